This design comes from an exercise in tuning for small area, a short achievable clock period and few clock cycles on the open sky130 flow, not from production work. Function was checked by simulation only, so behaviour that the tests miss may differ from the original. Order is by start time. A run may have started before the one above it ended, and the first run may already hold edits. Some runs may be left out. An edit can pass the tests and still lose a function that they never use. Power and IR drop assume default switching activity.

**run.sh**
```bash
#!/bin/bash
# synth_recipe.tcl (not shown) runs the flow's synth.tcl, then flattens the netlist and writes it again
# the make line also repeats each setting of config.mk as NAME=value (left out here)
make -C /OpenROAD-flow-scripts/flow DESIGN_CONFIG=/design/flow/config.mk WORK_HOME=/design/flow/orfs CLKGATE_MAP_FILE= SYNTH_SCRIPT=/design/flow/synth_recipe.tcl finish
```
**config.mk**
```make
export PLATFORM = sky130hd
export DESIGN_NAME = arc4_gen
export DESIGN_NICKNAME = arc4_gen
export VERILOG_FILES = /design/flow/design.v
export SDC_FILE = /design/flow/constraint.sdc
export NUM_CORES = 4
export LEC_CHECK = 0
export CAP_MARGIN = 40
export CORE_MARGIN = 2
export CORE_UTILIZATION = 30
export PLACE_DENSITY = 0.5
export SLEW_MARGIN = 20
```
**constraint.sdc**
```tcl
create_clock -name core_clock -period 10.0 [get_ports {clk}]
set_input_delay 2.0000 -clock core_clock [delete_from_list [all_inputs] [get_ports {clk}]]
set_output_delay 2.0000 -clock core_clock [all_outputs]
set_load 0.01 [all_outputs]
```
**design.v**
```verilog
module arc4_gen #(
  parameter int KEY_BYTES  = 3,
  parameter int ADDR_W     = 8,
  parameter int DROP_BYTES = 256
) (
  input  logic                   clk,
  input  logic                   rst,
  input  logic                   en,
  output logic                   rdy,
  output logic                   done,
  input  logic [8*KEY_BYTES-1:0] key,
  output logic [ADDR_W-1:0]      ct_addr,
  input  logic [7:0]             ct_rddata,
  output logic [ADDR_W-1:0]      pt_addr,
  output logic [7:0]             pt_wrdata,
  output logic                   pt_wren
);
  localparam int KW = 8 * KEY_BYTES;
  localparam logic [3:0] S_IDLE   = 4'd0;
  localparam logic [3:0] S_INIT   = 4'd1;
  localparam logic [3:0] S_KSA_RI = 4'd2;
  localparam logic [3:0] S_KSA_J  = 4'd3;
  localparam logic [3:0] S_KSA_WI = 4'd4;
  localparam logic [3:0] S_KSA_WJ = 4'd5;
  localparam logic [3:0] S_LEN    = 4'd6;
  localparam logic [3:0] S_P_RI   = 4'd7;
  localparam logic [3:0] S_P_J    = 4'd8;
  localparam logic [3:0] S_P_WI   = 4'd9;
  localparam logic [3:0] S_P_WJ   = 4'd10;
  localparam logic [3:0] S_P_RK   = 4'd11;
  localparam logic [3:0] S_P_OUT  = 4'd12;
  localparam logic [3:0] S_DONE   = 4'd13;
  logic [3:0]        r_state;
  logic [7:0]        r_i;
  logic [7:0]        r_j;
  logic [7:0]        r_k;
  logic [7:0]        r_len;
  logic [7:0]        r_si;
  logic [7:0]        r_sj;
  logic [KW-1:0]     r_key;
  logic [ADDR_W-1:0] r_ct_addr;
  logic [ADDR_W-1:0] r_pt_addr;
  logic [7:0]        r_pt_wrdata;
  logic              r_pt_wren;
  logic [7:0]        r_rdata;
  logic [7:0]        r_s [256];
  logic [7:0]    w_kbyte;
  logic [KW-1:0] w_krot;
  logic [7:0]    w_i1;
  logic [7:0]    w_k1;
  logic [7:0]    w_jk;
  logic [7:0]    w_jp;
  logic [7:0]    w_pidx;
  logic [7:0]    w_addr;
  logic [7:0]    w_wdata;
  logic          w_we;
  assign w_kbyte = r_key[KW-1 -: 8];
  generate
    if (KEY_BYTES == 1) begin : g_rot1
      assign w_krot = r_key;
    end else begin : g_rotn
      assign w_krot = {r_key[KW-9:0], r_key[KW-1 -: 8]};
    end
  endgenerate
  assign w_i1   = r_i + 8'd1;
  assign w_k1   = r_k + 8'd1;
  assign w_jk   = r_j + r_rdata + w_kbyte;
  assign w_jp   = r_j + r_rdata;
  assign w_pidx = r_si + r_sj;
  assign rdy       = (r_state == S_IDLE);
  assign done      = (r_state == S_DONE);
  assign ct_addr   = r_ct_addr;
  assign pt_addr   = r_pt_addr;
  assign pt_wrdata = r_pt_wrdata;
  assign pt_wren   = r_pt_wren;
  always_comb begin
    w_addr  = r_i;
    w_wdata = r_i;
    w_we    = 1'b0;
    unique case (r_state)
      S_INIT: begin
        w_we = 1'b1;
      end
      S_KSA_J:  w_addr = w_jk;
      S_KSA_WI: begin
        w_we    = 1'b1;
        w_wdata = r_rdata;
      end
      S_KSA_WJ: begin
        w_addr  = r_j;
        w_we    = 1'b1;
        w_wdata = r_si;
      end
      S_P_RI: w_addr = w_i1;
      S_P_J:  w_addr = w_jp;
      S_P_WI: begin
        w_we    = 1'b1;
        w_wdata = r_rdata;
      end
      S_P_WJ: begin
        w_addr  = r_j;
        w_we    = 1'b1;
        w_wdata = r_si;
      end
      S_P_RK: w_addr = w_pidx;
      default: ;
    endcase
  end
  always_ff @(posedge clk) begin
    if (w_we) r_s[w_addr] <= w_wdata;
    r_rdata <= r_s[w_addr];
  end
  always_ff @(posedge clk) begin
    if (rst) begin
      r_state     <= S_IDLE;
      r_i         <= '0;
      r_j         <= '0;
      r_k         <= '0;
      r_len       <= '0;
      r_si        <= '0;
      r_sj        <= '0;
      r_key       <= '0;
      r_ct_addr   <= '0;
      r_pt_addr   <= '0;
      r_pt_wrdata <= '0;
      r_pt_wren   <= 1'b0;
    end else begin
      r_pt_wren <= 1'b0;
      unique case (r_state)
        S_IDLE: begin
          if (en) begin
            r_key     <= key;
            r_i       <= '0;
            r_j       <= '0;
            r_ct_addr <= '0;
            r_state   <= S_INIT;
          end
        end
        S_INIT: begin
          r_i <= w_i1;
          if (r_i == 8'hFF) r_state <= S_KSA_RI;
        end
        S_KSA_RI: r_state <= S_KSA_J;
        S_KSA_J: begin
          r_si    <= r_rdata;
          r_j     <= w_jk;
          r_state <= S_KSA_WI;
        end
        S_KSA_WI: r_state <= S_KSA_WJ;
        S_KSA_WJ: begin
          r_key <= w_krot;
          r_i   <= w_i1;
          if (r_i == 8'hFF) begin
            r_j <= '0;
            r_state <= S_LEN;
          end else begin
            r_state <= S_KSA_RI;
          end
        end
        S_LEN: begin
          r_len       <= ct_rddata;
          r_k         <= 8'd1;
          r_pt_addr   <= '0;
          r_pt_wrdata <= ct_rddata;
          r_pt_wren   <= 1'b1;
          if (ct_rddata == 8'd0) begin
            r_state <= S_DONE;
          end else begin
            r_ct_addr <= ADDR_W'(8'd1);
            r_state   <= S_P_RI;
          end
        end
        S_P_RI: begin
          r_i     <= w_i1;
          r_state <= S_P_J;
        end
        S_P_J: begin
          r_si    <= r_rdata;
          r_j     <= w_jp;
          r_state <= S_P_WI;
        end
        S_P_WI: begin
          r_sj    <= r_rdata;
          r_state <= S_P_WJ;
        end
        S_P_WJ: r_state <= S_P_RK;
        S_P_RK: r_state <= S_P_OUT;
        S_P_OUT: begin
          begin
            r_pt_wren   <= 1'b1;
            r_pt_addr   <= ADDR_W'(r_k);
            r_pt_wrdata <= ct_rddata ^ r_rdata;
            if (r_k == r_len) begin
              r_state <= S_DONE;
            end else begin
              r_k       <= w_k1;
              r_ct_addr <= ADDR_W'(w_k1);
              r_state   <= S_P_RI;
            end
          end
        end
        S_DONE:  r_state <= S_IDLE;
        default: r_state <= S_IDLE;
      endcase
    end
  end
endmodule
```
==> results of run 1 <==
[synthesized netlist by cell type, drive strengths merged (14+ instances only)]
cell type | instances | area share, %
a221oi | 110 | 1.1
o31ai | 15 | 0.13
xnor2 | 16 | 0.16
dfxtp | 109 | 2.5
o22ai | 111 | 0.80
edfxtp | 2048 | 70
and3 | 84 | 0.60
or4 | 24 | 0.20
nand3 | 485 | 2.8
o21ai | 71 | 0.40
a21oi | 531 | 3.0
nor3 | 190 | 1.1
xor2 | 18 | 0.18
nand2b | 17 | 0.12
a21o | 14 | 0.12
a22oi | 108 | 0.92
nor2 | 223 | 0.96
buf | 324 | 1.8
a31oi | 108 | 0.78
clkbuf | 177 | 0.76
a211oi | 145 | 1.2
mux2i | 259 | 2.9
ha | 23 | 0.33
nand2 | 1295 | 5.5
inv | 24 | 0.10
[metal layers]
| layer | global-route usage (%) | up-vias | part of all wire (%) |
|---|---|---|---|
| met5 | 0 | - | 0.19 |
| met4 | 5.36 | 12 | 3.0 |
| met3 | 3.59 | 430 | 7.5 |
| met2 | 28.7 | 2254 | 46 |
| met1 | 25.5 | 29252 | 43 |
| li1 | - | 25403 | - |
[sequential cells by signal, indices dropped and copies added, names as in the netlist]
name and count:
r_pt_wren 1, r_pt_addr 8, r_rdata 8, r_pt_wrdata 8
r_j 8, r_s 2048, r_k 8, r_ct_addr 8
r_state 4, r_si 8, r_len 8, r_key 24
r_i 8, r_sj 8
[per-stage QoR]
| stage | total power [W] | hold WS, ns | instance area [µm²] | util, % | worst slack (ns) |
|---|---|---|---|---|---|
| detailed placement | 0.0138 | 0.449 | 94100 | 32.3 | 2.61 |
| finish | 0.0216 | 0.463 | 101000 | 34.7 | 2.50 |
| floorplan | 0.0124 | 0.448 | 88000 | - | 4.42 |
| global placement | 0.0138 | 0.455 | 92900 | 31.9 | 2.45 |
| global route | 0.0223 | 0.485 | 101000 | 34.7 | 2.24 |
| CTS | 0.0217 | 0.458 | 101000 | 34.6 | 2.56 |
[cell families (layout without fill, tap and decap cells)]
family	Yosys count	in the layout	synth area share, %
AND/OR/NAND/NOR	2366	2366	11.7
flip-flops	2157	2157	72.4
AO/OA/AOI/OAI	1302	1302	9.39
buffers and inverters	525	771	2.68
multiplexers	269	269	3.15
XOR/XNOR	34	34	0.338
adder cells (fa/ha/maj)	26	26	0.395
other	0	6	0
[worst max path at each step]
stage	from	end	slack, ns	cells after the start
after detailed placement	r_rdata[0]	r_rdata[5]	2.61	19
after floorplan	r_state[2]	r_s[0][0]	4.42	7
final	r_rdata[0]	r_rdata[5]	2.50	19
after global routing	r_rdata[0]	r_rdata[5]	2.24	19
after CTS	r_rdata[0]	r_rdata[5]	2.56	19
after global placement	r_rdata[0]	r_rdata[0]	2.45	19
[power groups by stage]
stage                     registers [W]  logic, W  clock network [W]
after floorplan                  0.0102   0.00220                  0
after global placement           0.0102   0.00354                  0
after detailed placement         0.0102   0.00360                  0
after CTS                        0.0101   0.00361            0.00800
after global routing             0.0101   0.00389            0.00834
final                            0.0101   0.00364            0.00787
[final cells by class]
type	instances	area [µm²]	area share (%)
timing repair buffer	343	3060	3.03
inverter	24	150	0.148
multi-input combinational	3997	22600	22.4
antenna	6	15.0	0.0148
clock buffer	272	5740	5.68
clock inverter	132	1010	0.999
sequential	2157	63700	63.0
tap	3900	4880	4.82
[critical path, delay by kind of cell (launching register included)]
kind	cells	cell delay, ns
buffers and inverters	5	1.95
and+or+nand+nor	4	1.65
AOI/OAI and AO/OA	5	1.43
adders and majority gates	3	1.13
muxes	2	0.59
DFF	1	0.46
==> impl_metrics.env, run 1 <==
export IMPL_crit_path_frequent_cell="buf_4"
export IMPL_core_region_area_mm2=0.291
export IMPL_ctsResizeCount=0
export IMPL_drt_pre_antenna_iters=13
export IMPL_hold_depth=2
export IMPL_hold_buffers=0
export IMPL_critical_path_max_stage_delay_ns=0.73
export IMPL_timing_hold_violations_final=0
export IMPL_grt_antenna_before_repair=8
export IMPL_slew_headroom_pct=29.1
export IMPL_clk_latency_ns=0.88
export IMPL_postSynthNetCount=6740
export IMPL_crit_fanout=47
export IMPL_fin_skew_ns=0.0630
export IMPL_h_tree_depth=4
export IMPL_startpoint_type="flip-flop"
export IMPL_post_dr_wirelength_cell_um=25.9
export IMPL_reg2reg_to="r_rdata[5]"
export IMPL_drc=0
export IMPL_place_gp_congestion=0.865
export IMPL_synth_edff_count=2048
export IMPL_timing_final_setup_violations=0
export IMPL_worst_slew_pin_transition_ns=1.06
export IMPL_worstPathCellList="ha_1 -> fa_1 -> inv_1 -> fa_1 -> nor2_1 -> a32oi_1 -> o221ai_4 -> buf_4 -> buf_4 -> and2_4 -> buf_4 -> buf_4 -> mux2i_1 -> a221oi_1 -> a311oi_1 -> nor3_1 -> nor3_1 -> a22oi_1 -> mux2_2"
export IMPL_drt_antenna_violating_nets=0
export IMPL_globalRoute_totalOverflow=0
export IMPL_worst_setup_path_type="flip-flop to flip-flop"
export IMPL_finish_cell_count_without_fillers=10831
export IMPL_ctsRootBufferMaster="clkbuf_16"
export IMPL_post_route_period_util_pct=75.0
export IMPL_avg_vias_per_cell=5.30
export IMPL_number_of_vias_after_detailed_routing=57351
export IMPL_yosys_most_used_dff="edfxtp_1"
export IMPL_power_ir_vdd_worst_v=0.000191
export IMPL_power_switching_w=0.00624
export IMPL_final_max_slew_viol_count=0
export IMPL_power_leakage_nw=34.0
export IMPL_timing_hold_worst_class="flip-flop to flip-flop"
export IMPL_power_clock_fraction_pct=36.5
export IMPL_cellPowerDensity_mw_per_mm2=213
export IMPL_layout_common_cells="2048 x edfxtp_1, 1286 x nand2_1, 530 x a21oi_1"
export IMPL_synth_cells=6679
export IMPL_area_growth_syn_to_layout_pct=15.0
export IMPL_cts_post_setup_buffers_inserted=0
export IMPL_synth_cell_types=79
export IMPL_timing_rr_start="r_rdata[0]"
export IMPL_portBuffers=61
export IMPL_synth_async_sr_flop_share_pct=0
export IMPL_finish_net_count=6803
export IMPL_max_freq_mhz=133
export IMPL_i_o_pins=62
export IMPL_first_global_vias=54874
export IMPL_final_fill_count=28443
export IMPL_critical_path_endpoint_type="flip-flop"
export IMPL_final_min_clock_period_ns=7.50
export IMPL_drive_above_1_share_pct=10.6
export IMPL_tritoncts_num_buffers=219
export IMPL_syn_mean_instance_area_um2=13.2
export IMPL_clk_pin_slew_worst_paths_ns=0.07
export IMPL_synth_area_mm2=0.0880
export IMPL_synth_seq_cells=2157
export IMPL_dieWidth_um=546
export IMPL_tritoncts="built"
export IMPL_cp_slowest_cell="and2_4"
export IMPL_synth_yosys_warnings=1
export IMPL_reg2regPathDepth=19
export IMPL_p_int_w=0.0153
export IMPL_post_dp_hpwl_mm=165
export IMPL_grt_first_pass_wirelength_mm=405
export IMPL_sequential_share_of_the_synthesized_area_pct=72.4
export IMPL_drv_cap=0
export IMPL_initial_util_pct=30.2
export IMPL_outcome="complete, no violations"
export IMPL_place_inst=10383
export IMPL_min_from="r_ct_addr[6]"
export IMPL_timing_reg2reg_setup_slack_ns=2.50
export IMPL_max_clock_path_buffers=3
export IMPL_power_switching_fraction_pct=29.0
export IMPL_fin_setup_tns_ns=0
export IMPL_num_rows=198
export IMPL_grt_start_max_net_pins=162
export IMPL_layout_cells_most_common="edfxtp_1"
export IMPL_cts_sinks=2157
export IMPL_critical_path_arrival_ns=8.26
export IMPL_unrepaired_setup_endpoints_after_global_routing="no"
export IMPL_share_of_power_burned_in_registers_pct=46.6
export IMPL_final_wirelength_mm=280
export IMPL_worst_ep_required_time_ns=10.76
export IMPL_floorplan_die_area_mm2=0.298
export IMPL_dr_first_iter_drc_count=6751
export IMPL_combPwrFrac_pct=16.9
export IMPL_holdPathEnd="r_ct_addr[6]"
export IMPL_grtUsageTotal_pct=18.3
export IMPL_dieHeight_um=546
Testbench counts, summed over its fixed seeds: cycles 232,698.
==> run 2, diff against run 1 <==
==> design.v (replaced) <==
module arc4_gen #(
  parameter int KEY_BYTES  = 3,
  parameter int ADDR_W     = 8,
  parameter int DROP_BYTES = 256
) (
  input  logic                   clk,
  input  logic                   rst,
  input  logic                   en,
  output logic                   rdy,
  output logic                   done,
  input  logic [8*KEY_BYTES-1:0] key,
  output logic [ADDR_W-1:0]      ct_addr,
  input  logic [7:0]             ct_rddata,
  output logic [ADDR_W-1:0]      pt_addr,
  output logic [7:0]             pt_wrdata,
  output logic                   pt_wren
);
  localparam int KW = 8 * KEY_BYTES;
  logic r_idle;    
  logic r_done;
  logic r_first;   
  logic r_ksa;     
  logic r_prga;    
  logic r_vb;      
  logic r_vc;
  logic r_vd;
  logic r_len0;
  logic r_nop1;     
  logic [7:0]        r_o;       
  logic [7:0]        r_ctr;     
  logic [7:0]        r_q;       
  logic [7:0]        r_lm1;     
  logic [KW-1:0]     r_key;     
  logic [7:0]        r_si;      
  logic [7:0]        r_si2;
  logic [7:0]        r_sj;      
  logic [7:0]        r_tb2;     
  logic [255:0]      r_hot;     
  logic [255:0]      r_thot;    
  logic              r_fi;      
  logic              r_fj;      
  logic [ADDR_W-1:0] r_pt_addr;
  logic [7:0]        r_pt_wrdata;
  logic              r_pt_wren;
  logic [255:0][7:0] r_s;
  logic       w_step;
  logic [7:0] w_si;
  logic [7:0] w_kn;
  logic [7:0] w_jr;
  logic [7:0] w_qn;
  logic [7:0] w_sj;
  logic [7:0] w_t1;
  logic [7:0] w_st;
  logic [7:0] w_ks;
  logic       w_last;
  logic       w_end;
  assign rdy       = r_idle;
  assign done      = r_done;
  assign ct_addr   = ADDR_W'(r_ctr);
  assign pt_addr   = r_pt_addr;
  assign pt_wrdata = r_pt_wrdata;
  assign pt_wren   = r_pt_wren;
  function automatic logic [7:0] add2(input logic [7:0] a, input logic [7:0] b);
    logic [7:0] g, p, gg, pp;
    g = a & b;
    p = a ^ b;
    gg = g;
    pp = p;
    for (int l = 0; l < 3; l++)
      for (int k = 7; k >= 1; k--)
        if (k >= (1 << l)) begin
          gg[k] = gg[k] | (pp[k] & gg[k-(1<<l)]);
          pp[k] = pp[k] & pp[k-(1<<l)];
        end
    add2 = p ^ {gg[6:0], 1'b0};
  endfunction
  function automatic logic [7:0] add3(input logic [7:0] a, input logic [7:0] b,
                                      input logic [7:0] c);
    add3 = add2(a ^ b ^ c, {(a[6:0] & b[6:0]) | (a[6:0] & c[6:0]) | (b[6:0] & c[6:0]), 1'b0});
  endfunction
  assign w_step = r_ksa | r_prga;
  assign w_si   = r_hot[1] ? r_si : r_s[1];
  assign w_jr   = r_hot[1] ? add2(r_q, r_si) : add2(r_q, r_s[1]);    
  assign w_kn   = r_ksa ? r_key[KW-9 -: 8] : 8'hFF;
  assign w_qn   = r_hot[1] ? add3(r_q, r_si, w_kn) : add3(r_q, r_s[1], w_kn);
  always_comb begin
    w_sj = 8'd0;
    for (int k = 0; k < 256; k++) w_sj = w_sj | (r_s[k] & {8{r_hot[k]}});
  end
  assign w_t1 = add2(r_tb2, r_sj);                 
  always_comb begin
    w_st = 8'd0;
    for (int k = 0; k < 256; k++) w_st = w_st | (r_s[k] & {8{r_thot[k]}});
  end
  assign w_ks = r_fi ? r_si2 : (r_fj ? r_sj : w_st);
  always_ff @(posedge clk) begin
    if (r_idle) begin
      for (int p = 0; p < 256; p++) r_s[p] <= 8'(p + 255);
    end else begin
      for (int q = 0; q < 255; q++) r_s[q] <= r_hot[q+1] ? r_si : r_s[q+1];
      r_s[255] <= w_sj;
    end
  end
  always_ff @(posedge clk) begin
    for (int q = 0; q < 256; q++) begin
      r_hot[q]  <= w_step ? (w_jr == 8'(q + 1)) : (q == 0);
      r_thot[q] <= (w_t1 == 8'(q + 1));
    end
    r_fi  <= (w_t1 == 8'd0);
    r_fj  <= (w_t1 == r_q);
    r_si  <= w_si;
    r_si2 <= r_si;
    r_sj  <= w_sj;
    r_tb2 <= r_si + ~r_o;
    r_q   <= r_idle ? key[KW-1 -: 8] + 8'd1 : (w_step ? w_qn : 8'd0);
    r_o   <= r_idle ? 8'hFF : r_o + 8'd1;
    for (int b = 0; b < KEY_BYTES; b++)
      if (r_idle) r_key[8*b +: 8] <= key[8*b +: 8] - 8'd1;
    if (!r_idle) r_key <= {r_key[KW-9:0], r_key[KW-1 -: 8]};
    if (r_first) begin
      r_lm1  <= ct_rddata - 8'd1;
      r_len0 <= (ct_rddata == 8'd0);
    end
  end
  assign w_last = r_ksa & (r_o == 8'hFE) & r_len0;    
  assign w_end  = r_vd & ~r_vc;                         
  always_ff @(posedge clk) begin
    if (rst) begin
      r_idle      <= 1'b1;
      r_done      <= 1'b0;
      r_first     <= 1'b0;
      r_ksa       <= 1'b0;
      r_prga      <= 1'b0;
      r_nop1      <= 1'b0;
      r_vb        <= 1'b0;
      r_vc        <= 1'b0;
      r_vd        <= 1'b0;
      r_ctr       <= '0;
      r_pt_addr   <= '0;
      r_pt_wrdata <= '0;
      r_pt_wren   <= 1'b0;
    end else begin
      r_done      <= 1'b0;
      r_first     <= 1'b0;
      r_vb        <= r_prga;
      r_vc        <= r_vb;
      r_vd        <= r_vc;
      r_pt_wren   <= r_first | r_vd;
      r_pt_addr   <= r_first ? '0 : ADDR_W'(r_ctr + 8'hFF);
      r_pt_wrdata <= ct_rddata ^ (r_vd ? w_ks : 8'd0);
      r_ctr       <= (r_idle | w_last | w_end) ? 8'h00 :
                     r_first ? 8'hFF : r_ctr + 8'd1;
      if (r_idle && en) begin
        r_idle  <= 1'b0;
        r_ksa   <= 1'b1;
        r_first <= 1'b1;
      end
      r_nop1      <= r_ksa & (r_o == 8'hFE) & ~r_len0;
      if (r_ksa && r_o == 8'hFE) r_ksa <= 1'b0;
      if (r_nop1) r_prga <= 1'b1;
      if (r_prga && r_o == r_lm1) r_prga <= 1'b0;
      if (w_last || w_end) begin
        r_done <= 1'b1;
        r_idle <= 1'b1;
        r_ksa  <= 1'b0;
        r_prga <= 1'b0;
      end
    end
  end
endmodule
==> flow/run.sh (new file) <==
#!/bin/bash
set -o pipefail
MARGIN=7.5
sed -e 's/ SETUP_SLACK_MARGIN=[^ ]*//' \
    -e "s/\"\${@:-finish}\"/SETUP_SLACK_MARGIN=$MARGIN \"\${@:-finish}\"/" \
    standard.sh > standard_margin.sh
bash standard_margin.sh > standard.log 2>&1
==> standard.sh (new file) <==
#!/bin/bash
# synth_recipe.tcl (not shown) runs the flow's synth.tcl, then flattens the netlist and writes it again
# the make line also repeats each setting of config.mk as NAME=value (left out here)
make -C /OpenROAD-flow-scripts/flow DESIGN_CONFIG=/design/flow/config.mk WORK_HOME=/design/flow/orfs CLKGATE_MAP_FILE= SYNTH_SCRIPT=/design/flow/synth_recipe.tcl "${@:-finish}"
--- a/config.mk
+++ b/config.mk
@@ -9,4 +9,5 @@
 export CORE_MARGIN = 2
-export CORE_UTILIZATION = 30
-export PLACE_DENSITY = 0.5
+export CORE_UTILIZATION = 60
+export PLACE_DENSITY = 0.7
+export SETUP_SLACK_MARGIN = 5
 export SLEW_MARGIN = 20
removed: run.sh
==> impl_metrics.env, run 2 <==
export IMPL_synth_top_cell_by_area="dfxtp_1"
export IMPL_synth_area_mm2=0.115
export IMPL_synth_async_sr_flop_share_pct=0
export IMPL_initial_util_pct=60.5
export IMPL_stop_stage="5_1_grt"
export IMPL_num_rows=160
export IMPL_grt_start_max_net_pins=254
export IMPL_run_stop_error="[ERROR GRT-0116] Global routing finished with congestion. Check the congestion regions in the DRC Viewer."
export IMPL_dieWidth_um=443
export IMPL_first_global_vias=140876
export IMPL_grtUsageTotal_pct=112
export IMPL_cts_sinks=2676
export IMPL_yosys_area_top_type_share_pct=46.3
export IMPL_synth_cells=11927
export IMPL_synth_seq_cells=2676
export IMPL_synth_cell_types=72
export IMPL_i_o_pins=62
export IMPL_yosys_most_used_dff="dfxtp_1"
export IMPL_synthMostInstantiatedCell="dfxtp_1"
export IMPL_max_clock_path_buffers=4
export IMPL_outcome="aborted with a tool error"
export IMPL_place_inst=13892
export IMPL_portBuffers=61
export IMPL_ctsRootBufferMaster="clkbuf_16"
export IMPL_sequential_share_of_the_synthesized_area_pct=46.5
export IMPL_postSynthNetCount=12032
export IMPL_synth_yosys_warnings=1
export IMPL_dieHeight_um=443
export IMPL_synth_commonest_cells="2667 x dfxtp_1, 1525 x nor2_1, 1049 x clkbuf_1"
export IMPL_place_gp_congestion=1.80
export IMPL_syn_mean_instance_area_um2=9.68
export IMPL_hold_buffers=0
export IMPL_grt_first_pass_wirelength_mm=1490
export IMPL_tritoncts_num_buffers=290
export IMPL_h_tree_depth=5
export IMPL_post_dp_hpwl_mm=664
export IMPL_synth_edff_count=9
export IMPL_ys_top_cells_by_area="dfxtp_1 46%, mux2i_1 9.0%, a211o_1 7.7%"
export IMPL_globalRoute_totalOverflow=25777
==> run 2: changes by cell type after synthesis, moves of 612 or more <==
cell | previous run | this run
dfxtp_1 | 109 | 2667
edfxtp_1 | 2048 | 9
nor2_1 | 219 | 1525
nand2_1 | 1293 | 137
nor2b_1 | 9 | 1031
a211o_1 | 2 | 1010
clkbuf_1 | 177 | 1049
mux2i_1 | 259 | 1038
a22oi_1 | 108 | 804
a22o_1 | 0 | 612
==> run 2: power by group through the flow <==
stage	clock, W	combinational, W	sequential [W]
after global placement	0	0.00412	0.0121
after detailed placement	0	0.00429	0.0120
after CTS	0.0108	0.00551	0.0117
after floorplan	0	0.00217	0.0115
==> run 2: metrics by stage <==
step	setup WS (ns)	hold WS, ns	utilization (%)	power, W	cell area (µm²)
4_1_cts	6.53	0.448	74.4	0.0281	142000
3_5_place_dp	6.16	0.427	63.6	0.0163	121000
3_3_place_gp	6.07	0.432	62.8	0.0162	120000
2_1_floorplan	6.97	0.329	-	0.0136	116000
==> run 2: how the worst min path moves through the flow <==
stage,endpoint,from,depth (start not counted)
detailed placement,r_vc,r_vb,1
global placement,r_vc,r_vb,1
CTS,r_key[12],r_key[4],2
floorplan,r_si2[7],r_si[7],0
==> run 2: repair_timing <==
item                                     CTS
resized for setup                       1857
pin swaps                                302
endpoints found under the setup margin  1648
setup buffers                            386
gates cloned                              35
==> run 2: logic make-up after synthesis <==
group / after synthesis / share of synthesized area, %
DFF: 2676 / 46.5
muxes: 1041 / 9.03
adders and majority gates: 70 / 0.889
xor gates and xnor gates: 96 / 0.729
AOI/OAI and AO/OA: 3223 / 23.2
buffers and inverters: 1381 / 4.71
and+or+nand+nor: 3440 / 14.9
==> run 2: layer usage <==
metal,overflow,GRT usage (%)
met1,5772,107
met2,13012,129
met3,3511,102
met4,3092,108
met5,390,94.2
Testbench counts for the RTL of run 2, summed over its fixed seeds: cycles 44,067.
==> run 3, diff against run 2 <==
--- a/design.v
+++ b/design.v
@@ -23,2 +23,3 @@
   logic r_prga;    
+  logic r_nop1;    
   logic r_vb;      
@@ -27,4 +28,5 @@
   logic r_len0;
-  logic r_nop1;     
   logic [7:0]        r_o;       
+  logic [7:0]        r_i;       
+  logic [7:0]        r_oa;      
   logic [7:0]        r_ctr;     
@@ -35,6 +37,11 @@
   logic [7:0]        r_si2;
+  logic              r_fwd;     
+  logic [7:0]        r_jr;      
+  logic [15:0]       r_jh;      
+  logic [15:0]       r_jl;
   logic [7:0]        r_sj;      
   logic [7:0]        r_tb2;     
-  logic [255:0]      r_hot;     
-  logic [255:0]      r_thot;    
+  logic [15:0]       r_th;      
+  logic [15:0]       r_tl;
+  logic [7:0]        r_tx;      
   logic              r_fi;      
@@ -46,2 +53,3 @@
   logic       w_step;
+  logic [7:0] w_s1;
   logic [7:0] w_si;
@@ -50,8 +58,13 @@
   logic [7:0] w_qn;
-  logic [7:0] w_sj;
+  logic [7:0] w_jlog;
+  logic [7:0] w_xo;
+  logic [7:0] w_rb;
   logic [7:0] w_t1;
-  logic [7:0] w_st;
+  logic [7:0] w_tlog;
+  logic [7:0] w_rd;
   logic [7:0] w_ks;
+  logic [254:0] w_sel;
   logic       w_last;
   logic       w_end;
+  logic       w_next_idle;
   assign rdy       = r_idle;
@@ -80,38 +93,50 @@
   endfunction
+  function automatic logic [15:0] onehot4(input logic [3:0] v);
+    for (int k = 0; k < 16; k++) onehot4[k] = (v == 4'(k));
+  endfunction
+  function automatic logic [7:0] rd(input logic [255:0][7:0] s,
+                                    input logic [15:0] h, input logic [15:0] l);
+    logic [7:0] g;
+    rd = 8'd0;
+    for (int a = 0; a < 16; a++) begin
+      g = 8'd0;
+      for (int b = 0; b < 16; b++) g = g | (s[(16*a + b + 255) % 256] & {8{l[b]}});
+      rd = rd | (g & {8{h[a]}});
+    end
+  endfunction
   assign w_step = r_ksa | r_prga;
-  assign w_si   = r_hot[1] ? r_si : r_s[1];
-  assign w_jr   = r_hot[1] ? add2(r_q, r_si) : add2(r_q, r_s[1]);    
+  assign w_s1   = r_s[1] ^ ~r_i;                 
+  assign w_si   = r_fwd ? r_si : w_s1;
+  assign w_jr   = r_fwd ? add2(r_q, r_si) : add2(r_q, w_s1);   
   assign w_kn   = r_ksa ? r_key[KW-9 -: 8] : 8'hFF;
-  assign w_qn   = r_hot[1] ? add3(r_q, r_si, w_kn) : add3(r_q, r_s[1], w_kn);
+  assign w_qn   = r_fwd ? add3(r_q, r_si, w_kn) : add3(r_q, w_s1, w_kn);
+  assign w_jlog = add2(r_jr, r_oa);
+  assign w_xo   = r_idle ? 8'h00 : (r_si ^ w_jlog);     
+  assign w_rb   = rd(r_s, r_jh, r_jl);
   always_comb begin
-    w_sj = 8'd0;
-    for (int k = 0; k < 256; k++) w_sj = w_sj | (r_s[k] & {8{r_hot[k]}});
-  end
-  assign w_t1 = add2(r_tb2, r_sj);                 
-  always_comb begin
-    w_st = 8'd0;
-    for (int k = 0; k < 256; k++) w_st = w_st | (r_s[k] & {8{r_thot[k]}});
-  end
-  assign w_ks = r_fi ? r_si2 : (r_fj ? r_sj : w_st);
+    for (int q = 0; q < 255; q++)
+      w_sel[q] = r_jh[((q + 2) % 256) / 16] & r_jl[(q + 2) % 16];
+  end
+  assign w_t1   = add2(r_tb2, r_sj);             
+  assign w_tlog = add2(r_si2, r_sj);             
+  assign w_rd = rd(r_s, r_th, r_tl) ^ r_tx;
+  assign w_ks = r_fi ? r_si2 : (r_fj ? r_sj : w_rd);
   always_ff @(posedge clk) begin
-    if (r_idle) begin
-      for (int p = 0; p < 256; p++) r_s[p] <= 8'(p + 255);
-    end else begin
-      for (int q = 0; q < 255; q++) r_s[q] <= r_hot[q+1] ? r_si : r_s[q+1];
-      r_s[255] <= w_sj;
-    end
-  end
+    for (int q = 0; q < 255; q++)
+      r_s[q] <= ~(w_sel[q] ? ((q % 2 == 1) ? w_xo : ~w_xo) : r_s[q+1]);
+    r_s[255] <= r_idle ? 8'hFF : (w_rb ^ w_jlog ^ r_o ^ {8{r_jr[0]}});
+  end
+  assign w_last      = r_ksa & (r_o == 8'hFE) & r_len0;    
+  assign w_end       = r_vd & ~r_vc;                         
+  assign w_next_idle = rst | (r_idle & ~en) | w_last | w_end;
   always_ff @(posedge clk) begin
-    for (int q = 0; q < 256; q++) begin
-      r_hot[q]  <= w_step ? (w_jr == 8'(q + 1)) : (q == 0);
-      r_thot[q] <= (w_t1 == 8'(q + 1));
-    end
-    r_fi  <= (w_t1 == 8'd0);
-    r_fj  <= (w_t1 == r_q);
+    r_fwd <= w_step & (w_jr == 8'd2);
     r_si  <= w_si;
-    r_si2 <= r_si;
-    r_sj  <= w_sj;
-    r_tb2 <= r_si + ~r_o;
+    r_jr  <= w_step ? w_jr : 8'd1;
+    r_jh  <= w_next_idle ? 16'hFFFF : (w_step ? onehot4(w_jr[7:4]) : 16'h0001);
+    r_jl  <= w_next_idle ? 16'hFFFF : (w_step ? onehot4(w_jr[3:0]) : 16'h0002);
     r_q   <= r_idle ? key[KW-1 -: 8] + 8'd1 : (w_step ? w_qn : 8'd0);
+    r_oa  <= r_idle ? 8'hFE : r_o;
     r_o   <= r_idle ? 8'hFF : r_o + 8'd1;
+    r_i   <= r_idle ? 8'h00 : r_i + 8'd1;
     for (int b = 0; b < KEY_BYTES; b++)
@@ -119,2 +144,10 @@
     if (!r_idle) r_key <= {r_key[KW-9:0], r_key[KW-1 -: 8]};
+    r_si2 <= r_si;
+    r_sj  <= w_rb ^ w_jlog ^ {8{~r_jr[0]}};
+    r_tb2 <= r_si + ~r_o;
+    r_th  <= onehot4(w_t1[7:4]);
+    r_tl  <= onehot4(w_t1[3:0]);
+    r_tx  <= w_tlog ^ {8{~w_t1[0]}};
+    r_fi  <= (w_t1 == 8'd0);
+    r_fj  <= (w_t1 == r_q);
     if (r_first) begin
@@ -124,4 +157,2 @@
   end
-  assign w_last = r_ksa & (r_o == 8'hFE) & r_len0;    
-  assign w_end  = r_vd & ~r_vc;                         
   always_ff @(posedge clk) begin
@@ -152,2 +183,3 @@
                      r_first ? 8'hFF : r_ctr + 8'd1;
+      r_nop1      <= r_ksa & (r_o == 8'hFE) & ~r_len0;
       if (r_idle && en) begin
@@ -157,3 +189,2 @@
       end
-      r_nop1      <= r_ksa & (r_o == 8'hFE) & ~r_len0;
       if (r_ksa && r_o == 8'hFE) r_ksa <= 1'b0;
==> run.sh (new file) <==
#!/bin/bash
# synth_recipe.tcl (not shown) runs the flow's synth.tcl, then flattens the netlist and writes it again
# the make line also repeats each setting of config.mk as NAME=value (left out here)
make -C /OpenROAD-flow-scripts/flow DESIGN_CONFIG=/design/flow/config.mk WORK_HOME=/design/flow/orfs CLKGATE_MAP_FILE= SYNTH_SCRIPT=/design/flow/synth_recipe.tcl finish
--- a/config.mk
+++ b/config.mk
@@ -9,4 +9,4 @@
 export CORE_MARGIN = 2
-export CORE_UTILIZATION = 60
-export PLACE_DENSITY = 0.7
+export CORE_UTILIZATION = 50
+export PLACE_DENSITY = 0.6
 export SETUP_SLACK_MARGIN = 5
removed: flow/run.sh
removed: standard.sh
==> impl_metrics.env, run 3 <==
export IMPL_outcome="complete, no violations"
export IMPL_cts_post_setup_buffers_inserted=0
export IMPL_place_gp_congestion=1.02
export IMPL_layout_common_cells="2212 x dfxtp_1, 1848 x a21oi_1, 1646 x nor2_1"
export IMPL_critical_path_endpoint_type="flip-flop"
export IMPL_max_clock_path_buffers=3
export IMPL_core_region_area_mm2=0.190
export IMPL_minimum_setup_slack_in_the_final_design_ns=4.65
export IMPL_final_fill_count=17111
export IMPL_synthMostInstantiatedCell="dfxtp_1"
export IMPL_floorplan_die_area_mm2=0.196
export IMPL_grt_first_pass_wirelength_mm=681
export IMPL_num_rows=160
export IMPL_timing_final_setup_violations=0
export IMPL_max_freq_mhz=187
export IMPL_crit_fanout=33
export IMPL_dieHeight_um=442
export IMPL_synth_async_sr_flop_share_pct=0
export IMPL_power_leakage_nw=41.5
export IMPL_synth_area_mm2=0.0960
export IMPL_cts_sinks=2262
export IMPL_yosys_area_top_type_share_pct=46.8
export IMPL_drive_above_1_share_pct=6.95
export IMPL_synth_cells=11017
export IMPL_synth_top_cell_by_area="dfxtp_1"
export IMPL_holdWs_ns=0.445
export IMPL_ctsRootBufferMaster="clkbuf_16"
export IMPL_grtUsageTotal_pct=47.6
export IMPL_tritoncts="built"
export IMPL_sequential_share_of_the_synthesized_area_pct=47.3
export IMPL_layout_cells_most_common="dfxtp_1"
export IMPL_avg_vias_per_cell=7.45
export IMPL_clk_pin_slew_worst_paths_ns=0.06
export IMPL_synth_yosys_warnings=1
export IMPL_drt_pre_antenna_iters=13
export IMPL_worst_setup_path_type="flip-flop to flip-flop"
export IMPL_drc=0
export IMPL_grt_start_max_net_pins=129
export IMPL_worst_ep_required_time_ns=10.78
export IMPL_power_switching_fraction_pct=43.1
export IMPL_fin_setup_tns_ns=0
export IMPL_combPwrFrac_pct=34.7
export IMPL_postSynthNetCount=11139
export IMPL_power_ir_vdd_worst_v=0.000669
export IMPL_final_wirelength_mm=489
export IMPL_max_flop_register="r_s"
export IMPL_share_of_power_burned_in_registers_pct=42.4
export IMPL_dieWidth_um=442
export IMPL_synth_cell_types=56
export IMPL_finish_net_count=10650
export IMPL_portBuffers=61
export IMPL_area_growth_syn_to_layout_pct=10.8
export IMPL_post_dr_wirelength_cell_um=36.9
export IMPL_initial_util_pct=50.4
export IMPL_critical_path_arrival_ns=6.13
export IMPL_final_max_slew_viol_count=0
export IMPL_post_route_util_pct=55.9
export IMPL_i_o_pins=62
export IMPL_grt_antenna_before_repair=36
export IMPL_largest_register_ff_count=2048
export IMPL_synth_commonest_cells="2245 x dfxtp_1, 1848 x a21oi_1, 1646 x nor2_1"
export IMPL_timing_hold_violations_final=0
export IMPL_post_route_period_util_pct=53.5
export IMPL_dr_first_iter_drc_count=19844
export IMPL_drv_cap=0
export IMPL_startpoint_type="flip-flop"
export IMPL_slew_headroom_pct=23.6
export IMPL_synth_seq_cells=2262
export IMPL_final_min_clock_period_ns=5.35
export IMPL_tritoncts_num_buffers=232
export IMPL_power_clock_fraction_pct=22.9
export IMPL_cellPowerDensity_mw_per_mm2=374
export IMPL_timing_hold_worst_class="flip-flop to flip-flop"
export IMPL_ctsResizeCount=0
export IMPL_worst_slew_pin_transition_ns=1.15
export IMPL_yosys_most_used_dff="dfxtp_1"
export IMPL_fin_skew_ns=0.0465
export IMPL_p_int_w=0.0226
export IMPL_first_global_vias=90837
export IMPL_number_of_vias_after_detailed_routing=98720
export IMPL_syn_mean_instance_area_um2=8.71
export IMPL_clk_latency_ns=0.91
export IMPL_hold_buffers=0
export IMPL_drt_antenna_violating_nets=0
export IMPL_synth_edff_count=17
export IMPL_unrepaired_setup_endpoints_after_global_routing="no"
export IMPL_layout_top_registers="r_s x2048, r_key x24"
export IMPL_power_switching_w=0.0171
export IMPL_post_dp_hpwl_mm=289
export IMPL_ys_top_cells_by_area="dfxtp_1 47%, a21oi_1 9.6%, a22oi_1 7.9%"
export IMPL_h_tree_depth=4
export IMPL_globalRoute_totalOverflow=0
export IMPL_post_place_ws_ns=5.13
==> run 3: cell count changes after synthesis, sizes merged, moves of 157 or more <==
cell	previous run	this run
o21ai	55	243
clkbuf	1049	685
nand2	140	297
nor2b	1031	22
nand3	95	280
a21oi	60	1849
a22oi	804	1006
mux2i	1038	260
dfxtp	2667	2245
a211o	1010	0
==> run 3: cell type report <==
cell class	instances	area, µm²	share of cell area [%]
Antenna cell	24	60.1	0.0565
Clock buffer	349	6910	6.49
Sequential cell	2262	45600	42.9
Inverter	75	282	0.265
Clock inverter	81	951	0.894
Multi-Input combinational cell	7625	46100	43.3
Timing Repair Buffer	332	3370	3.17
Tap cell	2511	3140	2.95
==> run 3: final timing paths <==
path             from  depth (start not counted)         to  slack (ns)
max          r_jl[15]                         10  r_s[2040]        4.65
min              r_vb                          1       r_vc        0.45
max reg2reg  r_jl[15]                         10  r_s[2040]        4.65
min reg2reg      r_vb                          1       r_vc        0.45
==> run 3: critical path, stage by stage (launching register included) <==
cell      delay [ns]
dfxtp_4         0.60
buf_4           0.48
buf_4           0.41
a221oi_1        0.33
nand4_1         0.54
a22oi_1         0.81
nand4_1         0.51
nor3_1          0.79
xnor2_1         0.21
xnor2_1         0.18
or2_2           0.29
==> run 3: through the flow <==
stage | area (µm²) | power [W] | std cells
after CTS | 106000 | 0.0386 | 13208
after global routing | 106000 | 0.0408 | 13236
after detailed placement | 98200 | 0.0296 | 12778
final | 106000 | 0.0397 | 13259
after floorplan | 96000 | 0.0236 | 11017
after global placement | 97600 | 0.0292 | 12719
==> run 3: power groups by stage <==
stage | logic (W) | clock network, W | registers, W
final | 0.0138 | 0.00909 | 0.0169
after global routing | 0.0144 | 0.00943 | 0.0170
after CTS | 0.0130 | 0.00906 | 0.0165
after detailed placement | 0.0130 | 0 | 0.0166
after global placement | 0.0126 | 0 | 0.0166
after floorplan | 0.00871 | 0 | 0.0148
==> run 3: cell families (layout without fill, tap and decap cells) <==
kind of cell	after synthesis	after routing	share of synthesized area, %
compound gates	4223	4223	29.1
simple gates	2864	2864	12.9
flops	2262	2262	47.3
buf+inv	1130	837	4.83
mux	274	274	2.88
xor+xnor	177	177	1.62
fa+ha+maj	87	87	1.31
other cells	0	24	0
==> run 3: routing by layer <==
layer	up-vias	global-route usage [%]	wire length, µm
li1	39861	-	-
met1	46170	59.7	174000
met2	9923	65.2	192000
met3	2724	20.1	80900
met4	42	33.8	42200
met5	-	0.488	357
Testbench counts for the RTL of run 3, summed over its fixed seeds: cycles 44,067.
==> run 4, diff against run 3 <==
==> flow/run.sh (new file) <==
#!/bin/bash
set -o pipefail
MARGIN=6.5
sed -e 's/ SETUP_SLACK_MARGIN=[^ ]*//' \
    -e "s/\"\${@:-finish}\"/SETUP_SLACK_MARGIN=$MARGIN \"\${@:-finish}\"/" \
    standard.sh > standard_margin.sh
bash standard_margin.sh > standard.log 2>&1
==> standard.sh (new file) <==
#!/bin/bash
# synth_recipe.tcl (not shown) runs the flow's synth.tcl, then flattens the netlist and writes it again
# the make line also repeats each setting of config.mk as NAME=value (left out here)
make -C /OpenROAD-flow-scripts/flow DESIGN_CONFIG=/design/flow/config.mk WORK_HOME=/design/flow/orfs CLKGATE_MAP_FILE= SYNTH_SCRIPT=/design/flow/synth_recipe.tcl "${@:-finish}"
--- a/config.mk
+++ b/config.mk
@@ -9,4 +9,6 @@
 export CORE_MARGIN = 2
-export CORE_UTILIZATION = 50
-export PLACE_DENSITY = 0.6
+export CORE_UTILIZATION = 45
+export CTS_CLUSTER_DIAMETER = 90
+export CTS_CLUSTER_SIZE = 25
+export PLACE_DENSITY = 0.55
 export SETUP_SLACK_MARGIN = 5
removed: run.sh
==> impl_metrics.env, run 4 <==
export IMPL_outcome="complete, no violations"
export IMPL_grt_antenna_before_repair=64
export IMPL_power_switching_fraction_pct=46.9
export IMPL_yosys_area_top_type_share_pct=46.8
export IMPL_max_clock_path_buffers=3
export IMPL_worstPathCellList="buf_8 -> buf_12 -> a22o_1 -> a221oi_2 -> nand4_1 -> a22oi_2 -> nand3_2 -> nor4_4 -> xnor2_2 -> xnor2_2 -> or2_4"
export IMPL_timing_hold_worst_class="flip-flop to flip-flop"
export IMPL_drt_antenna_violating_nets=0
export IMPL_max_flop_register="r_s"
export IMPL_final_wirelength_mm=584
export IMPL_post_dr_wirelength_cell_um=42.4
export IMPL_post_route_period_util_pct=39.8
export IMPL_ys_top_cells_by_area="dfxtp_1 47%, a21oi_1 9.6%, a22oi_1 7.9%"
export IMPL_hold_buffers=0
export IMPL_dieHeight_um=466
export IMPL_place_gp_congestion=1.01
export IMPL_drt_pre_antenna_iters=13
export IMPL_unrepaired_setup_endpoints_after_global_routing="yes"
export IMPL_drc=0
export IMPL_cp_num_buf_inv=2
export IMPL_place_inst=13112
export IMPL_grtUsageTotal_pct=49.2
export IMPL_timing_hold_violations_final=0
export IMPL_postSynthNetCount=11139
export IMPL_clk_pin_slew_worst_paths_ns=0.10
export IMPL_power_leakage_nw=43.9
export IMPL_worst_setup_path_type="flip-flop to flip-flop"
export IMPL_layout_cells_most_common="dfxtp_1"
export IMPL_totalPowerFinal_w=0.0394
export IMPL_crit_path_max_delay_family="simple AND/OR/NAND/NOR gates"
export IMPL_portBuffers=61
export IMPL_synth_area_mm2=0.0960
export IMPL_multiInputGateArea_mm2=0.0477
export IMPL_post_dp_hpwl_mm=306
export IMPL_synth_edff_count=17
export IMPL_max_freq_mhz=252
export IMPL_synth_cell_types=56
export IMPL_power_switching_w=0.0185
export IMPL_synth_top_cell_by_area="dfxtp_1"
export IMPL_layout_common_cells="2190 x dfxtp_1, 1844 x a21oi_1, 1645 x nor2_1"
export IMPL_first_global_vias=92250
export IMPL_floorplan_die_area_mm2=0.217
export IMPL_power_clock_fraction_pct=15.1
export IMPL_synth_seq_cells=2262
export IMPL_core_region_area_mm2=0.212
export IMPL_fin_skew_ns=0.0561
export IMPL_dieWidth_um=466
export IMPL_final_min_clock_period_ns=3.98
export IMPL_combPwrFrac_pct=41.6
export IMPL_sequential_share_of_the_synthesized_area_pct=47.3
export IMPL_final_fill_count=19303
export IMPL_cp_slowest_cell="nor4_4"
export IMPL_fin_setup_tns_ns=0
export IMPL_num_rows=169
export IMPL_drv_cap=0
export IMPL_critical_path_endpoint_type="flip-flop"
export IMPL_synth_commonest_cells="2245 x dfxtp_1, 1848 x a21oi_1, 1646 x nor2_1"
export IMPL_power_ir_vdd_worst_v=0.000429
export IMPL_share_of_power_burned_in_registers_pct=43.2
export IMPL_startpoint_type="flip-flop"
export IMPL_largest_register_ff_count=2048
export IMPL_final_max_slew_viol_count=0
export IMPL_synthMostInstantiatedCell="dfxtp_1"
export IMPL_synth_yosys_warnings=1
export IMPL_critical_path_max_stage_delay_ns=0.67
export IMPL_critical_path_arrival_ns=4.73
export IMPL_area_growth_syn_to_layout_pct=16.6
export IMPL_h_tree_depth=3
export IMPL_cts_sinks=2262
export IMPL_tritoncts="built"
export IMPL_tritoncts_num_buffers=117
export IMPL_yosys_most_used_dff="dfxtp_1"
export IMPL_layout_top_registers="r_s x2048, r_key x24"
export IMPL_dr_first_iter_drc_count=24360
export IMPL_drive_above_1_share_pct=11.3
export IMPL_initial_util_pct=45.3
export IMPL_finish_cell_count_without_fillers=13795
export IMPL_ctsRootBufferMaster="clkbuf_16"
export IMPL_holdWs_ns=0.442
export IMPL_avg_vias_per_cell=7.65
export IMPL_grt_first_pass_wirelength_mm=758
export IMPL_i_o_pins=62
export IMPL_worst_ep_required_time_ns=10.76
export IMPL_synth_cells=11017
export IMPL_cellPowerDensity_mw_per_mm2=352
export IMPL_timing_final_setup_violations=0
export IMPL_crit_path_frequent_cell="xnor2_2"
export IMPL_globalRoute_totalOverflow=0
export IMPL_finish_net_count=10957
export IMPL_clk_latency_ns=0.88
export IMPL_grt_start_max_net_pins=129
export IMPL_ff_latch_area_mm2=0.0456
export IMPL_syn_mean_instance_area_um2=8.71
export IMPL_synth_async_sr_flop_share_pct=0
export IMPL_number_of_vias_after_detailed_routing=105469
export IMPL_p_int_w=0.0209
export IMPL_worst_slew_pin_transition_ns=1.18
export IMPL_slew_headroom_pct=21.4
export IMPL_crit_fanout=22
run 4: worst register-to-register path: stages (launching register included):
cell and delay [ns]:
dfxtp_4 0.45, buf_8 0.23, buf_12 0.33, a22o_1 0.28, a221oi_2 0.18, nand4_1 0.17, a22oi_2 0.61, nand3_2 0.26
nor4_4 0.67, xnor2_2 0.23, xnor2_2 0.22, or2_4 0.25
run 4: cell families after synthesis:
| family | after synthesis | share of synthesized area [%] |
|---|---|---|
| simple gates | 2864 | 12.9 |
| compound gates | 4223 | 29.1 |
| fa+ha+maj | 87 | 1.31 |
| mux | 274 | 2.88 |
| flops | 2262 | 47.3 |
| buf+inv | 1130 | 4.83 |
| xor+xnor | 177 | 1.62 |
run 4: power groups by stage:
stage | clock network [W] | registers [W] | logic, W
floorplan | 0 | 0.0148 | 0.00871
global placement | 0 | 0.0168 | 0.0127
detailed placement | 0 | 0.0168 | 0.0130
CTS | 0.00589 | 0.0165 | 0.0144
global route | 0.00621 | 0.0170 | 0.0167
finish | 0.00596 | 0.0170 | 0.0164
run 4: area by class of cell:
type / count / share of cell area [%]
clock buffers: 142 / 2.90
repair buffers: 748 / 9.58
flip-flops and latches: 2262 / 40.8
well taps: 2821 / 3.15
clock inverters: 53 / 0.568
multi-input cells: 7631 / 42.6
diodes: 63 / 0.141
inverters: 75 / 0.252
run 4: worst paths after layout:
check	depth (start not counted)	slack, ns	start	end
hold reg to reg	1	0.44	r_len0	r_nop1
hold / removal	1	0.44	r_len0	r_nop1
setup / recovery	11	6.02	r_jl[2]	r_s[2041]
setup reg to reg	11	6.02	r_jl[2]	r_s[2041]
run 4: stage by stage:
stage,util [%],worst slack [ns],instance area (µm²)
3_5_place_dp,46.5,5.13,98600
3_3_place_gp,46.2,3.87,98000
4_1_cts,50.9,6.27,108000
6_report,52.8,6.02,112000
2_1_floorplan,-,6.93,96000
5_1_grt,52.7,6.22,112000
run 4: timing repair:
item / CTS / global route
setup endpoints to repair: 840 / 497
gates resized for setup: 499 / 338
endpoints found under the hold margin: 0 / 0
pin swaps: 96 / 166
setup buffers: 171 / 134
cloned: 66 / 39
run 4: per-layer routing:
layer	share of wire [%]	GRT usage, %	wire length [µm]
met5	0.27	1.25	1550
met4	10	37.2	60700
met3	18	25.9	105000
met2	37	64.8	216000
met1	34	59.6	201000
==> run 5, diff against run 4 <==
--- a/design.v
+++ b/design.v
@@ -18,3 +18,5 @@
   localparam int KW = 8 * KEY_BYTES;
-  logic r_idle;    
+  logic r_rdy;     
+  logic r_busy;    
+  logic r_idle;
   logic r_done;
@@ -40,3 +42,5 @@
   logic [15:0]       r_jh;      
-  logic [15:0]       r_jl;
+  logic [15:0]       r_jl;      
+  logic [15:0]       r_rh;      
+  logic [15:0]       r_rl;
   logic [7:0]        r_sj;      
@@ -46,4 +50,2 @@
   logic [7:0]        r_tx;      
-  logic              r_fi;      
-  logic              r_fj;      
   logic [ADDR_W-1:0] r_pt_addr;
@@ -63,4 +65,5 @@
   logic [7:0] w_tlog;
-  logic [7:0] w_rd;
-  logic [7:0] w_ks;
+  logic [7:0] w_sjv;
+  logic       w_fi;
+  logic       w_fj;
   logic [254:0] w_sel;
@@ -69,3 +72,4 @@
   logic       w_next_idle;
-  assign rdy       = r_idle;
+  assign rdy       = r_rdy;
+  assign r_idle    = ~r_busy;
   assign done      = r_done;
@@ -114,3 +118,4 @@
   assign w_xo   = r_idle ? 8'h00 : (r_si ^ w_jlog);     
-  assign w_rb   = rd(r_s, r_jh, r_jl);
+  assign w_rb   = rd(r_s, r_rh, r_rl);
+  assign w_sjv  = w_rb ^ w_jlog ^ {8{~r_jr[0]}};        
   always_comb begin
@@ -121,4 +126,4 @@
   assign w_tlog = add2(r_si2, r_sj);             
-  assign w_rd = rd(r_s, r_th, r_tl) ^ r_tx;
-  assign w_ks = r_fi ? r_si2 : (r_fj ? r_sj : w_rd);
+  assign w_fi   = (w_t1 == 8'd0);
+  assign w_fj   = (w_t1 == r_q);
   always_ff @(posedge clk) begin
@@ -126,3 +131,3 @@
       r_s[q] <= ~(w_sel[q] ? ((q % 2 == 1) ? w_xo : ~w_xo) : r_s[q+1]);
-    r_s[255] <= r_idle ? 8'hFF : (w_rb ^ w_jlog ^ r_o ^ {8{r_jr[0]}});
+    r_s[255] <= w_rb ^ (r_idle ? 8'hFF : w_jlog ^ r_o ^ {8{r_jr[0]}});
   end
@@ -137,2 +142,4 @@
     r_jl  <= w_next_idle ? 16'hFFFF : (w_step ? onehot4(w_jr[3:0]) : 16'h0002);
+    r_rh  <= w_next_idle ? 16'h0000 : (w_step ? onehot4(w_jr[7:4]) : 16'h0001);
+    r_rl  <= w_next_idle ? 16'h0000 : (w_step ? onehot4(w_jr[3:0]) : 16'h0002);
     r_q   <= r_idle ? key[KW-1 -: 8] + 8'd1 : (w_step ? w_qn : 8'd0);
@@ -145,9 +152,7 @@
     r_si2 <= r_si;
-    r_sj  <= w_rb ^ w_jlog ^ {8{~r_jr[0]}};
+    r_sj  <= w_sjv;
     r_tb2 <= r_si + ~r_o;
-    r_th  <= onehot4(w_t1[7:4]);
+    r_th  <= (r_vc & ~w_fi & ~w_fj) ? onehot4(w_t1[7:4]) : 16'h0000;
     r_tl  <= onehot4(w_t1[3:0]);
-    r_tx  <= w_tlog ^ {8{~w_t1[0]}};
-    r_fi  <= (w_t1 == 8'd0);
-    r_fj  <= (w_t1 == r_q);
+    r_tx  <= ~r_vc ? 8'h00 : w_fi ? r_si : w_fj ? w_sjv : (w_tlog ^ {8{~w_t1[0]}});
     if (r_first) begin
@@ -159,3 +164,4 @@
     if (rst) begin
-      r_idle      <= 1'b1;
+      r_rdy       <= 1'b1;
+      r_busy      <= 1'b0;
       r_done      <= 1'b0;
@@ -180,3 +186,3 @@
       r_pt_addr   <= r_first ? '0 : ADDR_W'(r_ctr + 8'hFF);
-      r_pt_wrdata <= ct_rddata ^ (r_vd ? w_ks : 8'd0);
+      r_pt_wrdata <= ct_rddata ^ rd(r_s, r_th, r_tl) ^ r_tx;
       r_ctr       <= (r_idle | w_last | w_end) ? 8'h00 :
@@ -185,3 +191,4 @@
       if (r_idle && en) begin
-        r_idle  <= 1'b0;
+        r_rdy   <= 1'b0;
+        r_busy  <= 1'b1;
         r_ksa   <= 1'b1;
@@ -194,3 +201,4 @@
         r_done <= 1'b1;
-        r_idle <= 1'b1;
+        r_rdy  <= 1'b1;
+        r_busy <= 1'b0;
         r_ksa  <= 1'b0;
--- a/flow/run.sh
+++ b/flow/run.sh
@@ -2,3 +2,3 @@
 set -o pipefail
-MARGIN=6.5
+MARGIN=6.6
 sed -e 's/ SETUP_SLACK_MARGIN=[^ ]*//' \
==> impl_metrics.env, run 5 <==
export IMPL_first_global_vias=93360
export IMPL_setup_worst_path_start="r_rl[6]"
export IMPL_fin_setup_tns_ns=0
export IMPL_hold_buffers=0
export IMPL_synth_async_sr_flop_share_pct=0
export IMPL_finish_net_count=10924
export IMPL_unrepaired_setup_endpoints_after_global_routing="yes"
export IMPL_dr_first_iter_drc_count=24925
export IMPL_synth_commonest_cells="2276 x dfxtp_1, 1960 x a21oi_1, 1647 x nor2_1"
export IMPL_h_tree_depth=3
export IMPL_critical_path_endpoint_type="flip-flop"
export IMPL_yosys_area_top_type_share_pct=47.1
export IMPL_holdWs_ns=0.438
export IMPL_place_gp_congestion=1.01
export IMPL_timing_hold_worst_class="flip-flop to flip-flop"
export IMPL_post_dr_wirelength_cell_um=42.8
export IMPL_layout_top_registers="r_s x2048, r_key x24"
export IMPL_timing_rr_start="r_rl[6]"
export IMPL_worst_slew_pin_transition_ns=1.06
export IMPL_synth_top_cell_by_area="dfxtp_1"
export IMPL_placed_cell_area_mm2=0.0996
export IMPL_post_dp_hpwl_mm=310
export IMPL_postSynthNetCount=11199
export IMPL_globalRoute_totalOverflow=0
export IMPL_timing_hold_violations_final=0
export IMPL_syn_mean_instance_area_um2=8.72
export IMPL_hold_depth=1
export IMPL_grt_start_max_net_pins=97
export IMPL_tritoncts="built"
export IMPL_crit_fanout=14
export IMPL_critical_path_max_stage_delay_ns=0.79
export IMPL_tritoncts_num_buffers=118
export IMPL_synth_edff_count=17
export IMPL_post_place_ws_ns=5.31
export IMPL_drive_above_1_share_pct=9.97
export IMPL_slew_headroom_pct=28.6
export IMPL_floorplan_die_area_mm2=0.218
export IMPL_drc=0
export IMPL_timing_final_setup_violations=0
export IMPL_i_o_pins=62
export IMPL_drt_antenna_violating_nets=0
export IMPL_worst_ep_required_time_ns=10.76
export IMPL_minimum_setup_slack_in_the_final_design_ns=5.67
export IMPL_synth_yosys_warnings=1
export IMPL_largest_register_ff_count=2048
export IMPL_initial_util_pct=45.2
export IMPL_yosys_most_used_dff="dfxtp_1"
export IMPL_layout_common_cells="2207 x dfxtp_1, 1954 x a21oi_1, 1646 x nor2_1"
export IMPL_drt_pre_antenna_iters=15
export IMPL_outcome="complete, no violations"
export IMPL_grtUsageTotal_pct=50.4
export IMPL_core_region_area_mm2=0.214
export IMPL_synth_area_mm2=0.0966
export IMPL_reg2regPathDepth=9
export IMPL_synth_cells=11077
export IMPL_startpoint_type="flip-flop"
export IMPL_synthMostInstantiatedCell="dfxtp_1"
export IMPL_area_growth_syn_to_layout_pct=14.5
export IMPL_max_flop_register="r_s"
export IMPL_final_cell_area_mm2=0.111
export IMPL_max_freq_mhz=231
export IMPL_critical_path_arrival_ns=5.09
export IMPL_dieWidth_um=467
export IMPL_post_route_period_util_pct=43.3
export IMPL_final_wirelength_mm=589
export IMPL_ys_top_cells_by_area="dfxtp_1 47%, a21oi_1 10%, a22oi_1 7.0%"
export IMPL_number_of_vias_after_detailed_routing=105068
export IMPL_cp_slowest_cell="nand4_1"
export IMPL_layout_cells_most_common="dfxtp_1"
export IMPL_power_ir_vdd_worst_v=0.000292
export IMPL_grt_first_pass_wirelength_mm=774
export IMPL_synth_seq_cells=2293
export IMPL_num_rows=170
export IMPL_grt_antenna_before_repair=73
export IMPL_final_min_clock_period_ns=4.33
export IMPL_cts_sinks=2293
export IMPL_clk_pin_slew_worst_paths_ns=0.10
export IMPL_portBuffers=61
export IMPL_sequential_share_of_the_synthesized_area_pct=47.7
export IMPL_dieHeight_um=467
export IMPL_worst_setup_path_type="flip-flop to flip-flop"
export IMPL_worstPathCellList="buf_16 -> a22o_1 -> a221oi_2 -> nand4_1 -> a22oi_2 -> nand4_1 -> or3_4 -> xor2_2 -> o21ai_1"
export IMPL_max_clock_path_buffers=3
export IMPL_ctsRootBufferMaster="clkbuf_16"
export IMPL_final_max_slew_viol_count=0
export IMPL_crit_path_frequent_cell="nand4_1"
export IMPL_power_leakage_nw=42.8
export IMPL_clk_latency_ns=0.92
export IMPL_drv_cap=0
export IMPL_synth_cell_types=75
export IMPL_cellPowerDensity_mw_per_mm2=342
export IMPL_avg_vias_per_cell=7.63
export IMPL_min_from="r_vb"
export IMPL_fin_skew_ns=0.0672
-- run 5: cell count changes after synthesis, sizes merged, moves of 64 or more --
cell	change
a21oi	+112
a22oi	-102
buf	-132
clkbuf	+130
nand3	-64
nor3	-113
-- run 5: what timing repair did --
action | CTS | global route
cloned | 53 | 23
endpoints found under the setup margin | 1003 | 560
resized for setup | 466 | 199
setup buffers | 170 | 68
endpoints found under the hold margin | 0 | 0
pin swaps | 78 | 114
-- run 5: through the flow --
| step | utilization (%) | instances | total power (W) |
|---|---|---|---|
| finish | 51.7 | 13777 | 0.0378 |
| global route | 51.7 | 13727 | 0.0383 |
| CTS | 50.6 | 13605 | 0.0353 |
| detailed placement | 46.6 | 13182 | 0.0282 |
| global placement | 46.2 | 13113 | 0.0278 |
| floorplan | - | 11077 | 0.0225 |
-- run 5: final timing paths --
| path | endpoint | slack, ns |
|---|---|---|
| max | r_tx[3] | 5.67 |
| min | r_vc | 0.44 |
| max reg2reg | r_tx[3] | 5.67 |
| min reg2reg | r_vc | 0.44 |
-- run 5: power by group --
| part | total (W) | leakage [nW] | switching (W) | internal [W] |
|---|---|---|---|---|
| Sequential | 0.0166 | 19.2 | 0.00390 | 0.0127 |
| Clock | 0.00607 | 1.91 | 0.00352 | 0.00255 |
| Combinational | 0.0151 | 21.7 | 0.0101 | 0.00500 |
-- run 5: kinds of logic after synthesis --
logic type      after synthesis  synth area share (%)
flops                      2293                  47.7
simple gates               2755                  12.3
xor+xnor                    192                  1.77
mux                         266                  2.76
buf+inv                    1134                  4.44
compound gates             4350                  29.8
fa+ha+maj                    87                  1.30
-- run 5: worst max-delay path, delay by kind of cell, from the launching register on --
kind | cells | cell delay, ns
buffers and inverters | 1 | 0.19
AO/OA/AOI/OAI | 4 | 1.21
XOR/XNOR | 1 | 0.19
flip-flops | 1 | 0.41
AND/OR/NAND/NOR | 3 | 2.10
-- run 5: metal layers --
layer | share of wire, % | wire (µm) | track usage [%] | vias to the layer above
li1 | - | - | - | 40544
met4 | 11 | 63400 | 40.4 | 73
met5 | 0.22 | 1270 | 1.21 | -
met3 | 18 | 106000 | 26.6 | 3876
met2 | 37 | 219000 | 66.4 | 11502
met1 | 34 | 199000 | 59.9 | 49073
-- run 5: area by class of cell --
class,count,area (µm²)
repair buffers,651,8930
fillers,19806,103000
multi-input cells,7657,47600
clock inverters,64,783
inverters,81,309
flip-flops and latches,2293,46300
well taps,2838,3550
clock buffers,136,3160
diodes,57,143
Testbench counts for the RTL of run 5, summed over its fixed seeds: cycles 44,067.
==> run 6, diff against run 5 <==
--- a/design.v
+++ b/design.v
@@ -32,3 +32,2 @@
   logic [7:0]        r_i;       
-  logic [7:0]        r_oa;      
   logic [7:0]        r_ctr;     
@@ -40,3 +39,4 @@
   logic              r_fwd;     
-  logic [7:0]        r_jr;      
+  logic              r_jr0;     
+  logic [7:0]        r_jlog;    
   logic [15:0]       r_jh;      
@@ -50,2 +50,3 @@
   logic [7:0]        r_tx;      
+  logic              r_fjd;     
   logic [ADDR_W-1:0] r_pt_addr;
@@ -60,3 +61,3 @@
   logic [7:0] w_qn;
-  logic [7:0] w_jlog;
+  logic [7:0] w_jl;
   logic [7:0] w_xo;
@@ -116,6 +117,6 @@
   assign w_qn   = r_fwd ? add3(r_q, r_si, w_kn) : add3(r_q, w_s1, w_kn);
-  assign w_jlog = add2(r_jr, r_oa);
-  assign w_xo   = r_idle ? 8'h00 : (r_si ^ w_jlog);     
+  assign w_jl   = r_fwd ? add3(r_q, r_si, r_o) : add3(r_q, w_s1, r_o);   
+  assign w_xo   = r_idle ? 8'h00 : (r_si ^ r_jlog);     
   assign w_rb   = rd(r_s, r_rh, r_rl);
-  assign w_sjv  = w_rb ^ w_jlog ^ {8{~r_jr[0]}};        
+  assign w_sjv  = w_rb ^ r_jlog ^ {8{~r_jr0}};          
   always_comb begin
@@ -131,3 +132,3 @@
       r_s[q] <= ~(w_sel[q] ? ((q % 2 == 1) ? w_xo : ~w_xo) : r_s[q+1]);
-    r_s[255] <= w_rb ^ (r_idle ? 8'hFF : w_jlog ^ r_o ^ {8{r_jr[0]}});
+    r_s[255] <= w_rb ^ (r_idle ? 8'hFF : r_jlog ^ r_o ^ {8{r_jr0}});
   end
@@ -139,3 +140,4 @@
     r_si  <= w_si;
-    r_jr  <= w_step ? w_jr : 8'd1;
+    r_jr0 <= w_step ? w_jr[0] : 1'b1;
+    r_jlog <= r_idle ? 8'hFF : (w_step ? w_jl : r_i);
     r_jh  <= w_next_idle ? 16'hFFFF : (w_step ? onehot4(w_jr[7:4]) : 16'h0001);
@@ -145,3 +147,2 @@
     r_q   <= r_idle ? key[KW-1 -: 8] + 8'd1 : (w_step ? w_qn : 8'd0);
-    r_oa  <= r_idle ? 8'hFE : r_o;
     r_o   <= r_idle ? 8'hFF : r_o + 8'd1;
@@ -156,3 +157,4 @@
     r_tl  <= onehot4(w_t1[3:0]);
-    r_tx  <= ~r_vc ? 8'h00 : w_fi ? r_si : w_fj ? w_sjv : (w_tlog ^ {8{~w_t1[0]}});
+    r_tx  <= (~r_vc | (w_fj & ~w_fi)) ? 8'h00 : w_fi ? r_si : (w_tlog ^ {8{~w_t1[0]}});
+    r_fjd <= r_vc & w_fj & ~w_fi;
     if (r_first) begin
@@ -186,3 +188,3 @@
       r_pt_addr   <= r_first ? '0 : ADDR_W'(r_ctr + 8'hFF);
-      r_pt_wrdata <= ct_rddata ^ rd(r_s, r_th, r_tl) ^ r_tx;
+      r_pt_wrdata <= ct_rddata ^ rd(r_s, r_th, r_tl) ^ r_tx ^ (r_fjd ? r_sj : 8'h00);
       r_ctr       <= (r_idle | w_last | w_end) ? 8'h00 :
==> impl_metrics.env, run 6 <==
export IMPL_outcome="complete, no violations"
export IMPL_synth_area_mm2=0.0969
export IMPL_worst_ep_required_time_ns=10.76
export IMPL_ys_top_cells_by_area="dfxtp_1 47%, a21oi_1 11%, nor2_1 8.3%"
export IMPL_tritoncts="built"
export IMPL_final_min_clock_period_ns=3.81
export IMPL_post_dr_wirelength_cell_um=41.1
export IMPL_max_clock_path_buffers=3
export IMPL_grtUsageTotal_pct=49.1
export IMPL_number_of_vias_after_detailed_routing=104786
export IMPL_power_ir_vdd_worst_v=0.000316
export IMPL_floorplan_die_area_mm2=0.219
export IMPL_clk_pin_slew_worst_paths_ns=0.10
export IMPL_cellPowerDensity_mw_per_mm2=280
export IMPL_dieHeight_um=468
export IMPL_initial_util_pct=45.2
export IMPL_worst_slew_pin_transition_ns=1.09
export IMPL_reg2regPathDepth=9
export IMPL_synth_yosys_warnings=1
export IMPL_ctsRootBufferMaster="clkbuf_16"
export IMPL_final_wirelength_mm=575
export IMPL_post_route_period_util_pct=38.1
export IMPL_drt_antenna_violating_nets=0
export IMPL_post_place_ws_ns=5.73
export IMPL_clk_latency_ns=0.91
export IMPL_portBuffers=61
export IMPL_core_region_area_mm2=0.214
export IMPL_drc=0
export IMPL_minimum_setup_slack_in_the_final_design_ns=6.19
export IMPL_grt_most_used_layer="met2"
export IMPL_sequential_share_of_the_synthesized_area_pct=47.4
export IMPL_crit_fanout=56
export IMPL_synth_async_sr_flop_share_pct=0
export IMPL_grt_util_met1_pct=59.8
export IMPL_fin_skew_ns=0.0740
export IMPL_yosys_area_top_type_share_pct=46.9
export IMPL_dieWidth_um=468
export IMPL_drv_cap=0
export IMPL_grt_start_max_net_pins=77
export IMPL_final_max_slew_viol_count=0
export IMPL_cts_sinks=2287
export IMPL_critical_path_arrival_ns=4.56
export IMPL_critical_path_endpoint_type="flip-flop"
export IMPL_num_rows=170
export IMPL_hold_depth=2
export IMPL_layout_common_cells="2194 x dfxtp_1, 2144 x nor2_1, 2094 x a21oi_1"
export IMPL_syn_mean_instance_area_um2=8.48
export IMPL_setup_worst_path_start="r_rl[7]"
export IMPL_synth_commonest_cells="2270 x dfxtp_1, 2146 x nor2_1, 2098 x a21oi_1"
export IMPL_area_growth_syn_to_layout_pct=10.2
export IMPL_first_global_vias=92278
export IMPL_globalRoute_totalOverflow=0
export IMPL_h_tree_depth=3
export IMPL_worst_setup_path_type="flip-flop to flip-flop"
export IMPL_synth_edff_count=17
export IMPL_synthMostInstantiatedCell="dfxtp_1"
export IMPL_tritoncts_num_buffers=121
export IMPL_unrepaired_setup_endpoints_after_global_routing="yes"
export IMPL_min_from="r_key[20]"
export IMPL_slew_headroom_pct=27.3
export IMPL_max_freq_mhz=263
export IMPL_fin_setup_tns_ns=0
export IMPL_timing_reg2reg_setup_slack_ns=6.19
export IMPL_drive_above_1_share_pct=7.63
export IMPL_layout_top_registers="r_s x2048, r_key x24"
export IMPL_timing_hold_worst_class="flip-flop to flip-flop"
export IMPL_postSynthNetCount=11565
export IMPL_grt_antenna_before_repair=60
export IMPL_timing_hold_violations_final=0
export IMPL_synth_top_cell_by_area="dfxtp_1"
export IMPL_largest_register_ff_count=2048
export IMPL_dr_first_iter_drc_count=23685
export IMPL_timing_rr_start="r_rl[7]"
export IMPL_post_dp_hpwl_mm=341
export IMPL_i_o_pins=62
export IMPL_synth_cell_types=80
export IMPL_startpoint_type="flip-flop"
export IMPL_global_route_usage_met2_pct=65.4
export IMPL_grt_first_pass_wirelength_mm=757
export IMPL_synth_seq_cells=2287
export IMPL_holdPathEnd="r_key[4]"
export IMPL_gr_usage_met3_pct=24.8
export IMPL_synth_cells=11423
export IMPL_power_leakage_nw=41.1
export IMPL_timing_final_setup_violations=0
export IMPL_place_gp_congestion=1.06
export IMPL_layout_cells_most_common="dfxtp_1"
export IMPL_finish_net_count=11134
export IMPL_reg2reg_to="r_sj[1]"
export IMPL_yosys_most_used_dff="dfxtp_1"
export IMPL_avg_vias_per_cell=7.49
export IMPL_max_flop_register="r_s"
export IMPL_drt_pre_antenna_iters=13
-- run 6: cell types whose count changed after synthesis, moves of 72 or more --
cell	delta
a21oi_1	+138
mux2i_1	-253
nand2_1	+99
nand3_1	-72
nor2_1	+499
nor3_1	-122
-- run 6: power by group --
group / switching, W / leakage [nW] / total (W) / internal [W]
Combinational: 0.00636 / 19.9 / 0.00931 / 0.00295
Clock: 0.00355 / 1.96 / 0.00607 / 0.00252
Sequential: 0.00300 / 19.2 / 0.0145 / 0.0115
-- run 6: worst max path at each step --
stage          slack, ns  cells past startpoint        endpoint
5_1_grt             6.44                     10         r_sj[1]
3_3_place_gp        5.54                      9  r_pt_wrdata[5]
2_1_floorplan       6.65                      5        r_jl[15]
4_1_cts             6.41                      1    pt_wrdata[2]
3_5_place_dp        5.73                      6        r_rl[12]
6_report            6.19                      9         r_sj[1]
-- run 6: final cells by class --
| cell class | instances | area [µm²] |
|---|---|---|
| well taps | 2838 | 3550 |
| flip-flops and latches | 2287 | 46200 |
| inverters | 103 | 387 |
| repair buffers | 484 | 5290 |
| clock buffers | 142 | 3230 |
| fillers | 20200 | 108000 |
| clock inverters | 70 | 754 |
| diodes | 74 | 185 |
| multi-input cells | 7995 | 47200 |
-- run 6: critical path, stage by stage, from the launching register on --
cell	delay, ns
dfxtp_4	0.36
buf_12	0.18
buf_16	0.45
a22o_1	0.25
a221oi_1	0.22
nand4_1	0.64
a22oi_1	0.45
nand4_1	0.19
or3_4	0.43
xnor2_1	0.16
-- run 6: through the flow --
stage | hold WS [ns] | util (%) | cells | instance area [µm²] | power, W
after floorplan | 0.346 | - | 11423 | 96900 | 0.0184
after global placement | 0.418 | 46.4 | 13507 | 99400 | 0.0226
after detailed placement | 0.415 | 46.6 | 13557 | 99900 | 0.0227
after CTS | 0.440 | 49.0 | 13819 | 105000 | 0.0287
after global routing | 0.457 | 49.7 | 13929 | 107000 | 0.0304
final | 0.438 | 49.8 | 13993 | 107000 | 0.0299
-- run 6: repair_timing --
action                     4_1_cts  5_1_grt
gates cloned                     7       14
resized for setup              239      103
setup endpoints to repair      114      294
hold buffers                     0        0
setup buffers                   43       57
pin swaps                       31       37
-- run 6: logic make-up (layout without fill, tap and decap cells) --
family,after synthesis,in the layout,synth area share [%]
AOI/OAI and AO/OA,4505,4505,30.7
xor gates and xnor gates,197,197,1.82
other,0,74,0
DFF,2287,2287,47.4
buffers and inverters,1143,799,4.45
adders and majority gates,107,107,1.67
muxes,13,13,0.136
and+or+nand+nor,3171,3173,13.8
-- run 6: layer usage --
layer  share of wire, %  routed length (µm)
met1                 35              202000
met2                 38              216000
met3                 17              100000
met4                9.7               55700
met5               0.15                 838
Testbench counts for the RTL of run 6, summed over its fixed seeds: cycles 44,067.
==> run 7, diff against run 6 <==
--- a/flow/run.sh
+++ b/flow/run.sh
@@ -2,3 +2,3 @@
 set -o pipefail
-MARGIN=6.6
+MARGIN=7.0
 sed -e 's/ SETUP_SLACK_MARGIN=[^ ]*//' \
--- a/config.mk
+++ b/config.mk
@@ -10,4 +10,4 @@
 export CORE_UTILIZATION = 45
-export CTS_CLUSTER_DIAMETER = 90
-export CTS_CLUSTER_SIZE = 25
+export CTS_CLUSTER_DIAMETER = 80
+export CTS_CLUSTER_SIZE = 20
 export PLACE_DENSITY = 0.55
==> impl_metrics.env, run 7 <==
export IMPL_clk_latency_ns=0.91
export IMPL_floorplan_die_area_mm2=0.219
export IMPL_max_clock_path_buffers=3
export IMPL_postSynthNetCount=11565
export IMPL_unrepaired_setup_endpoints_after_global_routing="yes"
export IMPL_final_max_slew_viol_count=0
export IMPL_startpoint_type="flip-flop"
export IMPL_clk_pin_slew_worst_paths_ns=0.09
export IMPL_place_gp_congestion=1.01
export IMPL_ctsRootBufferMaster="clkbuf_16"
export IMPL_max_flop_register="r_s"
export IMPL_grtUsageTotal_pct=53.8
export IMPL_cp_slowest_cell="a22oi_2"
export IMPL_totalPowerFinal_w=0.0315
export IMPL_worst_ep_required_time_ns=10.77
export IMPL_timing_rr_start="r_rl[1]"
export IMPL_drt_antenna_violating_nets=0
export IMPL_final_wirelength_mm=624
export IMPL_placed_cell_area_mm2=0.100
export IMPL_dieHeight_um=468
export IMPL_initial_util_pct=45.2
export IMPL_final_min_clock_period_ns=3.63
export IMPL_timing_final_setup_violations=0
export IMPL_grt_antenna_before_repair=66
export IMPL_cp_num_buf_inv=2
export IMPL_holdPathEnd="r_key[14]"
export IMPL_globalRoute_totalOverflow=0
export IMPL_synth_seq_cells=2287
export IMPL_first_global_vias=94650
export IMPL_synth_area_mm2=0.0969
export IMPL_dieWidth_um=468
export IMPL_ys_top_cells_by_area="dfxtp_1 47%, a21oi_1 11%, nor2_1 8.3%"
export IMPL_fin_setup_tns_ns=0
export IMPL_timing_reg2reg_setup_slack_ns=6.37
export IMPL_post_dp_hpwl_mm=330
export IMPL_setup_worst_path_start="r_rl[1]"
export IMPL_critical_path_arrival_ns=4.40
export IMPL_avg_vias_per_cell=7.57
export IMPL_synth_top_cell_by_area="dfxtp_1"
export IMPL_grt_first_pass_wirelength_mm=814
export IMPL_cellPowerDensity_mw_per_mm2=273
export IMPL_sequential_share_of_the_synthesized_area_pct=47.4
export IMPL_final_cell_area_mm2=0.116
export IMPL_synth_async_sr_flop_share_pct=0
export IMPL_syn_mean_instance_area_um2=8.48
export IMPL_timing_hold_worst_class="flip-flop to flip-flop"
export IMPL_grt_start_max_net_pins=123
export IMPL_synth_cell_types=80
export IMPL_power_ir_vdd_worst_v=0.000226
export IMPL_critical_path_endpoint_type="flip-flop"
export IMPL_layout_cells_most_common="dfxtp_1"
export IMPL_synth_cells=11423
export IMPL_crit_path_max_delay_family="simple AND/OR/NAND/NOR gates"
export IMPL_h_tree_depth=4
export IMPL_synthMostInstantiatedCell="dfxtp_1"
export IMPL_minimum_setup_slack_in_the_final_design_ns=6.37
export IMPL_post_route_period_util_pct=36.3
export IMPL_timing_hold_violations_final=0
export IMPL_post_dr_wirelength_cell_um=43.4
export IMPL_portBuffers=61
export IMPL_yosys_most_used_dff="dfxtp_1"
export IMPL_worst_slew_pin_transition_ns=1.12
export IMPL_max_freq_mhz=276
export IMPL_drc=0
export IMPL_post_place_ws_ns=5.42
export IMPL_yosys_area_top_type_share_pct=46.9
export IMPL_critical_path_max_stage_delay_ns=0.75
export IMPL_synth_commonest_cells="2270 x dfxtp_1, 2146 x nor2_1, 2098 x a21oi_1"
export IMPL_reg2regPathDepth=9
export IMPL_drive_above_1_share_pct=12.6
export IMPL_crit_path_frequent_cell="nand4_1"
export IMPL_synth_edff_count=17
export IMPL_num_rows=170
export IMPL_outcome="complete, no violations"
export IMPL_layout_top_registers="r_s x2048, r_key x24"
export IMPL_slew_headroom_pct=25.4
export IMPL_crit_fanout=6
export IMPL_drt_pre_antenna_iters=14
export IMPL_worstPathCellList="buf_16 -> buf_4 -> a22o_1 -> a221oi_2 -> nand4_1 -> a22oi_2 -> nand4_1 -> or3_4 -> xnor2_2"
export IMPL_hold_depth=2
export IMPL_finish_net_count=11516
export IMPL_dr_first_iter_drc_count=24842
export IMPL_worst_setup_path_type="flip-flop to flip-flop"
export IMPL_min_from="r_key[6]"
export IMPL_reg2reg_to="r_sj[3]"
export IMPL_number_of_vias_after_detailed_routing=108658
export IMPL_power_leakage_nw=44.9
export IMPL_drv_cap=0
export IMPL_fin_skew_ns=0.0458
export IMPL_core_region_area_mm2=0.214
export IMPL_tritoncts_num_buffers=144
export IMPL_largest_register_ff_count=2048
export IMPL_hold_buffers=0
export IMPL_synth_yosys_warnings=1
export IMPL_cts_sinks=2287
export IMPL_layout_common_cells="2175 x dfxtp_1, 2145 x nor2_1, 2087 x a21oi_1"
export IMPL_i_o_pins=62
export IMPL_tritoncts="built"
export IMPL_area_growth_syn_to_layout_pct=19.2
[run 7: cell counts after synthesis]
No cell type changed its count.
[run 7: power by group]
part | total, W | internal [W] | leakage, nW | switching [W]
clock network | 0.00658 | 0.00304 | 2.20 | 0.00354
registers | 0.0144 | 0.0115 | 19.2 | 0.00287
logic | 0.0106 | 0.00358 | 23.5 | 0.00698
total | 0.0315 | 0.0181 | 44.9 | 0.0134
[run 7: layout make-up]
type | instances | area [µm²]
Fill cell | 19517 | 98900
Multi-Input combinational cell | 8003 | 48800
Sequential cell | 2287 | 46200
Timing Repair Buffer | 835 | 11900
Clock buffer | 184 | 4070
Tap cell | 2838 | 3550
Clock inverter | 40 | 443
Inverter | 103 | 389
Antenna cell | 71 | 178
[run 7: kinds of logic (layout without fill, tap and decap cells)]
| kind of cell | after synthesis | count (layout) | synth area share [%] |
|---|---|---|---|
| AO/OA/AOI/OAI | 4505 | 4505 | 30.7 |
| XOR/XNOR | 197 | 197 | 1.82 |
| adder cells (fa/ha/maj) | 107 | 107 | 1.67 |
| buffers and inverters | 1143 | 1162 | 4.45 |
| flip-flops | 2287 | 2287 | 47.4 |
| multiplexers | 13 | 13 | 0.136 |
| other | 0 | 71 | 0 |
| AND/OR/NAND/NOR | 3171 | 3181 | 13.8 |
[run 7: repair_timing]
item | 4_1_cts | 5_1_grt
gates cloned | 84 | 16
pin swaps | 148 | 162
resized for setup | 703 | 259
endpoints found under the setup margin | 530 | 237
setup buffers | 276 | 132
[run 7: stage by stage]
stage	std cells	util (%)	hold WS [ns]
6_report	14361	53.9	0.405
5_1_grt	14302	53.8	0.422
4_1_cts	14127	52.4	0.422
3_5_place_dp	13543	46.7	0.416
3_3_place_gp	13471	46.3	0.410
2_1_floorplan	11423	-	0.346
[run 7: worst max path at each step]
stage,slack [ns],cells after the start,end
after floorplan,6.85,5,r_jl[0]
after detailed placement,5.42,6,r_jl[0]
after global placement,5.27,9,r_s[2046]
final,6.37,9,r_sj[3]
after global routing,6.55,10,r_pt_wrdata[4]
after CTS,6.59,1,pt_wrdata[7]
[run 7: worst register-to-register path: stages, from the launching register on]
cell	delay, ns
dfxtp_4	0.45
buf_16	0.19
buf_4	0.18
a22o_1	0.25
a221oi_2	0.18
nand4_1	0.58
a22oi_2	0.75
nand4_1	0.29
or3_4	0.46
xnor2_2	0.17
[run 7: per-layer routing]
layer / vias to the layer above / GRT usage (%) / part of all wire (%)
met2: 11940 / 69.3 / 37
met4: 67 / 43.9 / 11
li1: 41928 / - / -
met3: 3871 / 32.0 / 18
met1: 50852 / 62.7 / 34
met5: - / 2.94 / 0.27
==> run 8, diff against run 7 <==
--- a/flow/run.sh
+++ b/flow/run.sh
@@ -2,3 +2,3 @@
 set -o pipefail
-MARGIN=7.0
+MARGIN=6.8
 sed -e 's/ SETUP_SLACK_MARGIN=[^ ]*//' \
--- a/config.mk
+++ b/config.mk
@@ -9,6 +9,6 @@
 export CORE_MARGIN = 2
-export CORE_UTILIZATION = 45
-export CTS_CLUSTER_DIAMETER = 80
-export CTS_CLUSTER_SIZE = 20
-export PLACE_DENSITY = 0.55
+export CORE_UTILIZATION = 52
+export CTS_CLUSTER_DIAMETER = 90
+export CTS_CLUSTER_SIZE = 25
+export PLACE_DENSITY = 0.62
 export SETUP_SLACK_MARGIN = 5
==> impl_metrics.env, run 8 <==
export IMPL_crit_fanout=27
export IMPL_worstPathCellList="buf_16 -> buf_16 -> a221oi_4 -> nand4_1 -> a22oi_2 -> nand4_1 -> or3_4 -> xor2_1"
export IMPL_tritoncts_num_buffers=112
export IMPL_synth_commonest_cells="2270 x dfxtp_1, 2146 x nor2_1, 2098 x a21oi_1"
export IMPL_layout_cells_most_common="dfxtp_1"
export IMPL_outcome="complete, no violations"
export IMPL_synth_edff_count=17
export IMPL_drt_pre_antenna_iters=17
export IMPL_clk_pin_slew_worst_paths_ns=0.11
export IMPL_sequential_share_of_the_synthesized_area_pct=47.4
export IMPL_clk_latency_ns=0.88
export IMPL_final_min_clock_period_ns=4.15
export IMPL_synth_async_sr_flop_share_pct=0
export IMPL_cellPowerDensity_mw_per_mm2=272
export IMPL_critical_path_max_stage_delay_ns=0.67
export IMPL_synth_yosys_warnings=1
export IMPL_drv_cap=0
export IMPL_synthMostInstantiatedCell="dfxtp_1"
export IMPL_worst_ep_required_time_ns=10.74
export IMPL_unrepaired_setup_endpoints_after_global_routing="yes"
export IMPL_largest_register_ff_count=2048
export IMPL_place_gp_congestion=1.05
export IMPL_drive_above_1_share_pct=8.50
export IMPL_setup_worst_path_start="r_rl[11]"
export IMPL_layout_top_registers="r_s x2048, r_key x24"
export IMPL_final_wirelength_mm=566
export IMPL_max_flop_register="r_s"
export IMPL_final_max_slew_viol_count=0
export IMPL_layout_common_cells="2197 x dfxtp_1, 2145 x nor2_1, 2092 x a21oi_1"
export IMPL_dieHeight_um=436
export IMPL_drt_antenna_violating_nets=0
export IMPL_grtUsageTotal_pct=56.1
export IMPL_reg2reg_to="r_s[2042]"
export IMPL_num_rows=158
export IMPL_area_growth_syn_to_layout_pct=12.3
export IMPL_timing_hold_violations_final=0
export IMPL_i_o_pins=62
export IMPL_worst_slew_pin_transition_ns=1.13
export IMPL_yosys_area_top_type_share_pct=46.9
export IMPL_cp_num_buf_inv=2
export IMPL_worst_setup_path_type="flip-flop to flip-flop"
export IMPL_cts_sinks=2287
export IMPL_synth_cells=11423
export IMPL_number_of_vias_after_detailed_routing=107707
export IMPL_critical_path_cell_count=8
export IMPL_timing_final_setup_violations=0
export IMPL_grt_start_max_net_pins=129
export IMPL_portBuffers=61
export IMPL_timing_reg2reg_setup_slack_ns=5.85
export IMPL_timing_rr_start="r_rl[11]"
export IMPL_syn_mean_instance_area_um2=8.48
export IMPL_synth_seq_cells=2287
export IMPL_postSynthNetCount=11565
export IMPL_post_dr_wirelength_cell_um=41.3
export IMPL_power_leakage_nw=41.9
export IMPL_post_dp_hpwl_mm=312
export IMPL_synth_cell_types=80
export IMPL_fin_setup_tns_ns=0
export IMPL_h_tree_depth=3
export IMPL_max_freq_mhz=241
export IMPL_post_place_ws_ns=5.04
export IMPL_ctsRootBufferMaster="clkbuf_16"
export IMPL_post_route_period_util_pct=41.5
export IMPL_ys_top_cells_by_area="dfxtp_1 47%, a21oi_1 11%, nor2_1 8.3%"
export IMPL_globalRoute_totalOverflow=0
export IMPL_slew_headroom_pct=24.5
export IMPL_timing_hold_worst_class="flip-flop to flip-flop"
export IMPL_core_region_area_mm2=0.185
export IMPL_synth_area_mm2=0.0969
export IMPL_critical_path_arrival_ns=4.89
export IMPL_max_clock_path_buffers=3
export IMPL_critical_path_endpoint_type="flip-flop"
export IMPL_crit_path_max_delay_family="simple AND/OR/NAND/NOR gates"
export IMPL_reg2regPathDepth=8
export IMPL_minimum_setup_slack_in_the_final_design_ns=5.85
export IMPL_finish_net_count=11202
export IMPL_synth_top_cell_by_area="dfxtp_1"
export IMPL_avg_vias_per_cell=7.86
export IMPL_cp_slowest_cell="nand4_1"
export IMPL_fin_skew_ns=0.0507
export IMPL_initial_util_pct=52.3
export IMPL_power_ir_vdd_worst_v=0.000255
export IMPL_dr_first_iter_drc_count=26406
export IMPL_grt_first_pass_wirelength_mm=755
export IMPL_startpoint_type="flip-flop"
export IMPL_dieWidth_um=436
export IMPL_tritoncts="built"
export IMPL_yosys_most_used_dff="dfxtp_1"
export IMPL_grt_antenna_before_repair=64
export IMPL_floorplan_die_area_mm2=0.190
export IMPL_endpoint="r_s[2042]"
export IMPL_first_global_vias=93851
export IMPL_drc=0
run 8: cell types whose count changed in the layout (fill, tap and decap cells not counted), moves of 14 or more:
cell       previous run  this run
buf_16               93        61
diode_2              71       110
dfxtp_2              40        21
clkbuf_16           167       126
buf_8                49        35
bufbuf_16            59        38
dfxtp_1            2175      2197
a221oi_1            519       587
buf_4               370       230
a221oi_2             90        25
o21ai_0             100       127
buf_12              106        48
run 8: metrics by stage:
stage / instances / utilization, % / area, µm² / hold slack, ns / total power (W)
floorplan: 11423 / - / 96900 / 0.346 / 0.0184
global placement: 13111 / 53.3 / 98700 / 0.416 / 0.0222
detailed placement: 13164 / 53.7 / 99400 / 0.415 / 0.0224
CTS: 13492 / 57.6 / 107000 / 0.434 / 0.0281
global route: 13630 / 58.6 / 109000 / 0.439 / 0.0300
finish: 13708 / 58.7 / 109000 / 0.438 / 0.0296
run 8: layer usage:
metal  wire (µm)  GRT usage, %  vias to the layer above
met4       64400          44.9                       65
met3      110000          35.6                     4181
met5        2460          11.1                        -
met2      204000          71.1                    12445
met1      185000          64.7                    49753
li1            -             -                    41263
run 8: area by class of cell:
class	instances	area, µm²
flip-flops and latches	2287	46200
clock inverters	39	407
clock buffers	133	3020
well taps	2480	3100
multi-input cells	7997	47800
fillers	16356	76400
inverters	103	390
repair buffers	559	7680
diodes	110	275
run 8: worst min path at each step:
stage / startpoint / to / slack, ns / depth (start not counted)
6_report: r_len0 / r_nop1 / 0.44 / 1
5_1_grt: r_len0 / r_nop1 / 0.44 / 1
4_1_cts: r_len0 / r_nop1 / 0.43 / 1
3_5_place_dp: r_key[19] / r_key[3] / 0.41 / 2
3_3_place_gp: r_len0 / r_nop1 / 0.42 / 1
2_1_floorplan: r_si[7] / r_si2[7] / 0.35 / 0
run 8: repair_timing:
item / 4_1_cts / 5_1_grt
setup buffers: 111 / 76
pin swaps: 54 / 74
cloned: 45 / 10
endpoints found under the setup margin: 274 / 238
resized for setup: 444 / 167
hold buffers: 0 / 0
run 8: power breakdown:
group          leakage (nW)  switching [W]  internal, W
clock                  1.67        0.00335      0.00223
combinational          21.0        0.00658      0.00319
sequential             19.2        0.00279       0.0115
run 8: logic make-up (layout without fill, tap and decap cells):
| family | Yosys count | after routing | share of synthesized area [%] |
|---|---|---|---|
| other cells | 0 | 110 | 0 |
| buf+inv | 1143 | 834 | 4.45 |
| xor+xnor | 197 | 197 | 1.82 |
| fa+ha+maj | 107 | 107 | 1.67 |
| flops | 2287 | 2287 | 47.4 |
| mux | 13 | 13 | 0.136 |
| simple gates | 3171 | 3175 | 13.8 |
| compound gates | 4505 | 4505 | 30.7 |
==> run 9, diff against run 8 <==
--- a/design.v
+++ b/design.v
@@ -44,3 +44,3 @@
   logic [15:0]       r_rh;      
-  logic [15:0]       r_rl;
+  logic [63:0]       r_rl;      
   logic [7:0]        r_sj;      
@@ -48,3 +48,3 @@
   logic [15:0]       r_th;      
-  logic [15:0]       r_tl;
+  logic [63:0]       r_tl;
   logic [7:0]        r_tx;      
@@ -101,4 +101,9 @@
   endfunction
+  function automatic logic [63:0] onehotq(input logic [7:0] v);
+    for (int a = 0; a < 4; a++)
+      for (int b = 0; b < 16; b++)
+        onehotq[16*a + b] = (v[7:6] == 2'(a)) && (v[3:0] == 4'(b));
+  endfunction
   function automatic logic [7:0] rd(input logic [255:0][7:0] s,
-                                    input logic [15:0] h, input logic [15:0] l);
+                                    input logic [15:0] h, input logic [63:0] l);
     logic [7:0] g;
@@ -107,3 +112,3 @@
       g = 8'd0;
-      for (int b = 0; b < 16; b++) g = g | (s[(16*a + b + 255) % 256] & {8{l[b]}});
+      for (int b = 0; b < 16; b++) g = g | (s[(16*a + b + 255) % 256] & {8{l[16*(a/4) + b]}});
       rd = rd | (g & {8{h[a]}});
@@ -145,3 +150,3 @@
     r_rh  <= w_next_idle ? 16'h0000 : (w_step ? onehot4(w_jr[7:4]) : 16'h0001);
-    r_rl  <= w_next_idle ? 16'h0000 : (w_step ? onehot4(w_jr[3:0]) : 16'h0002);
+    r_rl  <= w_next_idle ? '0 : (w_step ? onehotq(w_jr) : onehotq(8'd1));
     r_q   <= r_idle ? key[KW-1 -: 8] + 8'd1 : (w_step ? w_qn : 8'd0);
@@ -156,3 +161,3 @@
     r_th  <= (r_vc & ~w_fi & ~w_fj) ? onehot4(w_t1[7:4]) : 16'h0000;
-    r_tl  <= onehot4(w_t1[3:0]);
+    r_tl  <= onehotq(w_t1);
     r_tx  <= (~r_vc | (w_fj & ~w_fi)) ? 8'h00 : w_fi ? r_si : (w_tlog ^ {8{~w_t1[0]}});
--- a/flow/run.sh
+++ b/flow/run.sh
@@ -2,3 +2,3 @@
 set -o pipefail
-MARGIN=6.8
+MARGIN=6.6
 sed -e 's/ SETUP_SLACK_MARGIN=[^ ]*//' \
--- a/config.mk
+++ b/config.mk
@@ -9,6 +9,6 @@
 export CORE_MARGIN = 2
-export CORE_UTILIZATION = 52
+export CORE_UTILIZATION = 45
 export CTS_CLUSTER_DIAMETER = 90
 export CTS_CLUSTER_SIZE = 25
-export PLACE_DENSITY = 0.62
+export PLACE_DENSITY = 0.55
 export SETUP_SLACK_MARGIN = 5
==> impl_metrics.env, run 9 <==
export IMPL_outcome="complete, no violations"
export IMPL_avg_vias_per_cell=7.22
export IMPL_num_rows=172
export IMPL_tritoncts_num_buffers=121
export IMPL_i_o_pins=62
export IMPL_grt_most_used_layer="met2"
export IMPL_synth_top_cell_by_area="dfxtp_1"
export IMPL_h_tree_depth=3
export IMPL_post_route_period_util_pct=35.7
export IMPL_grt_first_pass_wirelength_mm=723
export IMPL_sequential_share_of_the_synthesized_area_pct=48.4
export IMPL_ctsRootBufferMaster="clkbuf_16"
export IMPL_dieWidth_um=473
export IMPL_slew_headroom_pct=30.5
export IMPL_first_global_vias=91766
export IMPL_grtUsageTotal_pct=45.1
export IMPL_share_of_power_burned_in_registers_pct=44.6
export IMPL_timing_final_setup_violations=0
export IMPL_max_freq_mhz=280
export IMPL_critical_path_endpoint_type="flip-flop"
export IMPL_drt_pre_antenna_iters=11
export IMPL_power_switching_w=0.0152
export IMPL_tritoncts="built"
export IMPL_fin_skew_ns=0.0521
export IMPL_layout_top_registers="r_s x2048, r_rl x64, r_tl x64"
export IMPL_final_wirelength_mm=530
export IMPL_crit_fanout=32
export IMPL_place_gp_congestion=1.03
export IMPL_grt_util_met1_pct=56.9
export IMPL_synth_cell_types=68
export IMPL_hold_buffers=0
export IMPL_synth_commonest_cells="2366 x dfxtp_1, 2245 x nor2_1, 2094 x a21oi_1"
export IMPL_initial_util_pct=45.2
export IMPL_synth_edff_count=17
export IMPL_final_min_clock_period_ns=3.57
export IMPL_critical_path_arrival_ns=4.32
export IMPL_finish_net_count=11201
export IMPL_area_growth_syn_to_layout_pct=8.51
export IMPL_power_leakage_nw=41.2
export IMPL_timing_hold_violations_final=0
export IMPL_globalRoute_totalOverflow=0
export IMPL_postSynthNetCount=11675
export IMPL_max_clock_path_buffers=3
export IMPL_power_ir_vdd_worst_v=0.000231
export IMPL_synth_async_sr_flop_share_pct=0
export IMPL_grt_start_max_net_pins=71
export IMPL_unrepaired_setup_endpoints_after_global_routing="yes"
export IMPL_yosys_most_used_dff="dfxtp_1"
export IMPL_worst_ep_required_time_ns=10.75
export IMPL_synthMostInstantiatedCell="dfxtp_1"
export IMPL_yosys_area_top_type_share_pct=47.9
export IMPL_syn_mean_instance_area_um2=8.58
export IMPL_fin_setup_tns_ns=0
export IMPL_synth_yosys_warnings=1
export IMPL_gr_usage_met3_pct=18.3
export IMPL_dieHeight_um=473
export IMPL_layout_cells_most_common="nor2_1"
export IMPL_post_dp_hpwl_mm=331
export IMPL_drt_antenna_violating_nets=0
export IMPL_portBuffers=61
export IMPL_timing_hold_worst_class="flip-flop to flip-flop"
export IMPL_drive_above_1_share_pct=7.22
export IMPL_power_switching_fraction_pct=45.5
export IMPL_global_route_usage_met2_pct=62.2
export IMPL_layout_common_cells="2242 x nor2_1, 2197 x dfxtp_1, 2093 x a21oi_1"
export IMPL_clk_pin_slew_worst_paths_ns=0.10
export IMPL_drc=0
export IMPL_worst_setup_path_type="flip-flop to flip-flop"
export IMPL_post_dr_wirelength_cell_um=37.7
export IMPL_final_fill_count=20810
export IMPL_p_int_w=0.0182
export IMPL_worst_slew_pin_transition_ns=1.04
export IMPL_floorplan_die_area_mm2=0.224
export IMPL_ys_top_cells_by_area="dfxtp_1 48%, a21oi_1 11%, nor2_1 8.5%"
export IMPL_max_flop_register="r_s"
export IMPL_drv_cap=0
export IMPL_core_region_area_mm2=0.219
export IMPL_largest_register_ff_count=2048
export IMPL_synth_seq_cells=2383
export IMPL_final_max_slew_viol_count=0
export IMPL_synth_area_mm2=0.0989
export IMPL_cellPowerDensity_mw_per_mm2=312
export IMPL_cts_sinks=2383
export IMPL_combPwrFrac_pct=36.8
export IMPL_place_inst=13764
export IMPL_startpoint_type="flip-flop"
export IMPL_synth_cells=11533
export IMPL_number_of_vias_after_detailed_routing=101409
export IMPL_finish_cell_count_without_fillers=14044
export IMPL_dr_first_iter_drc_count=20594
export IMPL_clk_latency_ns=0.88
export IMPL_power_clock_fraction_pct=18.6
export IMPL_grt_antenna_before_repair=54
[run 9: cell count changes in the layout (fill, tap and decap cells not counted), sizes merged, moves of 38 or more]
cell	delta
bufbuf	-38
diode	-73
dfxtp	+96
nor2	+98
a22o	+82
a22oi	-140
buf	-122
a221oi	+78
[run 9: final timing paths]
| path | startpoint | end | slack (ns) | cells after the start |
|---|---|---|---|---|
| setup / recovery | r_rl[61] | r_s[2043] | 6.43 | 8 |
| hold / removal | r_key[6] | r_key[14] | 0.44 | 2 |
| setup reg to reg | r_rl[61] | r_s[2043] | 6.43 | 8 |
| hold reg to reg | r_key[6] | r_key[14] | 0.44 | 2 |
[run 9: layer usage]
metal,part of all wire [%],vias to the layer above
li1,-,41376
met1,36,47626
met2,39,9725
met3,16,2632
met4,8.5,50
met5,0.11,-
[run 9: cells by family (layout without fill, tap and decap cells)]
family	after synthesis	after routing	synth area share, %
muxes	12	12	0.123
buffers and inverters	1086	687	4.12
and+or+nand+nor	3261	3263	13.7
adders and majority gates	107	107	1.63
AOI/OAI and AO/OA	4487	4487	30.2
DFF	2383	2383	48.4
other	0	37	0
xor gates and xnor gates	197	197	1.74
[run 9: layout make-up]
type                            instances  area [µm²]  share of cell area [%]
Antenna cell                           37        92.6                  0.0863
Clock buffer                          137        3270                    3.04
Clock inverter                         63         782                   0.729
Sequential cell                      2383       48200                    44.9
Multi-Input combinational cell       8066       47400                    44.2
Inverter                               98         368                   0.343
Tap cell                             2871        3590                    3.35
Timing Repair Buffer                  389        3630                    3.38
[run 9: worst max-delay path: stages (launching register included)]
cell,delay [ns]
dfxtp_2,0.33
buf_4,0.33
a22o_1,0.29
a221oi_1,0.31
nand4_1,0.77
a22oi_1,0.43
nand4_1,0.22
or3_4,0.51
xor2_1,0.18
[run 9: stage by stage]
step	worst slack, ns	area [µm²]	hold slack [ns]	util [%]	power, W
6_report	6.43	107000	0.443	49.0	0.0335
5_1_grt	6.53	107000	0.462	49.0	0.0342
4_1_cts	6.37	107000	0.443	48.6	0.0323
3_5_place_dp	5.36	102000	0.426	46.7	0.0262
3_3_place_gp	4.85	101000	0.416	46.3	0.0260
2_1_floorplan	6.62	98900	0.346	-	0.0202
[run 9: power by group through the flow]
| stage | combinational, W | sequential (W) | clock (W) |
|---|---|---|---|
| CTS | 0.0115 | 0.0146 | 0.00618 |
| global route | 0.0127 | 0.0150 | 0.00653 |
| detailed placement | 0.0114 | 0.0148 | 0 |
| finish | 0.0123 | 0.0149 | 0.00621 |
| global placement | 0.0112 | 0.0148 | 0 |
| floorplan | 0.00674 | 0.0135 | 0 |
[run 9: what timing repair did]
action / 4_1_cts / 5_1_grt
setup endpoints to repair: 214 / 171
resized for setup: 194 / 95
gates cloned: 1 / 2
setup buffers: 8 / 16
pin swaps: 12 / 30
endpoints found under the hold margin: 0 / 0
Testbench counts for the RTL of run 9, summed over its fixed seeds: cycles 44,067.
==> run 10, diff against run 9 <==
--- a/flow/run.sh
+++ b/flow/run.sh
@@ -2,3 +2,3 @@
 set -o pipefail
-MARGIN=6.6
+MARGIN=6.8
 sed -e 's/ SETUP_SLACK_MARGIN=[^ ]*//' \
==> impl_metrics.env, run 10 <==
export IMPL_outcome="complete, no violations"
export IMPL_grt_antenna_before_repair=44
export IMPL_cts_sinks=2383
export IMPL_fin_skew_ns=0.0412
export IMPL_post_dr_wirelength_cell_um=37.9
export IMPL_finish_cell_count_without_fillers=14096
export IMPL_i_o_pins=62
export IMPL_power_switching_w=0.0153
export IMPL_unrepaired_setup_endpoints_after_global_routing="yes"
export IMPL_place_gp_congestion=1.02
export IMPL_critical_path_arrival_ns=4.17
export IMPL_yosys_most_used_dff="dfxtp_1"
export IMPL_core_region_area_mm2=0.219
export IMPL_worst_ep_required_time_ns=10.74
export IMPL_worst_setup_path_type="flip-flop to flip-flop"
export IMPL_max_freq_mhz=291
export IMPL_startpoint_type="flip-flop"
export IMPL_grt_start_max_net_pins=58
export IMPL_timing_reg2reg_setup_slack_ns=6.57
export IMPL_initial_util_pct=45.2
export IMPL_post_dp_hpwl_mm=322
export IMPL_number_of_vias_after_detailed_routing=101673
export IMPL_drv_cap=0
export IMPL_layout_top_registers="r_s x2048, r_rl x64, r_tl x64"
export IMPL_ys_top_cells_by_area="dfxtp_1 48%, a21oi_1 11%, nor2_1 8.5%"
export IMPL_grt_first_pass_wirelength_mm=727
export IMPL_max_flop_register="r_s"
export IMPL_power_leakage_nw=41.6
export IMPL_syn_mean_instance_area_um2=8.58
export IMPL_yosys_area_top_type_share_pct=47.9
export IMPL_timing_final_setup_violations=0
export IMPL_synth_cell_types=68
export IMPL_synth_seq_cells=2383
export IMPL_dieWidth_um=473
export IMPL_synth_yosys_warnings=1
export IMPL_max_clock_path_buffers=3
export IMPL_critical_path_endpoint_type="flip-flop"
export IMPL_synth_cells=11533
export IMPL_timing_rr_start="r_rl[35]"
export IMPL_timing_hold_worst_class="flip-flop to flip-flop"
export IMPL_setup_worst_path_start="r_rl[35]"
export IMPL_globalRoute_totalOverflow=0
export IMPL_tritoncts_num_buffers=119
export IMPL_final_wirelength_mm=534
export IMPL_power_switching_fraction_pct=45.8
export IMPL_combPwrFrac_pct=38.2
export IMPL_postSynthNetCount=11675
export IMPL_drive_above_1_share_pct=8.24
export IMPL_drt_pre_antenna_iters=12
export IMPL_h_tree_depth=3
export IMPL_timing_hold_violations_final=0
export IMPL_final_min_clock_period_ns=3.43
export IMPL_area_growth_syn_to_layout_pct=9.62
export IMPL_finish_net_count=11266
export IMPL_post_route_period_util_pct=34.3
export IMPL_clk_pin_slew_worst_paths_ns=0.10
export IMPL_share_of_power_burned_in_registers_pct=44.0
export IMPL_cellPowerDensity_mw_per_mm2=309
export IMPL_synth_top_cell_by_area="dfxtp_1"
export IMPL_holdWs_ns=0.443
export IMPL_reg2reg_to="r_s[2042]"
export IMPL_synth_edff_count=17
export IMPL_first_global_vias=91969
export IMPL_layout_cells_most_common="nor2_1"
export IMPL_layout_common_cells="2242 x nor2_1, 2185 x dfxtp_1, 2092 x a21oi_1"
export IMPL_grtUsageTotal_pct=45.4
export IMPL_final_max_slew_viol_count=0
export IMPL_p_int_w=0.0182
export IMPL_synth_async_sr_flop_share_pct=0
export IMPL_dr_first_iter_drc_count=21666
export IMPL_ctsRootBufferMaster="clkbuf_16"
export IMPL_num_rows=172
export IMPL_drt_antenna_violating_nets=0
export IMPL_sequential_share_of_the_synthesized_area_pct=48.4
export IMPL_portBuffers=61
export IMPL_floorplan_die_area_mm2=0.224
export IMPL_largest_register_ff_count=2048
export IMPL_avg_vias_per_cell=7.21
export IMPL_place_inst=13750
export IMPL_endpoint="r_s[2042]"
export IMPL_fin_setup_tns_ns=0
export IMPL_synth_area_mm2=0.0989
export IMPL_power_clock_fraction_pct=17.9
export IMPL_slew_headroom_pct=27.8
export IMPL_crit_fanout=31
export IMPL_tritoncts="built"
export IMPL_dieHeight_um=473
export IMPL_minimum_setup_slack_in_the_final_design_ns=6.57
export IMPL_power_ir_vdd_worst_v=0.000183
export IMPL_synthMostInstantiatedCell="dfxtp_1"
export IMPL_synth_commonest_cells="2366 x dfxtp_1, 2245 x nor2_1, 2094 x a21oi_1"
export IMPL_reg2regPathDepth=8
export IMPL_worst_slew_pin_transition_ns=1.08
export IMPL_clk_latency_ns=0.86
export IMPL_post_place_ws_ns=5.61
export IMPL_drc=0
run 10: cell counts after synthesis:
No cell type changed its count.
run 10: cell type report:
| type | instances | area (µm²) |
|---|---|---|
| multi-input combinational | 8068 | 47800 |
| antenna | 25 | 62.6 |
| fill | 20679 | 111000 |
| timing repair buffer | 454 | 4600 |
| tap | 2871 | 3590 |
| inverter | 98 | 368 |
| sequential | 2383 | 48200 |
| clock inverter | 60 | 644 |
| clock buffer | 137 | 3150 |
run 10: metal layers:
layer | part of all wire [%] | vias to the layer above | track usage (%) | routed length (µm)
met2 | 39 | 9800 | 62.1 | 209000
met3 | 16 | 2671 | 18.5 | 85900
met1 | 36 | 47678 | 57.7 | 194000
met4 | 8.3 | 50 | 31.2 | 44300
met5 | 0.073 | - | 0.108 | 388
li1 | - | 41474 | - | -
run 10: cell families (layout without fill, tap and decap cells):
| group | Yosys count | in the layout | synth area share, % |
|---|---|---|---|
| XOR/XNOR | 197 | 197 | 1.74 |
| flip-flops | 2383 | 2383 | 48.4 |
| adder cells (fa/ha/maj) | 107 | 107 | 1.63 |
| multiplexers | 12 | 12 | 0.123 |
| other | 0 | 25 | 0 |
| AO/OA/AOI/OAI | 4487 | 4487 | 30.2 |
| buffers and inverters | 1086 | 749 | 4.12 |
| AND/OR/NAND/NOR | 3261 | 3265 | 13.7 |
run 10: critical path: stages (launching register included):
cell and delay, ns:
dfxtp_2 0.34, buf_4 0.37, a22o_1 0.34, a221oi_1 0.22, nand4_1 0.46, a22oi_2 0.65, nand4_1 0.28, or3_4 0.46
xor2_1 0.18
run 10: worst min-delay path by stage:
stage	to	depth (start not counted)	slack, ns	start
6_report	r_key[15]	2	0.44	r_key[7]
3_3_place_gp	r_vc	1	0.42	r_vb
3_5_place_dp	r_key[0]	2	0.43	r_key[16]
2_1_floorplan	r_si2[7]	0	0.35	r_si[7]
5_1_grt	r_s[1082]	1	0.47	r_s[1090]
4_1_cts	r_key[14]	2	0.45	r_key[6]
run 10: power by group through the flow:
stage	combinational (W)	sequential, W	clock [W]
3_3_place_gp	0.0112	0.0147	0
6_report	0.0128	0.0147	0.00599
2_1_floorplan	0.00674	0.0135	0
3_5_place_dp	0.0115	0.0147	0
5_1_grt	0.0130	0.0148	0.00629
4_1_cts	0.0117	0.0145	0.00595
run 10: timing repair:
item                       CTS  global route
pin swaps                   35            50
hold buffers                 0             0
resized for setup          361           140
setup buffers               40            50
cloned                       8             3
setup endpoints to repair  321           222
run 10: per-stage QoR:
stage                     utilization (%)  cell area, µm²  power, W
final                                49.5          108000    0.0335
after global placement               46.3          101000    0.0259
after global routing                 49.5          108000    0.0341
after detailed placement             46.6          102000    0.0261
after CTS                            48.9          107000    0.0321
after floorplan                         -           98900    0.0202

-- separate check: timing with driven ports --
The flow's constraints put no driver on any port. The routed layouts listed below were extracted and timed again, unchanged, in two steps.
Step 1: set_driving_cell puts a clkbuf_16 on clk and a buf_2 on each other input, an assumption about the parent block.
Step 2 times the ports against the registers' clock, not the clock port: input delays grow and output delays shrink by t, the midpoint of the rising clock arrivals with the driver on.
a / b / c = no drivers / after step 1 / after step 2; a / b = the first two.
| run | t (ns) | setup slack, ns | worst setup path at the end |
|---|---|---|---|
| run 1 | 0.941 | 2.505 / 2.505 / 2.505 | register to register |
| run 3 | 0.976 | 4.650 / 4.650 / 4.650 | register to register |
| run 4 | 0.943 | 6.025 / 6.025 / 5.855 | input to register |
| run 5 | 0.986 | 5.670 / 5.670 / 5.670 | register to register |
| run 6 | 0.974 | 6.193 / 6.193 / 5.896 | input to register |
| run 7 | 0.987 | 6.373 / 6.373 / 5.957 | input to register |
| run 8 | 0.958 | 5.853 / 5.853 / 5.853 | register to register |
| run 9 | 0.945 | 6.427 / 6.427 / 5.795 | input to register |
| run 10 | 0.931 | 6.569 / 6.477 / 6.037 | input to register |
After both steps every run listed still meets setup and hold. For run 9, which loses most, drivers alone change the setup slack by 0.000 ns; drivers and shift together by -0.632 ns.
